Source: an optimization exercise on an open RTL-to-GDS flow (aim: small area). Production flows keep margins and buffers that such runs may drop.
RTL that was checked went through simulation tests only; none was proved equivalent to the original.
The runs stand in the order in which they began. Some may have run side by side, so a run need not build on the results above it, and the first need not be the original design.
Not every run is shown, and edits may drop behaviour that the tests do not exercise.
Function not checked in runs 2 and 5: the RTL went through the layout flow alone.
Power and IR drop assume default switching activity.

--- flow/design.v ---
package tetris_pkg;
    localparam int board_wide = 10;
    localparam int board_high = 20;
    typedef logic [7:0] cell_t;
    typedef logic [3:0] pos_x_t;
    typedef logic [4:0] pos_y_t;
    typedef logic [1:0] rot_t;
    typedef logic [2:0] size_t;
    typedef logic [9:0] row_bits_t;
    typedef logic [3:0] bcd_t;
    typedef logic [15:0] score_t;
    typedef logic [21:0] shape_entry_t;
    typedef enum logic [2:0] {
        p_empty,
        p_i,
        p_o,
        p_t,
        p_s,
        p_z,
        p_j,
        p_l
    } piece_t;
    typedef enum logic [2:0] {
        cmd_start,
        cmd_left,
        cmd_right,
        cmd_rotate,
        cmd_down
    } cmd_t;
    typedef enum logic [2:0] {
        st_idle,
        st_play,
        st_land,
        st_clear,
        st_spawn,
        st_over
    } ctrl_state_t;
    localparam pos_x_t spawn_x = 4'd4;
    function automatic shape_entry_t shape_table(input logic [2:0] piece, input rot_t rot);
        case ({piece, rot})
            5'b001_00, 5'b001_10: shape_table = {3'd1, 3'd4, 16'h3210};
            5'b001_01, 5'b001_11: shape_table = {3'd4, 3'd1, 16'hC840};
            5'b010_00, 5'b010_01,
            5'b010_10, 5'b010_11: shape_table = {3'd2, 3'd2, 16'h5410};
            5'b011_00:            shape_table = {3'd2, 3'd3, 16'h5210};
            5'b011_01:            shape_table = {3'd3, 3'd2, 16'h9541};
            5'b011_10:            shape_table = {3'd2, 3'd3, 16'h6541};
            5'b011_11:            shape_table = {3'd3, 3'd2, 16'h8540};
            5'b100_00, 5'b100_10: shape_table = {3'd2, 3'd3, 16'h5421};
            5'b100_01, 5'b100_11: shape_table = {3'd3, 3'd2, 16'h9540};
            5'b101_00, 5'b101_10: shape_table = {3'd2, 3'd3, 16'h6510};
            5'b101_01, 5'b101_11: shape_table = {3'd3, 3'd2, 16'h8541};
            5'b110_00:            shape_table = {3'd2, 3'd3, 16'h6540};
            5'b110_01:            shape_table = {3'd3, 3'd2, 16'h8410};
            5'b110_10:            shape_table = {3'd2, 3'd3, 16'h6210};
            5'b110_11:            shape_table = {3'd3, 3'd2, 16'h9851};
            5'b111_00:            shape_table = {3'd2, 3'd3, 16'h6542};
            5'b111_01:            shape_table = {3'd3, 3'd2, 16'h9840};
            5'b111_10:            shape_table = {3'd2, 3'd3, 16'h4210};
            5'b111_11:            shape_table = {3'd3, 3'd2, 16'h9510};
            default:              shape_table = 22'h0;
        endcase
    endfunction
endpackage
module piece_shape (
    input  tetris_pkg::piece_t  piece,
    input  tetris_pkg::pos_x_t  pos_x,
    input  tetris_pkg::pos_y_t  pos_y,
    input  tetris_pkg::rot_t    rot,
    output tetris_pkg::cell_t [3:0] cells,
    output tetris_pkg::size_t   width,
    output tetris_pkg::size_t   height
);
    tetris_pkg::shape_entry_t entry;
    tetris_pkg::cell_t        base;
    assign entry = tetris_pkg::shape_table(piece, rot);
    assign base = tetris_pkg::cell_t'(pos_y * 8'd10 + pos_x);
    assign width  = entry[18:16];
    assign height = entry[21:19];
    always_comb begin
        for (int k = 0; k < 4; k++) begin
            cells[k] = tetris_pkg::cell_t'(base + entry[4*k+2 +: 2] * 8'd10 + entry[4*k +: 2]);
        end
    end
endmodule
module board_map (
    input  logic                      clk,
    input  logic                      rst_n,
    input  tetris_pkg::cell_t [3:0]   test_cells,
    input  tetris_pkg::cell_t [3:0]   cur_cells,
    input  logic                      land_en,
    input  logic                      shift_en,
    input  tetris_pkg::pos_y_t        shift_row,
    input  logic                      clear_en,
    output logic                      test_hit,
    output logic                      cur_hit,
    output logic                      full_found,
    output tetris_pkg::pos_y_t        full_row,
    input  tetris_pkg::pos_y_t        row_sel,
    output tetris_pkg::row_bits_t     row_bits
);
    localparam int board_cells = tetris_pkg::board_wide * tetris_pkg::board_high;
    logic [board_cells-1:0] fallen;
    always_comb begin
        test_hit = 1'b0;
        cur_hit  = 1'b0;
        for (int k = 0; k < 4; k++) begin
            if (test_cells[k] < 8'(board_cells)) begin
                test_hit = test_hit | fallen[test_cells[k]];
            end
            if (cur_cells[k] < 8'(board_cells)) begin
                cur_hit = cur_hit | fallen[cur_cells[k]];
            end
        end
    end
    always_comb begin
        full_found = 1'b0;
        full_row   = '0;
        for (int r = 0; r < tetris_pkg::board_high; r++) begin
            if (&fallen[r*tetris_pkg::board_wide +: tetris_pkg::board_wide]) begin
                full_found = 1'b1;
                full_row   = tetris_pkg::pos_y_t'(r);
            end
        end
    end
    always_comb begin
        row_bits = '0;
        for (int r = 0; r < tetris_pkg::board_high; r++) begin
            if (row_sel == tetris_pkg::pos_y_t'(r)) begin
                row_bits = fallen[r*tetris_pkg::board_wide +: tetris_pkg::board_wide];
            end
        end
    end
    always_ff @(posedge clk or negedge rst_n) begin
        if (!rst_n) begin
            fallen <= '0;
        end else if (clear_en) begin
            fallen <= '0;
        end else if (land_en) begin
            for (int k = 0; k < 4; k++) begin
                if (cur_cells[k] < 8'(board_cells)) begin
                    fallen[cur_cells[k]] <= 1'b1;
                end
            end
        end else if (shift_en) begin
            for (int r = 0; r < tetris_pkg::board_high; r++) begin
                if (shift_row == tetris_pkg::pos_y_t'(r)) begin
                    if (r == 0) begin
                        fallen[0 +: tetris_pkg::board_wide] <= '0;
                    end else begin
                        fallen[r*tetris_pkg::board_wide +: tetris_pkg::board_wide] <=
                            fallen[(r-1)*tetris_pkg::board_wide +: tetris_pkg::board_wide];
                    end
                end
            end
        end
    end
endmodule
module score_counter (
    input  logic               clk,
    input  logic               rst_n,
    input  logic               clear,
    input  logic               incr,
    output tetris_pkg::score_t score
);
    tetris_pkg::bcd_t [3:0] digit;
    logic [3:0] at_nine;
    logic [4:0] carry;
    assign score = digit;
    always_comb begin
        carry[0] = 1'b1;
        for (int k = 0; k < 4; k++) begin
            at_nine[k]   = digit[k] == 4'd9;
            carry[k + 1] = carry[k] & at_nine[k];
        end
    end
    always_ff @(posedge clk or negedge rst_n) begin
        if (!rst_n) begin
            digit <= '0;
        end else if (clear) begin
            digit <= '0;
        end else if (incr && !carry[4]) begin
            for (int k = 0; k < 4; k++) begin
                if (carry[k]) begin
                    digit[k] <= at_nine[k] ? 4'd0 : digit[k] + 4'd1;
                end
            end
        end
    end
endmodule
module game_ctrl #(
    parameter int GRAVITY_CYCLES = 3000
) (
    input  logic                    clk,
    input  logic                    rst_n,
    input  tetris_pkg::cmd_t        cmd,
    input  logic                    cmd_req,
    output logic                    cmd_ack,
    input  tetris_pkg::piece_t      next_piece,
    input  tetris_pkg::size_t       cur_width,
    input  tetris_pkg::size_t       cur_height,
    output tetris_pkg::piece_t      tst_piece,
    output tetris_pkg::pos_x_t      tst_pos_x,
    output tetris_pkg::pos_y_t      tst_pos_y,
    output tetris_pkg::rot_t        tst_rot,
    input  tetris_pkg::size_t       tst_width,
    input  tetris_pkg::size_t       tst_height,
    output logic                    land_en,
    output logic                    shift_en,
    output tetris_pkg::pos_y_t      shift_row,
    output logic                    clear_en,
    input  logic                    test_hit,
    input  logic                    cur_hit,
    input  logic                    full_found,
    input  tetris_pkg::pos_y_t      full_row,
    output logic                    score_clear,
    output logic                    score_incr,
    output logic                    playing,
    output logic                    game_over,
    output tetris_pkg::piece_t      cur_piece,
    output tetris_pkg::pos_x_t      piece_x,
    output tetris_pkg::pos_y_t      piece_y,
    output tetris_pkg::rot_t        piece_rot
);
    localparam int grav_w = $clog2(GRAVITY_CYCLES + 1);
    tetris_pkg::ctrl_state_t       state;
    logic              stable;
    logic              pending;
    logic              take;
    logic              do_start;
    logic              grav_fire;
    logic [grav_w-1:0] grav_cnt;
    tetris_pkg::cmd_t              act;
    logic              move_ok;
    logic              shifting;
    assign stable    = state == tetris_pkg::st_idle || state == tetris_pkg::st_play || state == tetris_pkg::st_over;
    assign take      = cmd_req && !cmd_ack && !pending && stable;
    assign do_start  = take && cmd == tetris_pkg::cmd_start;
    assign grav_fire = state == tetris_pkg::st_play && !take && !pending
                       && grav_cnt == grav_w'(GRAVITY_CYCLES - 1);
    assign act = take ? cmd : tetris_pkg::cmd_down;
    always_comb begin
        tst_piece = cur_piece;
        tst_pos_x = piece_x;
        tst_pos_y = piece_y;
        tst_rot   = piece_rot;
        case (act)
            tetris_pkg::cmd_left:   tst_pos_x = piece_x - 4'd1;
            tetris_pkg::cmd_right:  tst_pos_x = piece_x + 4'd1;
            tetris_pkg::cmd_rotate: tst_rot   = piece_rot + 2'd1;
            default:    tst_pos_y = piece_y + 5'd1;
        endcase
    end
    always_comb begin
        case (act)
            tetris_pkg::cmd_left:   move_ok = piece_x != '0;
            tetris_pkg::cmd_right:  move_ok = 32'(piece_x) + 32'(cur_width) < tetris_pkg::board_wide;
            tetris_pkg::cmd_rotate: move_ok = 32'(piece_x) + 32'(tst_width) <= tetris_pkg::board_wide
                                  && 32'(piece_y) + 32'(tst_height) <= tetris_pkg::board_high;
            default:    move_ok = 32'(piece_y) + 32'(cur_height) < tetris_pkg::board_high;
        endcase
        move_ok = move_ok && !test_hit;
    end
    assign land_en     = state == tetris_pkg::st_land;
    assign shift_en    = state == tetris_pkg::st_clear && shifting;
    assign clear_en    = do_start;
    assign score_clear = do_start;
    assign score_incr  = state == tetris_pkg::st_clear && !shifting && full_found;
    assign playing   = state == tetris_pkg::st_play || state == tetris_pkg::st_land || state == tetris_pkg::st_clear
                       || state == tetris_pkg::st_spawn;
    assign game_over = state == tetris_pkg::st_over;
    always_ff @(posedge clk or negedge rst_n) begin
        if (!rst_n) begin
            state     <= tetris_pkg::st_idle;
            cmd_ack   <= 1'b0;
            pending   <= 1'b0;
            grav_cnt  <= '0;
            shifting  <= 1'b0;
            shift_row <= '0;
            cur_piece <= tetris_pkg::p_empty;
            piece_x   <= '0;
            piece_y   <= '0;
            piece_rot <= '0;
        end else begin
            if (take) begin
                pending <= 1'b1;
            end else if (pending && stable) begin
                pending <= 1'b0;
                cmd_ack <= 1'b1;
            end else if (cmd_ack && !cmd_req) begin
                cmd_ack <= 1'b0;
            end
            if (state != tetris_pkg::st_play || take || grav_fire) begin
                grav_cnt <= '0;
            end else begin
                grav_cnt <= grav_cnt + 1'b1;
            end
            case (state)
                tetris_pkg::st_idle, tetris_pkg::st_over, tetris_pkg::st_play: begin
                    if (do_start) begin
                        cur_piece <= next_piece;
                        piece_x   <= tetris_pkg::spawn_x;
                        piece_y   <= '0;
                        piece_rot <= '0;
                        state     <= tetris_pkg::st_spawn;
                    end else if (state == tetris_pkg::st_play && (take || grav_fire)) begin
                        if (move_ok) begin
                            piece_x   <= tst_pos_x;
                            piece_y   <= tst_pos_y;
                            piece_rot <= tst_rot;
                        end else if (act == tetris_pkg::cmd_down) begin
                            state <= tetris_pkg::st_land;
                        end
                    end
                end
                tetris_pkg::st_land: begin
                    shifting <= 1'b0;
                    state    <= tetris_pkg::st_clear;
                end
                tetris_pkg::st_clear: begin
                    if (shifting) begin
                        if (shift_row == '0) begin
                            shifting <= 1'b0;
                        end else begin
                            shift_row <= shift_row - 5'd1;
                        end
                    end else if (full_found) begin
                        shifting  <= 1'b1;
                        shift_row <= full_row;
                    end else begin
                        cur_piece <= next_piece;
                        piece_x   <= tetris_pkg::spawn_x;
                        piece_y   <= '0;
                        piece_rot <= '0;
                        state     <= tetris_pkg::st_spawn;
                    end
                end
                tetris_pkg::st_spawn: begin
                    state <= cur_hit ? tetris_pkg::st_over : tetris_pkg::st_play;
                end
                default: begin
                    state <= tetris_pkg::st_idle;
                end
            endcase
        end
    end
endmodule
module tetris_core (
    input  logic        clk,
    input  logic        rst_n,
    input  logic [2:0]  cmd,
    input  logic        cmd_req,
    output logic        cmd_ack,
    input  logic [2:0]  next_piece,
    output logic        playing,
    output logic        game_over,
    output logic [15:0] score,
    output logic [2:0]  cur_piece,
    output logic [3:0]  piece_x,
    output logic [4:0]  piece_y,
    output logic [1:0]  piece_rot,
    input  logic [4:0]  row_sel,
    output logic [9:0]  row_bits
);
    localparam int GRAVITY_CYCLES = 3000;
    logic score_clear;
    logic score_incr;
    tetris_pkg::piece_t      tst_piece;
    tetris_pkg::pos_x_t      tst_pos_x;
    tetris_pkg::pos_y_t      tst_pos_y;
    tetris_pkg::rot_t        tst_rot;
    tetris_pkg::cell_t [3:0] cur_cells;
    tetris_pkg::cell_t [3:0] tst_cells;
    tetris_pkg::size_t       cur_width;
    tetris_pkg::size_t       cur_height;
    tetris_pkg::size_t       tst_width;
    tetris_pkg::size_t       tst_height;
    logic        land_en;
    logic        shift_en;
    tetris_pkg::pos_y_t      shift_row;
    logic        clear_en;
    logic        test_hit;
    logic        cur_hit;
    logic        full_found;
    tetris_pkg::pos_y_t      full_row;
    tetris_pkg::piece_t      cur_piece_t;
    assign cur_piece = cur_piece_t;
    game_ctrl #(
        .GRAVITY_CYCLES(GRAVITY_CYCLES)
    ) i_game_ctrl (
        .clk        (clk),
        .rst_n      (rst_n),
        .cmd        (tetris_pkg::cmd_t'(cmd)),
        .cmd_req    (cmd_req),
        .cmd_ack    (cmd_ack),
        .next_piece (tetris_pkg::piece_t'(next_piece)),
        .cur_width  (cur_width),
        .cur_height (cur_height),
        .tst_piece  (tst_piece),
        .tst_pos_x  (tst_pos_x),
        .tst_pos_y  (tst_pos_y),
        .tst_rot    (tst_rot),
        .tst_width  (tst_width),
        .tst_height (tst_height),
        .land_en    (land_en),
        .shift_en   (shift_en),
        .shift_row  (shift_row),
        .clear_en   (clear_en),
        .test_hit   (test_hit),
        .cur_hit    (cur_hit),
        .full_found (full_found),
        .full_row   (full_row),
        .score_clear(score_clear),
        .score_incr (score_incr),
        .playing    (playing),
        .game_over  (game_over),
        .cur_piece  (cur_piece_t),
        .piece_x    (piece_x),
        .piece_y    (piece_y),
        .piece_rot  (piece_rot)
    );
    piece_shape i_cur_shape (
        .piece (cur_piece_t),
        .pos_x (piece_x),
        .pos_y (piece_y),
        .rot   (piece_rot),
        .cells (cur_cells),
        .width (cur_width),
        .height(cur_height)
    );
    piece_shape i_test_shape (
        .piece (tst_piece),
        .pos_x (tst_pos_x),
        .pos_y (tst_pos_y),
        .rot   (tst_rot),
        .cells (tst_cells),
        .width (tst_width),
        .height(tst_height)
    );
    board_map i_board_map (
        .clk       (clk),
        .rst_n     (rst_n),
        .test_cells(tst_cells),
        .cur_cells (cur_cells),
        .land_en   (land_en),
        .shift_en  (shift_en),
        .shift_row (shift_row),
        .clear_en  (clear_en),
        .test_hit  (test_hit),
        .cur_hit   (cur_hit),
        .full_found(full_found),
        .full_row  (full_row),
        .row_sel   (row_sel),
        .row_bits  (row_bits)
    );
    score_counter i_score_counter (
        .clk  (clk),
        .rst_n(rst_n),
        .clear(score_clear),
        .incr (score_incr),
        .score(score)
    );
endmodule
--- flow/run.sh ---
#!/bin/bash
# synth_recipe.tcl (not shown) runs the flow's synth.tcl, then flattens the netlist and writes it again
# the make line also repeats each setting of config.mk as NAME=value (left out here)
make -C /OpenROAD-flow-scripts/flow DESIGN_CONFIG=/design/flow/config.mk WORK_HOME=/design/flow/orfs CLKGATE_MAP_FILE= SYNTH_SCRIPT=/design/flow/synth_recipe.tcl finish
--- flow/constraint.sdc ---
create_clock -name core_clock -period 10.0 [get_ports {clk}]
set_input_delay 2.0000 -clock core_clock [delete_from_list [all_inputs] [get_ports {clk}]]
set_output_delay 2.0000 -clock core_clock [all_outputs]
set_load 0.01 [all_outputs]
--- flow/config.mk ---
export PLATFORM = sky130hd
export DESIGN_NAME = tetris_core
export DESIGN_NICKNAME = tetris_core
export VERILOG_FILES = /design/flow/design.v
export SDC_FILE = /design/flow/constraint.sdc
export NUM_CORES = 4
export LEC_CHECK = 0
export CAP_MARGIN = 20
export CORE_MARGIN = 2
export CORE_UTILIZATION = 25
export SLEW_MARGIN = 20
==> reports/qor.txt, run 1 <==
CTS buffer count = 37
Max Slew Vio Count = 0
Post-CTS sizing = 0
Setup crit end kind = output pin
Clk slew on worst S/H paths = 0.05 ns
Drt pass-1 iters = 10
Die Height = 404.5 um
Worst relative slew slack = 7.568%
DR WL met2 = 109,900 um
Clock Tree Buf Depth = 3
Hold_buf cts = 0
Fin nets = 4,549
Die area = 0.1636 mm2
Vias = 48,130
Fill cell count = 16,820
Status = no timing/DRC/antenna violations
Setup repair bufs after CTS = 0
Critical-path top delay cell = clkdlybuf4s50_1
IO Pins = 57
Pin count of the biggest net entering global routing = 157
WL final = 294,900 um
Placement Rows = 146
Hold WC Path Type = flip-flop to flip-flop
Synth Flop Type = dfrtp_1
Initial DRC Count = 9,533
Initial core utilization = 25.24%
Routed WL per cell = 45.21 um
First-pass GRT wire length = 393,600 um
H-tree level count = 2
DPL Wire Length = 211,700 um
Setup CP Type = primary input to output pin
WP data arrival = 7.04 ns
Final hold violations = 0
Synth top area share = 24.71%
Final clock skew = 0.06256 ns
Most common cell after layout, fill and taps aside = nor2_1
Netlist cell types = 112
Largest cells by area after synthesis = mux4_2, dfrtp_1, mux2i_1, nor2_1, clkbuf_1
Share of cells above drive strength 1 = 22.69%
Initial antenna violation count = 29
DR DRC count = 0
Crit path max fanout = 18
Mapped cell area = 0.04011 mm2
Vias per cell = 7.377
RSZ-0062 raised after global routing = false
Post-synth ARST share = 100.0%
Final setup vio count = 0
Critical Path Source Type = primary input
Commonest non-fill, non-tap cells in the layout = nor2_1, mux4_2, nand2_1, buf_4, mux2i_1
CTS tree = built
Area of the multi-input gates = 0.03159 mm2
WL met1 = 102,100 um
Syn Nets = 4,652
#FFs+latches synth = 253
Post-route minimum period = 9.042 ns
Core Region = 0.1589 mm2
Total Routing Usage GR = 34.88%
Required time worst endpoint = 8.00 ns
Fmax = 110.6 MHz
DRT antenna net count = 0
Max-cap violations = 0
Total gr overflow = 0
Worst-skew pair later-pin latency = 0.67 ns
Fin Setup TNS = 0 ns
Sequential-to-total area share from yosys stat = 15.79%
CTS sink cnt = 253
Max Used Layer = met5
Average size of a mapped cell = 8.903 um2
Port bufs = 56
Post-layout util = 28.52%
Post-synthesis cell count = 4,505
Worst Tran Pin Value = 1.348 ns
Period utilization = 90.42%
CP Cell Sequence = clkdlybuf4s50_1 -> nand2b_1 -> nor2_1 -> nand3_1 -> nand2_1 -> a2111oi_0 -> buf_4 -> nor4_1 -> a2111oi_0 -> a21oi_1 -> clkdlybuf4s50_1
Die Span X = 404.5 um
Area delta synth->final = 13.00%
Clk root buf = clkbuf_16
Wire length on met3 = 51,730 um
Routability cong. = 1.147
Vias in the first global route = 44,080
Post-synth EDFFs = 0
Synth warn = 4
Sequential Area = 0.006331 mm2
Slowest cell delay on critical path = 0.97 ns
Post-synth top area cell = mux4_2
## cells in the mapped netlist (10+ instances only)
cell         n
buf_1       30
a22o_1      10
and3_1      26
o32ai_1     14
a211o_1     11
clkbuf_1   417
o22ai_1    131
o211ai_1    27
xnor2_1     65
a21oi_1    198
fa_1        22
nand3_1    107
a21o_1      16
nor3_1     138
o31ai_1     13
xor2_1      37
nor2_1     470
a211oi_1   125
dfrtp_1    253
o21ai_0    164
a2111oi_0   58
a22oi_1     53
and2_1      35
inv_1       85
or3_1       13
nand2_1    392
nand4_1     60
ha_1       111
mux2i_1    265
nor2b_1     37
nor4_1      58
mux2_2      38
nor3b_1     10
a31oi_1     37
o221ai_1    67
o2bb2ai_1   12
a221oi_1   129
mux4_2     440
nand2b_1    33
buf_2       79
a311oi_1    14
## per-layer routing
layer  GRT usage [%]  vias to the layer above
li1                -                    17530
met1           41.13                    23580
met2           45.80                     5365
met3           19.86                     1617
met4           26.54                       36
met5           2.706                        -
## worst paths after layout
path	from	to	slack, ns	cells past startpoint
min in group asynchronous	rst_n	i_game_ctrl.cur_piece[2]$_DFFE_PN0P_	1.35	1
worst max-delay path	row_sel[1]	row_bits[4]	0.96	11
worst max register to register	i_game_ctrl.piece_rot[0]$_DFFE_PN0P_	i_board_map.fallen[183]$_DFFE_PN0P_	1.90	19
max in group asynchronous	rst_n	i_board_map.fallen[87]$_DFFE_PN0P_	7.00	2
worst min-delay path	i_game_ctrl.grav_cnt[0]$_DFF_PN0_	i_game_ctrl.grav_cnt[0]$_DFF_PN0_	0.50	1
worst min register to register	i_game_ctrl.grav_cnt[0]$_DFF_PN0_	i_game_ctrl.grav_cnt[0]$_DFF_PN0_	0.50	1
## logic make-up (layout without fill, tap and decap cells)
logic type      count (synthesis)  count (layout)  share of synthesized area (%)
simple gates                 1428            1428                          16.49
compound gates               1197            1197                          21.22
buf+inv                       629             553                          6.280
flops                         253             253                          15.79
xor+xnor                      122             122                          3.269
other cells                     0              23                              0
fa+ha+maj                     133             133                          4.561
mux                           743             743                          32.39
## cell type report
type                            instances  share of cell area [%]
Tap cell                             2072                   5.720
Clock buffer                           47                   2.192
Multi-Input combinational cell       3623                   69.70
Antenna cell                           23                  0.1270
Sequential cell                       253                   13.97
Timing Repair Buffer                  398                   6.974
Clock inverter                         19                  0.5853
Inverter                               89                  0.7371
## critical path: cells and delay by family
kind	cells	cell delay (ns)
AO/OA/AOI/OAI	3	1.45
buffers and inverters	3	1.85
AND/OR/NAND/NOR	5	1.73
## stage by stage
step | hold slack (ns) | area, um2 | worst slack, ns | instances
floorplan | 0.4555 | 40110 | 1.362 | 4505
global placement | 0.4829 | 43940 | 0.3560 | 6432
detailed placement | 0.4789 | 43970 | 0.5060 | 6434
CTS | 0.4916 | 45230 | 1.125 | 6500
global route | 0.5217 | 45270 | 0.6210 | 6505
finish | 0.4953 | 45320 | 0.9575 | 6524
## registers in the layout (all words and copies together), names as in the netlist
signal and flops:
i_game_ctrl.state 3, i_game_ctrl.piece_rot 2, i_game_ctrl.cmd_ack 1, i_game_ctrl.shifting 1, i_score_counter.digit 16, i_game_ctrl.grav_cnt 12
i_board_map.fallen 200, i_game_ctrl.piece_x 4, i_game_ctrl.piece_y 5, i_game_ctrl.pending 1, i_game_ctrl.shift_row 5, i_game_ctrl.cur_piece 3
Power of run 1 is not shown: default switching activity piles up to over one toggle a cycle in this logic, so the estimate is an artifact.
==> run 2: changes to the inputs <==
==> flow/design.v (replaced) <==
package tetris_pkg;
    localparam int board_wide = 10;
    localparam int board_high = 20;
    localparam logic [3:0] spawn_x = 4'd4;
    function automatic logic [15:0] shape_box(input logic [2:0] piece, input logic [1:0] rot);
        case ({piece, rot})
            5'b001_00, 5'b001_10: shape_box = 16'h000F;
            5'b001_01, 5'b001_11: shape_box = 16'h1111;
            5'b010_00, 5'b010_01,
            5'b010_10, 5'b010_11: shape_box = 16'h0033;
            5'b011_00:            shape_box = 16'h0027;
            5'b011_01:            shape_box = 16'h0232;
            5'b011_10:            shape_box = 16'h0072;
            5'b011_11:            shape_box = 16'h0131;
            5'b100_00, 5'b100_10: shape_box = 16'h0036;
            5'b100_01, 5'b100_11: shape_box = 16'h0231;
            5'b101_00, 5'b101_10: shape_box = 16'h0063;
            5'b101_01, 5'b101_11: shape_box = 16'h0132;
            5'b110_00:            shape_box = 16'h0071;
            5'b110_01:            shape_box = 16'h0113;
            5'b110_10:            shape_box = 16'h0047;
            5'b110_11:            shape_box = 16'h0322;
            5'b111_00:            shape_box = 16'h0074;
            5'b111_01:            shape_box = 16'h0311;
            5'b111_10:            shape_box = 16'h0017;
            5'b111_11:            shape_box = 16'h0223;
            default:              shape_box = 16'h0000;
        endcase
    endfunction
    function automatic logic [2:0] shape_width(input logic [2:0] piece, input logic [1:0] rot);
        case (piece)
            3'd1:    shape_width = rot[0] ? 3'd1 : 3'd4;
            3'd2:    shape_width = 3'd2;
            3'd0:    shape_width = 3'd0;
            default: shape_width = rot[0] ? 3'd2 : 3'd3;
        endcase
    endfunction
    function automatic logic [2:0] shape_height(input logic [2:0] piece, input logic [1:0] rot);
        case (piece)
            3'd1:    shape_height = rot[0] ? 3'd4 : 3'd1;
            3'd2:    shape_height = 3'd2;
            3'd0:    shape_height = 3'd0;
            default: shape_height = rot[0] ? 3'd3 : 3'd2;
        endcase
    endfunction
endpackage
module piece_shape (
    input  logic [2:0]       piece,
    input  logic [3:0]       pos_x,
    input  logic [4:0]       pos_y,
    input  logic [1:0]       rot,
    output logic [3:0][9:0]  cols,
    output logic [19:0]      rows
);
    logic [15:0]     box;
    logic [3:0][3:0] pat;
    logic [9:0]      at_x;
    logic [19:0]     at_y;
    assign box = tetris_pkg::shape_box(piece, rot);
    always_comb begin
        for (int c = 0; c < 10; c++) begin
            at_x[c] = pos_x == 4'(c);
        end
        for (int r = 0; r < 20; r++) begin
            at_y[r] = pos_y == 5'(r);
        end
        for (int j = 0; j < 4; j++) begin
            logic [1:0] dy;
            dy     = 2'(j) - pos_y[1:0];
            pat[j] = box[4*dy +: 4];
        end
        for (int j = 0; j < 4; j++) begin
            for (int c = 0; c < 10; c++) begin
                cols[j][c] = 1'b0;
                for (int d = 0; d < 4; d++) begin
                    if (c - d >= 0) begin
                        cols[j][c] = cols[j][c] | (at_x[c - d >= 0 ? c - d : 0] & pat[j][d]);
                    end
                end
            end
        end
        for (int r = 0; r < 20; r++) begin
            rows[r] = 1'b0;
            for (int d = 0; d < 4; d++) begin
                if (r - d >= 0) begin
                    rows[r] = rows[r] | at_y[r - d >= 0 ? r - d : 0];
                end
            end
        end
    end
endmodule
module board_map (
    input  logic              clk,
    input  logic              rst_n,
    input  logic [3:0][9:0]   cols,
    input  logic [19:0]       rows,
    input  logic              land_en,
    input  logic              shift_en,
    input  logic [4:0]        shift_row,
    input  logic              clear_en,
    output logic              hit,
    output logic              full_found,
    output logic [4:0]        full_row,
    input  logic [4:0]        row_sel,
    output logic [9:0]        row_bits
);
    logic [19:0][9:0] fallen;
    logic             valid;
    always_ff @(posedge clk or negedge rst_n) begin
        if (!rst_n) begin
            valid <= 1'b0;
        end else if (clear_en) begin
            valid <= 1'b1;
        end
    end
    always_comb begin
        hit = 1'b0;
        for (int r = 0; r < 20; r++) begin
            hit = hit | (rows[r] & |(fallen[r] & cols[r % 4]));
        end
    end
    always_comb begin
        full_found = 1'b0;
        full_row   = '0;
        for (int r = 0; r < 20; r++) begin
            if (&fallen[r]) begin
                full_found = 1'b1;
                full_row   = 5'(r);
            end
        end
    end
    always_comb begin
        row_bits = '0;
        for (int r = 0; r < 20; r++) begin
            if (row_sel == 5'(r) && valid) begin
                row_bits = fallen[r];
            end
        end
    end
    always_ff @(posedge clk) begin
        for (int r = 0; r < 20; r++) begin
            logic sh;
            logic keep;
            sh   = shift_en && shift_row == 5'(r);
            keep = !sh && !clear_en;
            fallen[r] <= ({10{keep}} & fallen[r])
                       | ({10{sh}} & (r == 0 ? 10'd0 : fallen[r == 0 ? 0 : r - 1]))
                       | ({10{land_en & rows[r]}} & cols[r % 4]);
        end
    end
endmodule
module score_counter (
    input  logic        clk,
    input  logic        rst_n,
    input  logic        clear,
    input  logic        incr,
    output logic [15:0] score
);
    logic [3:0][3:0] digit;
    logic [3:0] at_nine;
    logic [4:0] carry;
    assign score = digit;
    always_comb begin
        carry[0] = 1'b1;
        for (int k = 0; k < 4; k++) begin
            at_nine[k]   = digit[k][3] & digit[k][0];
            carry[k + 1] = carry[k] & at_nine[k];
        end
    end
    always_ff @(posedge clk or negedge rst_n) begin
        if (!rst_n) begin
            digit <= '0;
        end else if (clear) begin
            digit <= '0;
        end else if (incr && !carry[4]) begin
            for (int k = 0; k < 4; k++) begin
                if (carry[k]) begin
                    digit[k] <= at_nine[k] ? 4'd0 : digit[k] + 4'd1;
                end
            end
        end
    end
endmodule
module game_ctrl #(
    parameter int GRAVITY_CYCLES = 3000
) (
    input  logic        clk,
    input  logic        rst_n,
    input  logic [2:0]  cmd,
    input  logic        cmd_req,
    output logic        cmd_ack,
    input  logic [2:0]  next_piece,
    output logic [3:0]  tst_pos_x,
    output logic [4:0]  tst_pos_y,
    output logic [1:0]  tst_rot,
    input  logic        hit,
    output logic        land_en,
    output logic        shift_en,
    output logic [4:0]  shift_row,
    output logic        clear_en,
    input  logic        full_found,
    input  logic [4:0]  full_row,
    output logic        score_clear,
    output logic        score_incr,
    output logic        playing,
    output logic        game_over,
    output logic [2:0]  cur_piece,
    output logic [3:0]  piece_x,
    output logic [4:0]  piece_y,
    output logic [1:0]  piece_rot
);
    localparam int grav_w = $clog2(GRAVITY_CYCLES + 1);
    localparam logic [2:0] st_idle  = 3'b000;
    localparam logic [2:0] st_over  = 3'b001;
    localparam logic [2:0] st_play  = 3'b100;
    localparam logic [2:0] st_land  = 3'b101;
    localparam logic [2:0] st_clear = 3'b110;
    localparam logic [2:0] st_spawn = 3'b111;
    logic [2:0]        state;
    logic              in_play;
    logic              stable;
    logic              pending;
    logic              take;
    logic              do_start;
    logic              grav_fire;
    logic [grav_w-1:0] grav_cnt;
    logic              shifting;
    logic              go_left;
    logic              go_right;
    logic              go_rot;
    logic              go_down;
    logic              wall_ok;
    logic              move_ok;
    logic [2:0]        cur_width;
    logic [2:0]        cur_height;
    logic [2:0]        tst_width;
    logic [2:0]        tst_height;
    assign in_play   = state == st_play;
    assign stable    = !state[2] || state[1:0] == 2'b00;
    assign take      = cmd_req && !cmd_ack && !pending && stable;
    assign do_start  = take && cmd == 3'd0;
    assign grav_fire = in_play && !take && !pending && grav_cnt == grav_w'(GRAVITY_CYCLES - 1);
    assign go_left  = take && cmd == 3'd1;
    assign go_right = take && cmd == 3'd2;
    assign go_rot   = take && cmd == 3'd3;
    assign go_down  = in_play && !go_left && !go_right && !go_rot;
    assign tst_pos_x = go_left ? piece_x - 4'd1 : go_right ? piece_x + 4'd1 : piece_x;
    assign tst_pos_y = piece_y + 5'(go_down);
    assign tst_rot   = piece_rot + 2'(go_rot);
    assign cur_width  = tetris_pkg::shape_width(cur_piece, piece_rot);
    assign cur_height = tetris_pkg::shape_height(cur_piece, piece_rot);
    assign tst_width  = tetris_pkg::shape_width(cur_piece, tst_rot);
    assign tst_height = tetris_pkg::shape_height(cur_piece, tst_rot);
    always_comb begin
        if (go_left) begin
            wall_ok = piece_x != 4'd0;
        end else if (go_right) begin
            wall_ok = 5'(piece_x) + 5'(cur_width) < 5'd10;
        end else if (go_rot) begin
            wall_ok = 5'(piece_x) + 5'(tst_width) <= 5'd10 && 6'(piece_y) + 6'(tst_height) <= 6'd20;
        end else begin
            wall_ok = 6'(piece_y) + 6'(cur_height) < 6'd20;
        end
    end
    assign move_ok = wall_ok && !hit;
    assign land_en     = state == st_land;
    assign shift_en    = state == st_clear && shifting;
    assign clear_en    = do_start;
    assign score_clear = do_start;
    assign score_incr  = state == st_clear && !shifting && full_found;
    assign playing   = state[2];
    assign game_over = state == st_over;
    always_ff @(posedge clk or negedge rst_n) begin
        if (!rst_n) begin
            cmd_ack <= 1'b0;
            pending <= 1'b0;
        end else begin
            if (take) begin
                pending <= 1'b1;
            end else if (stable) begin
                pending <= 1'b0;
            end
            cmd_ack <= (pending && stable) || (cmd_ack && cmd_req);
        end
    end
    always_ff @(posedge clk) begin
        if (!in_play || take || grav_fire) begin
            grav_cnt <= '0;
        end else begin
            grav_cnt <= grav_cnt + 1'b1;
        end
    end
    always_ff @(posedge clk) begin
        if (state == st_land) begin
            shifting <= 1'b0;
        end else if (state == st_clear) begin
            if (shifting) begin
                if (shift_row == 5'd0) begin
                    shifting <= 1'b0;
                end else begin
                    shift_row <= shift_row - 5'd1;
                end
            end else if (full_found) begin
                shifting  <= 1'b1;
                shift_row <= full_row;
            end
        end
    end
    always_ff @(posedge clk or negedge rst_n) begin
        if (!rst_n) begin
            state     <= st_idle;
            cur_piece <= 3'd0;
            piece_x   <= '0;
            piece_y   <= '0;
            piece_rot <= '0;
        end else begin
            case (state)
                st_idle, st_over, st_play: begin
                    if (do_start) begin
                        cur_piece <= next_piece;
                        piece_x   <= tetris_pkg::spawn_x;
                        piece_y   <= '0;
                        piece_rot <= '0;
                        state     <= st_spawn;
                    end else if (in_play && (take || grav_fire)) begin
                        if (move_ok) begin
                            piece_x   <= tst_pos_x;
                            piece_y   <= tst_pos_y;
                            piece_rot <= tst_rot;
                        end else if (go_down) begin
                            state <= st_land;
                        end
                    end
                end
                st_land: begin
                    state <= st_clear;
                end
                st_clear: begin
                    if (!shifting && !full_found) begin
                        cur_piece <= next_piece;
                        piece_x   <= tetris_pkg::spawn_x;
                        piece_y   <= '0;
                        piece_rot <= '0;
                        state     <= st_spawn;
                    end
                end
                st_spawn: begin
                    state <= hit ? st_over : st_play;
                end
                default: begin
                    state <= st_idle;
                end
            endcase
        end
    end
endmodule
module tetris_core (
    input  logic        clk,
    input  logic        rst_n,
    input  logic [2:0]  cmd,
    input  logic        cmd_req,
    output logic        cmd_ack,
    input  logic [2:0]  next_piece,
    output logic        playing,
    output logic        game_over,
    output logic [15:0] score,
    output logic [2:0]  cur_piece,
    output logic [3:0]  piece_x,
    output logic [4:0]  piece_y,
    output logic [1:0]  piece_rot,
    input  logic [4:0]  row_sel,
    output logic [9:0]  row_bits
);
    localparam int GRAVITY_CYCLES = 3000;
    logic             score_clear;
    logic             score_incr;
    logic [3:0]       tst_pos_x;
    logic [4:0]       tst_pos_y;
    logic [1:0]       tst_rot;
    logic [3:0][9:0]  tst_cols;
    logic [19:0]      tst_rows;
    logic             hit;
    logic             land_en;
    logic             shift_en;
    logic [4:0]       shift_row;
    logic             clear_en;
    logic             full_found;
    logic [4:0]       full_row;
    game_ctrl #(
        .GRAVITY_CYCLES(GRAVITY_CYCLES)
    ) i_game_ctrl (
        .clk        (clk),
        .rst_n      (rst_n),
        .cmd        (cmd),
        .cmd_req    (cmd_req),
        .cmd_ack    (cmd_ack),
        .next_piece (next_piece),
        .tst_pos_x  (tst_pos_x),
        .tst_pos_y  (tst_pos_y),
        .tst_rot    (tst_rot),
        .hit        (hit),
        .land_en    (land_en),
        .shift_en   (shift_en),
        .shift_row  (shift_row),
        .clear_en   (clear_en),
        .full_found (full_found),
        .full_row   (full_row),
        .score_clear(score_clear),
        .score_incr (score_incr),
        .playing    (playing),
        .game_over  (game_over),
        .cur_piece  (cur_piece),
        .piece_x    (piece_x),
        .piece_y    (piece_y),
        .piece_rot  (piece_rot)
    );
    piece_shape i_tst_shape (
        .piece(cur_piece),
        .pos_x(tst_pos_x),
        .pos_y(tst_pos_y),
        .rot  (tst_rot),
        .cols (tst_cols),
        .rows (tst_rows)
    );
    board_map i_board_map (
        .clk       (clk),
        .rst_n     (rst_n),
        .cols      (tst_cols),
        .rows      (tst_rows),
        .land_en   (land_en),
        .shift_en  (shift_en),
        .shift_row (shift_row),
        .clear_en  (clear_en),
        .hit       (hit),
        .full_found(full_found),
        .full_row  (full_row),
        .row_sel   (row_sel),
        .row_bits  (row_bits)
    );
    score_counter i_score_counter (
        .clk  (clk),
        .rst_n(rst_n),
        .clear(score_clear),
        .incr (score_incr),
        .score(score)
    );
endmodule
--- a/flow/config.mk
+++ b/flow/config.mk
@@ -7,5 +7,6 @@
 export LEC_CHECK = 0
+export ABC_AREA = 1
 export CAP_MARGIN = 20
 export CORE_MARGIN = 2
-export CORE_UTILIZATION = 25
+export CORE_UTILIZATION = 60
 export SLEW_MARGIN = 20
==> run 2 against run 1 <==
  * Flip-flop and latch count up 1
  * Register-to-register slack better by 1.8 ns
  * Critical endpoint is now row_bits[8]
  * Critical path type unchanged
  * Sequential share of layout area up 14 points
  * Via count down 56%
  * Clock skew down 0.047 ns
  * Largest cell class unchanged
  * Synthesized area down 57%
  * Synthesized cell count down 38%
  * Routed wire length down 74%
  * Final cell count down 50%
==> reports/qor.txt, run 2 <==
Fin nets = 2,883
Worst-skew pair later-pin latency = 0.58 ns
Worst Hold Launch = i_game_ctrl.grav_cnt[0]$_SDFF_PP0_
Most common cell in the synthesized netlist = nand2_1
Status = no timing/DRC/antenna violations
Required time worst endpoint = 8.00 ns
DPL Wire Length = 54,780 um
Final setup vio count = 0
Fin area = 0.01920 mm2
Largest family of logic cells by synthesized area = simple AND/OR/NAND/NOR gates
Clk slew on worst S/H paths = 0.06 ns
Placement Rows = 62
Post-synth ARST share = 14.17%
CTS tree = built
Hold slack = 0.4606 ns
Crit path max fanout = 10
Setup CP Type = primary input to output pin
Slack of the critical path = 1.858 ns
Simple-gate share of the synthesized area = 40.19%
Crit path max-delay family = simple AND/OR/NAND/NOR gates
H-tree level count = 1
Xor/xnor share of the synthesized area = 0.8606%
Setup crit end kind = output pin
Critical Path Source Type = primary input
Worst slack at placement = 2.089 ns
RR Startpoint = i_game_ctrl.state[2]$_DFFE_PN0P_
Total gr overflow = 0
Port bufs = 56
Vias in the first global route = 19,320
Slowest cell delay on critical path = 0.59 ns
Die area = 0.03021 mm2
Post-route minimum period = 8.142 ns
Syn Nets = 2,835
Commonest non-fill, non-tap cells in the layout = nand2_1, inv_1, nor2_1, dfxtp_1, nand3_1
Vias = 21,000
Core Region = 0.02855 mm2
Max Slew Vio Count = 0
Period utilization = 81.42%
Worst VDD drop = 0.2135 mV
Worst Tran Pin Value = 1.116 ns
Drt pass-1 iters = 10
Final clock skew = 0.01523 ns
Fmax = 122.8 MHz
Hold WC Path Type = flip-flop to flip-flop
Sequential-to-total area share from yosys stat = 30.72%
Commonest cells in the netlist = nand2_1, inv_1, nor2_1
IO Pins = 57
DR DRC count = 0
Top Registers = i_board_map.fallen (200), i_score_counter.digit (16), i_game_ctrl.grav_cnt (12)
RSZ-0062 raised after global routing = false
Post-synthesis cell count = 2,781
Max-cap violations = 0
Total Routing Usage GR = 48.66%
Synth top area share = 24.65%
First-pass GRT wire length = 113,000 um
Clk root buf = clkbuf_16
Average size of a mapped cell = 6.221 um2
CTS buffer count = 30
Synth Flop Type = dfxtp_1
Pleak = 8.598 nW
Post-synth EDFFs = 5
Worst hold path depth = 1
Initial core utilization = 60.61%
Share of cells above drive strength 1 = 5.152%
Hold Path Sink = i_game_ctrl.grav_cnt[0]$_SDFF_PP0_
Pin count of the biggest net entering global routing = 38
R2R depth = 30
Power consumption = 0.007196 W
Vias per cell = 6.484
Critical-path top delay cell = clkdlybuf4s50_1
Synth warn = 4
Die Span X = 173.8 um
Post-CTS sizing = 0
Initial antenna violation count = 1
Hold_buf cts = 0
Largest cells by area after synthesis = dfxtp_1, nand2_1, inv_1, nor2_1, dfrtp_1
Max reg flops = 200
Die Height = 173.8 um
RR Endpoint = i_game_ctrl.piece_y[0]$_DFFE_PN0P_
Netlist cell types = 52
WL final = 75,840 um
Mapped cell area = 0.01730 mm2
Final hold violations = 0
Clock Tree Buf Depth = 3
CTS sink cnt = 254
WP data arrival = 6.14 ns
Buf+Inv Stages, Crit Path = 3
Routability cong. = 1.085
#FFs+latches synth = 254
Area delta synth->final = 11.00%
DRT antenna net count = 0
Post-synthesis compound-gate area fraction = 15.74%
Worst relative slew slack = 25.30%
Most common cell after layout, fill and taps aside = nand2_1
Adder-Cell Fraction of Synth Area = 3.023%
Most flops, register = i_board_map.fallen
Register-to-register setup slack = 3.71 ns
Cell Area, Placed = 0.01813 mm2
Routed WL per cell = 23.41 um
CP Cell Sequence = clkdlybuf4s50_1 -> inv_1 -> nand2_1 -> nor2_1 -> nand2_1 -> o22ai_1 -> a211oi_1 -> o2111ai_1 -> o22ai_1 -> o21ai_0 -> nor4_1 -> nand3_1 -> nor3_1 -> nand4_1 -> clkdlybuf4s50_1
Post-synthesis mux area share = 0%
PwrDens = 374.7 mW/mm2
Fin Setup TNS = 0 ns
Setup repair bufs after CTS = 0
Post-synth top area cell = dfxtp_1
Initial DRC Count = 3,966
==> run 2: cell count changes in the layout (fill, tap and decap cells not counted), sizes merged, moves of 213 or more <==
| cell | previous run | this run |
|---|---|---|
| mux4 | 440 | 0 |
| mux2i | 265 | 0 |
| inv | 94 | 363 |
| dfxtp | 0 | 213 |
| buf | 344 | 6 |
| nand2 | 397 | 1030 |
| dfrtp | 253 | 36 |
==> run 2: how the worst max path moves through the flow <==
stage / from / to / cells after the start
floorplan: row_sel[1] / row_bits[4] / 14
CTS: row_sel[1] / row_bits[8] / 15
global placement: row_sel[1] / row_bits[8] / 15
detailed placement: cmd[1] / i_game_ctrl.piece_y[0]$_DFFE_PN0P_ / 30
finish: row_sel[1] / row_bits[8] / 15
global route: row_sel[3] / row_bits[2] / 17
==> run 2: logic make-up after synthesis <==
kind of cell               count (synthesis)
buffers and inverters                    416
xor gates and xnor gates                  17
AOI/OAI and AO/OA                        405
adders and majority gates                 40
DFF                                      254
and+or+nand+nor                         1649
==> run 2: where the power goes <==
part | leakage [nW] | internal (W) | switching (W) | total, W
clock | 0.532 | 0.000717 | 0.000479 | 0.00120
combinational | 5.78 | 0.00101 | 0.00294 | 0.00395
sequential | 2.29 | 0.00149 | 0.000559 | 0.00205
==> run 2: cell type report <==
class,count,area [um2]
timing repair buffer,61,593.1
tap,384,480.5
clock buffer,43,923.4
sequential,254,5315
multi-input combinational,2111,10350
clock inverter,13,146.4
antenna,2,5.005
fill,2645,9343
inverter,371,1393
==> run 2: per-stage QoR <==
stage	utilization (%)	std cells
floorplan	-	2781
global placement	63.51	3181
detailed placement	63.51	3181
CTS	67.26	3237
global route	67.26	3237
finish	67.27	3239
==> run 2: per-layer routing <==
| metal | vias to the layer above | track usage (%) | part of all wire (%) |
|---|---|---|---|
| met1 | 9500 | 59.25 | 35 |
| met5 | - | 0 | 0 |
| met3 | 429 | 16.78 | 15 |
| met4 | 0 | 36.66 | 9.2 |
| li1 | 9323 | - | - |
| met2 | 1749 | 70.80 | 41 |
==> run 3: changes to the inputs <==
--- a/flow/design.v
+++ b/flow/design.v
@@ -55,17 +55,17 @@
     logic [15:0]     box;
-    logic [3:0][3:0] pat;
-    logic [9:0]      at_x;
-    logic [19:0]     at_y;
+    logic [3:0][3:0] turn;
+    logic [9:0]      in_x;
     assign box = tetris_pkg::shape_box(piece, rot);
     always_comb begin
-        for (int c = 0; c < 10; c++) begin
-            at_x[c] = pos_x == 4'(c);
-        end
-        for (int r = 0; r < 20; r++) begin
-            at_y[r] = pos_y == 5'(r);
-        end
         for (int j = 0; j < 4; j++) begin
-            logic [1:0] dy;
-            dy     = 2'(j) - pos_y[1:0];
-            pat[j] = box[4*dy +: 4];
+            for (int i = 0; i < 4; i++) begin
+                logic [1:0] dy;
+                logic [1:0] dx;
+                dy         = 2'(j) - pos_y[1:0];
+                dx         = 2'(i) - pos_x[1:0];
+                turn[j][i] = box[{dy, dx}];
+            end
+        end
+        for (int c = 0; c < 10; c++) begin
+            in_x[c] = pos_x <= 4'(c) && 5'(c) <= 5'(pos_x) + 5'd3;
         end
@@ -73,8 +73,3 @@
             for (int c = 0; c < 10; c++) begin
-                cols[j][c] = 1'b0;
-                for (int d = 0; d < 4; d++) begin
-                    if (c - d >= 0) begin
-                        cols[j][c] = cols[j][c] | (at_x[c - d >= 0 ? c - d : 0] & pat[j][d]);
-                    end
-                end
+                cols[j][c] = in_x[c] & turn[j][c % 4];
             end
@@ -82,8 +77,3 @@
         for (int r = 0; r < 20; r++) begin
-            rows[r] = 1'b0;
-            for (int d = 0; d < 4; d++) begin
-                if (r - d >= 0) begin
-                    rows[r] = rows[r] | at_y[r - d >= 0 ? r - d : 0];
-                end
-            end
+            rows[r] = pos_y <= 5'(r) && 6'(r) <= 6'(pos_y) + 6'd3;
         end
@@ -91,2 +81,20 @@
 endmodule
+module board_row (
+    input  logic       clk,
+    input  logic       keep,      
+    input  logic       pull,      
+    input  logic       put,       
+    input  logic       in_box,    
+    input  logic [9:0] above,
+    input  logic [9:0] cols,      
+    output logic [9:0] cells,
+    output logic       hit,
+    output logic       full
+);
+    always_ff @(posedge clk) begin
+        cells <= ({10{keep}} & cells) | ({10{pull}} & above) | ({10{put}} & cols);
+    end
+    assign hit  = in_box & |(cells & cols);
+    assign full = &cells;
+endmodule
 module board_map (
@@ -100,2 +108,3 @@
     input  logic              clear_en,
+    input  logic              board_ok,
     output logic              hit,
@@ -107,16 +116,21 @@
     logic [19:0][9:0] fallen;
-    logic             valid;
-    always_ff @(posedge clk or negedge rst_n) begin
-        if (!rst_n) begin
-            valid <= 1'b0;
-        end else if (clear_en) begin
-            valid <= 1'b1;
-        end
-    end
-    always_comb begin
-        hit = 1'b0;
-        for (int r = 0; r < 20; r++) begin
-            hit = hit | (rows[r] & |(fallen[r] & cols[r % 4]));
-        end
+    logic [19:0]      row_hit;
+    logic [19:0]      row_full;
+    for (genvar r = 0; r < 20; r++) begin : g_row
+        logic sh;
+        assign sh = shift_en && shift_row == 5'(r);
+        board_row i_row (
+            .clk   (clk),
+            .keep  (!sh && !clear_en),
+            .pull  (r == 0 ? 1'b0 : sh),
+            .put   (land_en & rows[r]),
+            .in_box(rows[r]),
+            .above (fallen[r == 0 ? 0 : r - 1]),
+            .cols  (cols[r % 4]),
+            .cells (fallen[r]),
+            .hit   (row_hit[r]),
+            .full  (row_full[r])
+        );
     end
+    assign hit = |row_hit;
     always_comb begin
@@ -125,3 +139,3 @@
         for (int r = 0; r < 20; r++) begin
-            if (&fallen[r]) begin
+            if (row_full[r]) begin
                 full_found = 1'b1;
@@ -131,19 +145,10 @@
     end
+    logic [19:0] pick;
     always_comb begin
-        row_bits = '0;
         for (int r = 0; r < 20; r++) begin
-            if (row_sel == 5'(r) && valid) begin
-                row_bits = fallen[r];
-            end
+            pick[r] = row_sel == 5'(r) && board_ok;
         end
-    end
-    always_ff @(posedge clk) begin
+        row_bits = '0;
         for (int r = 0; r < 20; r++) begin
-            logic sh;
-            logic keep;
-            sh   = shift_en && shift_row == 5'(r);
-            keep = !sh && !clear_en;
-            fallen[r] <= ({10{keep}} & fallen[r])
-                       | ({10{sh}} & (r == 0 ? 10'd0 : fallen[r == 0 ? 0 : r - 1]))
-                       | ({10{land_en & rows[r]}} & cols[r % 4]);
+            row_bits = row_bits | ({10{pick[r]}} & fallen[r]);
         end
@@ -199,2 +204,3 @@
     output logic [4:0]  shift_row,
+    output logic        board_ok,
     output logic        clear_en,
@@ -211,3 +217,4 @@
 );
-    localparam int grav_w = $clog2(GRAVITY_CYCLES + 1);
+    localparam int grav_w = 12;
+    localparam logic [11:0] grav_last = 12'h489;
     localparam logic [2:0] st_idle  = 3'b000;
@@ -233,6 +240,2 @@
     logic              move_ok;
-    logic [2:0]        cur_width;
-    logic [2:0]        cur_height;
-    logic [2:0]        tst_width;
-    logic [2:0]        tst_height;
     assign in_play   = state == st_play;
@@ -241,3 +244,3 @@
     assign do_start  = take && cmd == 3'd0;
-    assign grav_fire = in_play && !take && !pending && grav_cnt == grav_w'(GRAVITY_CYCLES - 1);
+    assign grav_fire = in_play && !take && !pending && grav_cnt == grav_last;
     assign go_left  = take && cmd == 3'd1;
@@ -246,10 +249,41 @@
     assign go_down  = in_play && !go_left && !go_right && !go_rot;
-    assign tst_pos_x = go_left ? piece_x - 4'd1 : go_right ? piece_x + 4'd1 : piece_x;
-    assign tst_pos_y = piece_y + 5'(go_down);
-    assign tst_rot   = piece_rot + 2'(go_rot);
-    assign cur_width  = tetris_pkg::shape_width(cur_piece, piece_rot);
-    assign cur_height = tetris_pkg::shape_height(cur_piece, piece_rot);
-    assign tst_width  = tetris_pkg::shape_width(cur_piece, tst_rot);
-    assign tst_height = tetris_pkg::shape_height(cur_piece, tst_rot);
+    logic [3:0] flip_x;
+    logic [4:0] flip_y;
+    logic [1:0] flip_r;
+    always_comb begin
+        flip_x[0] = go_left | go_right;
+        for (int k = 1; k < 4; k++) begin
+            flip_x[k] = flip_x[k-1] & (go_right ? piece_x[k-1] : !piece_x[k-1]);
+        end
+        flip_y[0] = go_down;
+        for (int k = 1; k < 5; k++) begin
+            flip_y[k] = flip_y[k-1] & piece_y[k-1];
+        end
+        flip_r = {go_rot & piece_rot[0], go_rot};
+    end
+    assign tst_pos_x = piece_x ^ flip_x;
+    assign tst_pos_y = piece_y ^ flip_y;
+    assign tst_rot   = piece_rot ^ flip_r;
+    logic is_i;
+    logic is_o;
+    logic flat;
+    assign is_i = cur_piece == 3'd1;
+    assign is_o = cur_piece == 3'd2;
+    assign flat = !piece_rot[0];
     always_comb begin
+        logic [3:0] x_max_right;    
+        logic [3:0] x_max_turn;     
+        logic [4:0] y_max_turn;     
+        logic [4:0] y_max_down;     
+        if (is_i && flat) begin
+            x_max_right = 4'd5; x_max_turn = 4'd9; y_max_turn = 5'd16; y_max_down = 5'd18;
+        end else if (is_i) begin
+            x_max_right = 4'd8; x_max_turn = 4'd6; y_max_turn = 5'd19; y_max_down = 5'd15;
+        end else if (is_o) begin
+            x_max_right = 4'd7; x_max_turn = 4'd8; y_max_turn = 5'd18; y_max_down = 5'd17;
+        end else if (flat) begin
+            x_max_right = 4'd6; x_max_turn = 4'd8; y_max_turn = 5'd17; y_max_down = 5'd17;
+        end else begin
+            x_max_right = 4'd7; x_max_turn = 4'd7; y_max_turn = 5'd18; y_max_down = 5'd16;
+        end
         if (go_left) begin
@@ -257,7 +291,7 @@
         end else if (go_right) begin
-            wall_ok = 5'(piece_x) + 5'(cur_width) < 5'd10;
+            wall_ok = piece_x <= x_max_right;
         end else if (go_rot) begin
-            wall_ok = 5'(piece_x) + 5'(tst_width) <= 5'd10 && 6'(piece_y) + 6'(tst_height) <= 6'd20;
+            wall_ok = piece_x <= x_max_turn && piece_y <= y_max_turn;
         end else begin
-            wall_ok = 6'(piece_y) + 6'(cur_height) < 6'd20;
+            wall_ok = piece_y <= y_max_down;
         end
@@ -267,2 +301,3 @@
     assign shift_en    = state == st_clear && shifting;
+    assign board_ok    = state != st_idle;
     assign clear_en    = do_start;
@@ -285,23 +320,18 @@
     end
+    assign shifting  = grav_cnt[5];
+    assign shift_row = grav_cnt[4:0];
     always_ff @(posedge clk) begin
-        if (!in_play || take || grav_fire) begin
+        if (state == st_clear) begin
             grav_cnt <= '0;
-        end else begin
-            grav_cnt <= grav_cnt + 1'b1;
-        end
-    end
-    always_ff @(posedge clk) begin
-        if (state == st_land) begin
-            shifting <= 1'b0;
-        end else if (state == st_clear) begin
             if (shifting) begin
-                if (shift_row == 5'd0) begin
-                    shifting <= 1'b0;
-                end else begin
-                    shift_row <= shift_row - 5'd1;
-                end
-            end else if (full_found) begin
-                shifting  <= 1'b1;
-                shift_row <= full_row;
+                grav_cnt[5]   <= shift_row != 5'd0;
+                grav_cnt[4:0] <= shift_row - 5'd1;
+            end else begin
+                grav_cnt[5]   <= full_found;
+                grav_cnt[4:0] <= full_row;
             end
+        end else if (!in_play || take || grav_fire) begin
+            grav_cnt <= '0;
+        end else begin
+            grav_cnt <= {grav_cnt[10:0], ~(grav_cnt[11] ^ grav_cnt[10] ^ grav_cnt[9] ^ grav_cnt[3])};
         end
@@ -386,2 +416,3 @@
     logic             clear_en;
+    logic             board_ok;
     logic             full_found;
@@ -404,2 +435,3 @@
         .shift_row  (shift_row),
+        .board_ok   (board_ok),
         .clear_en   (clear_en),
@@ -433,2 +465,3 @@
         .clear_en  (clear_en),
+        .board_ok  (board_ok),
         .hit       (hit),
==> flow/flow/run.sh (new file) <==
#!/bin/bash
# Standard ORFS layout with an area-oriented ABC mapping (no adder
# extraction, no buffering or upsizing in ABC), small port buffers and a
# clock tree without dummy loads.
set -uo pipefail
here=$(pwd)
export FLOW_ABC_SCRIPT=$here/flow/area.script
bash standard.sh \
  SYNTH_SCRIPT=$here/flow/synth.tcl \
  ADDER_MAP_FILE= \
  "BUFFER_PORTS_ARGS=-buffer_cell sky130_fd_sc_hd__buf_1" \
  "CTS_ARGS=-sink_clustering_enable -repair_clock_nets -dont_use_dummy_load -buf_list sky130_fd_sc_hd__clkbuf_8 -sink_clustering_size 20 -sink_clustering_max_diameter 60" \
  finish > $here/orfs_make.log 2>&1
==> flow/flow/area.script (new file) <==
strash
dc2
resub -K 8
dc2
&get -n
&st
&dch
&nf -R 1000 -p -C 32
&put
==> flow/flow/synth.tcl (new file) <==
# synth_recipe.tcl with one change: the ABC mapping script is the area
# script beside this file instead of ORFS's speed script
proc synth {args} { yosys synth -nofsm -noshare {*}$args }
proc abc {args} {
  set i [lsearch -exact $args -script]
  if { $i >= 0 } {
    lset args [expr {$i + 1}] $::env(FLOW_ABC_SCRIPT)
  }
  yosys abc {*}$args
}
source $::env(SCRIPTS_DIR)/synth.tcl
# left out here: clear keep_hierarchy, flatten, clean up, hide names made inside functions, write 1_2_yosys.v
==> flow/standard.sh (new file) <==
#!/bin/bash
# synth_recipe.tcl (not shown) runs the flow's synth.tcl, then flattens the netlist and writes it again
# the make line also repeats each setting of config.mk as NAME=value (left out here)
make -C /OpenROAD-flow-scripts/flow DESIGN_CONFIG=/design/flow/config.mk WORK_HOME=/design/flow/orfs CLKGATE_MAP_FILE= SYNTH_SCRIPT=/design/flow/synth_recipe.tcl "${@:-finish}"
--- a/flow/config.mk
+++ b/flow/config.mk
@@ -7,6 +7,7 @@
 export LEC_CHECK = 0
-export ABC_AREA = 1
 export CAP_MARGIN = 20
+export CELL_PAD_IN_SITES_DETAIL_PLACEMENT = 1
+export CELL_PAD_IN_SITES_GLOBAL_PLACEMENT = 1
 export CORE_MARGIN = 2
-export CORE_UTILIZATION = 60
+export CORE_UTILIZATION = 40
 export SLEW_MARGIN = 20
removed: flow/run.sh
==> run 3 against run 2 <==
  * Still clean on timing, DRC and antenna
  * Synthesized cell count shrank 44%
  * Fmax down 11%
  * Die area grew 15%
  * Worst setup slack got worse by 0.98 ns
  * Synthesized area is 23% lower
  * Combinational power shrank 35%
  * Total power down 38%
  * Clock skew is 0.057 ns higher
  * Core utilization shrank 21 points
  * Largest cell class unchanged
  * Largest power group unchanged
==> reports/qor.txt, run 3 <==
Status = no timing/DRC/antenna violations
Clock Tree Buf Depth = 3
Most common cell in the synthesized netlist = dfxtp_1
RR Startpoint = i_game_ctrl.state[1]$_DFFE_PN0P_
Post-synth ARST share = 14.17%
Routability cong. = 1.111
Post-route minimum period = 9.117 ns
Critical-path top delay cell = nor2_1
Vias per cell = 7.946
Pleak = 5.038 nW
Period utilization = 91.17%
Initial DRC Count = 4,180
Largest cells by area after synthesis = dfxtp_1, a222oi_1, dfrtp_1, nor2_1, a221o_1
Required time worst endpoint = 10.53 ns
Vias = 17,240
Max-cap violations = 0
Slack of the critical path = 0.8829 ns
Post-synthesis cell count = 1,569
Setup crit end kind = flip-flop
Worst hold path depth = 1
Netlist cell types = 48
Hold slack = 0.4629 ns
Synth top area share = 31.91%
Hold WC Path Type = flip-flop to flip-flop
Power consumption = 0.004496 W
Die Span X = 186.4 um
Post-synth top area cell = dfxtp_1
Setup repair bufs after CTS = 0
Placement Rows = 66
RR Endpoint = i_game_ctrl.piece_x[2]$_DFFE_PN0P_
Crit path max fanout = 22
CTS buffer count = 30
Total Routing Usage GR = 48.02%
Commonest non-fill, non-tap cells in the layout = dfxtp_1, a222oi_1, nor2_1, nand2_1, clkinv_1
Routed WL per cell = 39.64 um
Placed instance count = 2,134
Max Slew Vio Count = 0
Clk slew on worst S/H paths = 0.08 ns
Fin nets = 1,738
Worst Hold Launch = i_game_ctrl.grav_cnt[6]$_SDFF_PP0_
Most common cell after layout, fill and taps aside = dfxtp_1
Worst slack at placement = 0.2688 ns
Worst-skew pair later-pin latency = 0.68 ns
Average size of a mapped cell = 8.478 um2
DR DRC count = 0
Commonest cells in the netlist = dfxtp_1, a222oi_1, nor2_1
Slowest cell delay on critical path = 1.11 ns
Register-to-register setup slack = 1.71 ns
Met2 Use GR = 67.25%
Buf+Inv Stages, Crit Path = 2
Post-CTS sizing = 0
Worst VDD drop = 0.4433 mV
Port bufs = 56
Crit path max-delay family = simple AND/OR/NAND/NOR gates
R2R depth = 27
M3 GR Usage = 20.74%
Initial core utilization = 40.78%
Final setup vio count = 0
Fmax = 109.7 MHz
DRT antenna net count = 0
Die area = 0.03473 mm2
Initial antenna violation count = 6
IO Pins = 57
DPL Wire Length = 63,330 um
Core Region = 0.03262 mm2
Worst Tran Pin Value = 1.207 ns
Top Registers = i_board_map.g_row.i_row.cells (200), i_score_counter.digit (16), i_game_ctrl.grav_cnt (12)
CTS sink cnt = 247
Post-synth EDFFs = 0
Most flops, register = i_board_map.g_row.i_row.cells
WL final = 85,980 um
Final clock skew = 0.07263 ns
Hold_buf cts = 0
Clk root buf = clkbuf_8
WP data arrival = 9.65 ns
Syn Nets = 1,583
Max reg flops = 200
Final hold violations = 0
Area delta synth->final = 13.39%
First-pass GRT wire length = 121,300 um
Pin count of the biggest net entering global routing = 44
Fin Setup TNS = 0 ns
Met1 GRT Util = 60.76%
Synth warn = 5
CTS tree = built
Vias in the first global route = 16,520
#FFs+latches synth = 247
Share of cells above drive strength 1 = 6.562%
Drt pass-1 iters = 12
Critical Path Source Type = primary input
GR peak layer = met2
Mapped cell area = 0.01330 mm2
RSZ-0062 raised after global routing = false
PwrDens = 298.1 mW/mm2
Die Height = 186.4 um
Layout Cells excl Fill = 2,169
Setup CP Type = primary input to flip-flop
Total gr overflow = 0
Hold Path Sink = i_game_ctrl.grav_cnt[7]$_SDFF_PP0_
H-tree level count = 1
Sequential-to-total area share from yosys stat = 38.49%
Synth Flop Type = dfxtp_1
Worst relative slew slack = 18.91%
run 3: cell types whose count changed after synthesis, sizes merged, moves of 65 or more:
cell / delta
o221ai: -90
o211ai: -88
nor2: -110
clkinv: +107
nand3: -160
inv: -363
nand2: -882
nor3: +65
a222oi: +205
a22oi: +75
run 3: cells by family (layout without fill, tap and decap cells):
group,Yosys count,in the layout,share of synthesized area (%)
DFF,247,247,38.49
and+or+nand+nor,631,631,22.59
buffers and inverters,115,268,3.245
xor gates and xnor gates,20,20,1.317
other,0,5,0
muxes,3,3,0.2540
AOI/OAI and AO/OA,553,553,34.10
run 3: power breakdown:
part,internal [W],switching [W]
Clock,0.000263,0.000389
Sequential,0.00107,0.000224
Combinational,0.000609,0.00194
run 3: final cells by class:
class                   count  area, um2
inverters                 115      431.7
clock buffers              30      412.9
flip-flops and latches    247       5120
multi-input cells        1207       7839
repair buffers            123      714.4
diodes                      5      12.51
well taps                 442      553.0
fillers                  3982      17540
run 3: metal layers:
layer / vias up / share of wire (%)
met3: 466 / 16
met1: 8393 / 37
met2: 1610 / 39
met5: - / 0.14
met4: 6 / 7.9
li1: 6760 / -
run 3: stage by stage:
step	cell area [um2]	utilization [%]
final	15080	46.24
after global routing	15070	46.20
after CTS	15040	46.12
after detailed placement	14630	44.86
after global placement	14630	44.86
after floorplan	13300	-
run 3: worst max-delay path by stage:
stage | startpoint | end | slack [ns] | cells past startpoint
floorplan | cmd_req | i_game_ctrl.piece_y[0]$_DFFE_PN0P_ | 1.52 | 22
global placement | cmd_req | i_game_ctrl.piece_x[0]$_DFFE_PN0P_ | 0.71 | 26
detailed placement | cmd_req | i_game_ctrl.piece_y[2]$_DFFE_PN0P_ | 0.27 | 26
CTS | cmd_req | i_game_ctrl.piece_x[0]$_DFFE_PN0P_ | 0.83 | 27
global route | cmd_req | i_game_ctrl.piece_x[0]$_DFFE_PN0P_ | 0.34 | 27
finish | cmd_req | i_game_ctrl.piece_x[2]$_DFFE_PN0P_ | 0.88 | 28
==> run 4: changes to the inputs <==
--- a/flow/config.mk
+++ b/flow/config.mk
@@ -12,2 +12,3 @@
 export CORE_UTILIZATION = 40
+export GPL_TIMING_DRIVEN = 0
 export SLEW_MARGIN = 20
==> run 4 against run 3 <==
  * Count of clock-buffer cells in the layout down 2
  * Critical path depth down 2
  * Largest power group unchanged
  * Sequential power about the same
  * Still clean on timing, DRC and antenna
  * Clock skew up 0.0058 ns
  * Synthesized cell count unchanged
==> reports/qor.txt, run 4 <==
Status = no timing/DRC/antenna violations
WP data arrival = 9.87 ns
Slack of the critical path = 0.6552 ns
Average size of a mapped cell = 8.478 um2
Netlist cell types = 48
Clk pwr share = 14.6%
Fin area = 0.01487 mm2
H-tree level count = 1
DPL Wire Length = 61,040 um
Post-synth top area cell = dfxtp_1
Worst hold path depth = 1
Initial core utilization = 40.78%
Top Registers = i_board_map.g_row.i_row.cells (200), i_score_counter.digit (16), i_game_ctrl.grav_cnt (12)
Placed instance count = 2,091
First-pass GRT wire length = 115,700 um
Setup CP Type = primary input to flip-flop
Required time worst endpoint = 10.52 ns
Clk slew on worst S/H paths = 0.08 ns
DR DRC count = 0
Hold slack = 0.4615 ns
Clock Tree Buf Depth = 3
Vias = 16,800
Post-synth EDFFs = 0
Synth top area share = 31.91%
WL final = 81,980 um
Synth Flop Type = dfxtp_1
Drt pass-1 iters = 12
Routability cong. = 1.093
Syn Nets = 1,583
DRT antenna net count = 0
Max-cap violations = 0
Sw Ratio = 58.62%
Core Region = 0.03262 mm2
Initial antenna violation count = 1
Setup crit end kind = flip-flop
Commonest cells in the netlist = dfxtp_1, a222oi_1, nor2_1
Largest cells by area after synthesis = dfxtp_1, a222oi_1, dfrtp_1, nor2_1, a221o_1
Layout Cells excl Fill = 2,119
Max reg flops = 200
Placement Rows = 66
Fill cell count = 3,936
Most common cell after layout, fill and taps aside = dfxtp_1
Initial DRC Count = 3,861
PwrDens = 287.7 mW/mm2
Worst relative slew slack = 15.30%
Post-synthesis cell count = 1,569
Fmax = 107.0 MHz
Most flops, register = i_board_map.g_row.i_row.cells
Final setup vio count = 0
Die Height = 186.4 um
Port bufs = 56
Total gr overflow = 0
Area delta synth->final = 11.76%
Register share of total power = 29.8%
#FFs+latches synth = 247
Clk root buf = clkbuf_8
Synth warn = 5
Pin count of the biggest net entering global routing = 31
Vias in the first global route = 15,920
R2R depth = 25
Share of cells above drive strength 1 = 6.023%
Internal power = 0.001770 W
Fin nets = 1,693
N_diodes = 0
Post-synth ARST share = 14.17%
Commonest non-fill, non-tap cells in the layout = dfxtp_1, a222oi_1, nor2_1, nand2_1, clkinv_1
Worst Tran Pin Value = 1.266 ns
CTS sink cnt = 247
Post-route minimum period = 9.345 ns
Vias per cell = 7.929
Crit path max fanout = 22
P_sw = 0.002507 W
Final hold violations = 0
Total Routing Usage GR = 45.40%
Mapped cell area = 0.01330 mm2
RSZ-0062 raised after global routing = false
Worst-skew pair later-pin latency = 0.67 ns
Die Span X = 186.4 um
Die area = 0.03473 mm2
IO Pins = 57
Pleak = 4.841 nW
Final clock skew = 0.07841 ns
Sequential-to-total area share from yosys stat = 38.49%
CTS tree = built
Cell Area, Placed = 0.01442 mm2
Hold WC Path Type = flip-flop to flip-flop
Max Slew Vio Count = 0
Period utilization = 93.45%
Critical Path Source Type = primary input
Post-layout util = 45.57%
Worst VDD drop = 0.5371 mV
Worst slack at placement = -0.7874 ns
CTS buffer count = 28
Gate power share = 55.7%
Routed WL per cell = 38.69 um
Most common cell in the synthesized netlist = dfxtp_1
## run 4: changes by cell type in the layout (fill, tap and decap cells not counted), moves of 5 or more
| cell | before | now |
|---|---|---|
| diode_2 | 5 | 0 |
| nor2_1 | 185 | 172 |
| nor3_2 | 8 | 14 |
| nor2_2 | 0 | 13 |
| o21ai_0 | 62 | 56 |
| buf_2 | 0 | 8 |
| nor3_1 | 98 | 92 |
| buf_4 | 67 | 8 |
| buf_6 | 0 | 7 |
## run 4: per-layer routing
layer,vias up,GRT usage (%),share of wire (%)
li1,6666,-,-
met1,8174,58.13,37
met2,1538,63.02,39
met3,419,17.30,16
met4,4,30.06,8.6
met5,-,1.923,0.13
## run 4: path summary, 6_finish.rpt
check	startpoint	endpoint	slack (ns)
max in group asynchronous	rst_n	i_score_counter.digit[12]$_DFFE_PN0P_	8.36
setup / recovery	cmd_req	i_game_ctrl.piece_x[3]$_DFFE_PN0P_	0.66
hold reg to reg	i_game_ctrl.grav_cnt[6]$_SDFF_PP0_	i_game_ctrl.grav_cnt[7]$_SDFF_PP0_	0.46
hold / removal	i_game_ctrl.grav_cnt[6]$_SDFF_PP0_	i_game_ctrl.grav_cnt[7]$_SDFF_PP0_	0.46
min in group asynchronous	rst_n	i_game_ctrl.cur_piece[0]$_DFFE_PN0P_	1.21
setup reg to reg	i_game_ctrl.state[1]$_DFFE_PN0P_	i_game_ctrl.piece_x[3]$_DFFE_PN0P_	1.48
## run 4: layout make-up
type,instances,area [um2],share of cell area (%)
Tap cell,442,553.0,3.720
Timing Repair Buffer,80,420.4,2.828
Inverter,115,431.7,2.904
Multi-Input combinational cell,1207,7955,53.51
Sequential cell,247,5120,34.44
Clock buffer,28,385.4,2.592
## run 4: kinds of logic after synthesis
| group | count (synthesis) | share of synthesized area (%) |
|---|---|---|
| flops | 247 | 38.49 |
| xor+xnor | 20 | 1.317 |
| buf+inv | 115 | 3.245 |
| simple gates | 631 | 22.59 |
| mux | 3 | 0.2540 |
| compound gates | 553 | 34.10 |
## run 4: metrics by stage
| step | TNS, ns | total power (W) |
|---|---|---|
| 2_1_floorplan | 0 | 0.002373 |
| 3_3_place_gp | -166.67 | 0.003375 |
| 3_5_place_dp | -8.745 | 0.003476 |
| 4_1_cts | 0 | 0.004077 |
| 5_1_grt | 0 | 0.004337 |
| 6_report | 0 | 0.004277 |
## run 4: worst max-delay path, stage by stage
cell	delay (ns)
buf_1	0.09
nor3b_1	0.47
nand2_1	0.20
or3_1	0.46
nor2_1	0.16
o21bai_1	0.25
xor2_2	0.55
nor2_1	0.32
nand2b_1	0.28
nand2_1	0.13
nor2_1	0.07
xnor2_1	0.25
nand2_2	0.52
nor2_1	0.13
a21oi_1	0.71
nor2_1	0.40
a222oi_1	0.42
nand4_1	0.18
a222oi_1	0.41
nand3_1	0.12
a221oi_1	0.26
o31ai_1	0.18
nor2_1	0.23
a31oi_1	0.10
or3_1	0.62
o31ai_1	0.36
## run 4: power groups by stage
stage | clock [W] | combinational (W) | sequential (W)
after floorplan | 0 | 0.00117 | 0.00120
after global placement | 0 | 0.00211 | 0.00127
after detailed placement | 0 | 0.00220 | 0.00127
after CTS | 0.000617 | 0.00221 | 0.00125
after global routing | 0.000652 | 0.00241 | 0.00127
final | 0.000622 | 0.00238 | 0.00127
## run 4: timing repair
action                     CTS  global route
setup buffers                0             0
pin swaps                    0             0
resized for setup            1             6
setup endpoints to repair   11            13
hold buffers                 0             0
==> run 5: changes to the inputs <==
--- a/flow/design.v
+++ b/flow/design.v
@@ -110,2 +110,3 @@
     output logic              hit,
+    input  logic [4:0]        box_y,
     output logic              full_found,
@@ -135,11 +136,16 @@
     assign hit = |row_hit;
+    logic [3:0] full_mod;
+    logic [3:0] full_at;
+    logic [1:0] full_dy;
     always_comb begin
-        full_found = 1'b0;
-        full_row   = '0;
+        full_mod = '0;
         for (int r = 0; r < 20; r++) begin
-            if (row_full[r]) begin
-                full_found = 1'b1;
-                full_row   = 5'(r);
-            end
+            full_mod[r % 4] = full_mod[r % 4] | (rows[r] & row_full[r]);
+        end
+        for (int d = 0; d < 4; d++) begin
+            full_at[d] = full_mod[2'(d) + box_y[1:0]];
         end
+        full_found = |full_at;
+        full_dy = full_at[3] ? 2'd3 : full_at[2] ? 2'd2 : full_at[1] ? 2'd1 : 2'd0;
+        full_row = box_y + 5'(full_dy);
     end
@@ -467,2 +473,3 @@
         .hit       (hit),
+        .box_y     (piece_y),
         .full_found(full_found),
==> run 5 against run 4 <==
  * Still clean
  * Combinational power grew 14%
  * Synthesized area rose by 1.4%
  * Synthesized cell count rose by 2.1%
  * Via count is 2.1% lower
  * Total power up 18%
  * First-iteration DRC count increased by 2.9%
  * Routed wire length decreased by 6.4%
  * Sequential power increased by 36%
  * Flip-flop and latch count unchanged
  * Core utilization decreased by 0.44 points
  * Clock skew grew 0.044 ns
  * Non-clock buffer count is 7 lower
  * Highest routed layer unchanged
==> reports/qor.txt, run 5 <==
Status = no timing/DRC/antenna violations
Average size of a mapped cell = 8.416 um2
Gate power share = 53.8%
CTS tree = built
Hold WC Path Type = flip-flop to flip-flop
Post-layout util = 45.13%
Register share of total power = 34.4%
Period utilization = 93.50%
Max-cap violations = 0
Routability cong. = 1.086
Pin count of the biggest net entering global routing = 24
Final clock skew = 0.1223 ns
DRT antenna net count = 0
Synth Flop Type = dfxtp_1
Port bufs = 56
Synth top area share = 31.48%
Cell Area, Placed = 0.01462 mm2
Worst VDD drop = 0.3552 mV
Clk root buf = clkbuf_8
Buf+Inv Stages, Crit Path = 1
P_sw = 0.002932 W
Pleak = 4.847 nW
Fin Setup TNS = 0 ns
Core Region = 0.03336 mm2
Clock Tree Buf Depth = 3
Clk slew on worst S/H paths = 0.08 ns
Required time worst endpoint = 10.52 ns
Initial antenna violation count = 1
CTS buffer count = 26
Post-synth EDFFs = 0
Fill cell count = 4,070
Crit path max fanout = 22
Initial DRC Count = 3,973
Clk pwr share = 11.8%
Commonest cells in the netlist = a222oi_1, dfxtp_1, nor2_1
Share of cells above drive strength 1 = 6.702%
Post-synthesis cell count = 1,602
Total gr overflow = 0
Area delta synth->final = 11.67%
Vias per cell = 7.647
First-pass GRT wire length = 110,000 um
Die area = 0.03519 mm2
Syn Nets = 1,616
Most flops, register = i_board_map.g_row.i_row.cells
Post-synth ARST share = 14.17%
Slack of the critical path = 0.6503 ns
Vias = 16,440
Die Height = 187.6 um
Worst relative slew slack = 15.00%
Die Span X = 187.6 um
Top Registers = i_board_map.g_row.i_row.cells (200), i_score_counter.digit (16), i_game_ctrl.grav_cnt (12)
Critical Path Source Type = primary input
Critical-path top delay cell = nor2_1
Total Routing Usage GR = 42.48%
Max Slew Vio Count = 0
Drt pass-1 iters = 12
Largest cells by area after synthesis = dfxtp_1, a222oi_1, dfrtp_1, nor2_1, nand2_1
DR DRC count = 0
Setup CP Type = primary input to flip-flop
IO Pins = 57
Worst-skew pair later-pin latency = 0.67 ns
Worst slack at placement = -0.9230 ns
Post-route minimum period = 9.350 ns
Max reg flops = 200
RSZ-0062 raised after global routing = false
Mapped cell area = 0.01348 mm2
Most common cell after layout, fill and taps aside = a222oi_1
Sw Ratio = 58.21%
Synth warn = 5
Internal power = 0.002105 W
Slowest cell delay on critical path = 0.52 ns
Fin area = 0.01506 mm2
Most common cell in the synthesized netlist = a222oi_1
#FFs+latches synth = 247
Fin nets = 1,717
Initial core utilization = 40.41%
Post-synth top area cell = dfxtp_1
DPL Wire Length = 56,880 um
Fmax = 107.0 MHz
Placement Rows = 67
Crit path max-delay family = simple AND/OR/NAND/NOR gates
Routed WL per cell = 35.68 um
H-tree level count = 1
Worst Tran Pin Value = 1.270 ns
Power consumption = 0.005037 W
WL final = 76,710 um
Sequential-to-total area share from yosys stat = 37.97%
CTS sink cnt = 247
Setup crit end kind = flip-flop
Commonest non-fill, non-tap cells in the layout = a222oi_1, dfxtp_1, nand2_1, clkinv_1, nor2_1
Final hold violations = 0
WP data arrival = 9.87 ns
PwrDens = 334.5 mW/mm2
Vias in the first global route = 15,560
Final setup vio count = 0
Hold_buf cts = 0
Most Frequent Cell on Critical Path = nor2_1
Netlist cell types = 57
[run 5: what timing repair did]
item                                    CTS  global route
gates resized for setup                   3             9
setup buffers                             0             0
endpoints found under the setup margin   11            13
[run 5: path summary, 6_finish.rpt]
kind | startpoint | endpoint | slack [ns] | cells after the start
min | i_game_ctrl.grav_cnt[7]$_SDFF_PP0_ | i_game_ctrl.grav_cnt[8]$_SDFF_PP0_ | 0.47 | 1
max reg2reg | i_game_ctrl.state[2]$_DFFE_PN0P_ | i_game_ctrl.piece_y[2]$_DFFE_PN0P_ | 1.46 | 29
min reg2reg | i_game_ctrl.grav_cnt[7]$_SDFF_PP0_ | i_game_ctrl.grav_cnt[8]$_SDFF_PP0_ | 0.47 | 1
max in group asynchronous | rst_n | i_game_ctrl.state[2]$_DFFE_PN0P_ | 8.28 | 2
min in group asynchronous | rst_n | i_game_ctrl.piece_x[2]$_DFFE_PN0P_ | 1.25 | 1
max | cmd_req | i_game_ctrl.piece_y[2]$_DFFE_PN0P_ | 0.65 | 29
[run 5: cells by family (layout without fill, tap and decap cells)]
| family | Yosys count | after routing | share of synthesized area [%] |
|---|---|---|---|
| and+or+nand+nor | 611 | 611 | 21.16 |
| AOI/OAI and AO/OA | 541 | 541 | 33.55 |
| DFF | 247 | 247 | 37.97 |
| buffers and inverters | 164 | 263 | 4.566 |
| xor gates and xnor gates | 30 | 30 | 1.949 |
| muxes | 9 | 9 | 0.8073 |
| other | 0 | 1 | 0 |
[run 5: layer usage]
metal | vias up | GRT usage, % | share of wire, %
met5 | - | 0 | 0.016
met4 | 2 | 26.08 | 7.3
met1 | 8082 | 55.72 | 38
li1 | 6753 | - | -
met2 | 1263 | 59.20 | 40
met3 | 340 | 15.22 | 15
[run 5: power groups by stage]
stage	sequential, W	combinational [W]	clock, W
2_1_floorplan	0.00147	0.00149	0
3_3_place_gp	0.00170	0.00236	0
3_5_place_dp	0.00170	0.00255	0
4_1_cts	0.00168	0.00256	0.000601
5_1_grt	0.00173	0.00286	0.000636
6_report	0.00173	0.00271	0.000595
[run 5: cell type report]
class,instances,area [um2],share of cell area (%)
flip-flops and latches,247,5120,34.00
clock buffers,26,357.8,2.377
inverters,164,615.6,4.088
multi-input cells,1191,8003,53.15
repair buffers,73,397.9,2.643
diodes,1,2.502,0.01662
well taps,448,560.5,3.723
[run 5: stage by stage]
step	hold WS (ns)	instances
after floorplan	0.4294	1602
after global placement	0.4418	2106
after detailed placement	0.4595	2123
after CTS	0.4718	2149
after global routing	0.4835	2149
final	0.4727	2150
[run 5: worst reg2reg max path: cells and delay by family, from the launching register on]
kind	cells	cell delay, ns
AO/OA/AOI/OAI	10	3.53
XOR/XNOR	2	0.49
flip-flops	1	0.51
AND/OR/NAND/NOR	17	3.90
==> run 6: changes to the inputs <==
--- a/flow/design.v
+++ b/flow/design.v
@@ -110,3 +110,2 @@
     output logic              hit,
-    input  logic [4:0]        box_y,
     output logic              full_found,
@@ -136,16 +135,11 @@
     assign hit = |row_hit;
-    logic [3:0] full_mod;
-    logic [3:0] full_at;
-    logic [1:0] full_dy;
     always_comb begin
-        full_mod = '0;
+        full_found = 1'b0;
+        full_row   = '0;
         for (int r = 0; r < 20; r++) begin
-            full_mod[r % 4] = full_mod[r % 4] | (rows[r] & row_full[r]);
-        end
-        for (int d = 0; d < 4; d++) begin
-            full_at[d] = full_mod[2'(d) + box_y[1:0]];
+            if (row_full[r]) begin
+                full_found = 1'b1;
+                full_row   = 5'(r);
+            end
         end
-        full_found = |full_at;
-        full_dy = full_at[3] ? 2'd3 : full_at[2] ? 2'd2 : full_at[1] ? 2'd1 : 2'd0;
-        full_row = box_y + 5'(full_dy);
     end
@@ -473,3 +467,2 @@
         .hit       (hit),
-        .box_y     (piece_y),
         .full_found(full_found),
--- a/flow/flow/run.sh
+++ b/flow/flow/run.sh
@@ -11,3 +11,3 @@
   "BUFFER_PORTS_ARGS=-buffer_cell sky130_fd_sc_hd__buf_1" \
-  "CTS_ARGS=-sink_clustering_enable -repair_clock_nets -dont_use_dummy_load -buf_list sky130_fd_sc_hd__clkbuf_8 -sink_clustering_size 20 -sink_clustering_max_diameter 60" \
+  "CTS_ARGS=-sink_clustering_enable -repair_clock_nets -dont_use_dummy_load -buf_list sky130_fd_sc_hd__clkbuf_8 -sink_clustering_size 12 -sink_clustering_max_diameter 90" \
   finish > $here/orfs_make.log 2>&1
--- a/flow/config.mk
+++ b/flow/config.mk
@@ -7,3 +7,3 @@
 export LEC_CHECK = 0
-export CAP_MARGIN = 20
+export CAP_MARGIN = 5
 export CELL_PAD_IN_SITES_DETAIL_PLACEMENT = 1
@@ -13,2 +13,3 @@
 export GPL_TIMING_DRIVEN = 0
-export SLEW_MARGIN = 20
+export SETUP_SLACK_MARGIN = 0.9
+export SLEW_MARGIN = 5
==> run 6 against run 5 <==
  * The layout now fails its checks (capacitance limit, slew limit)
  * Worst setup slack improved by 0.50 ns
  * Combinational power decreased by 11%
  * Sequential power decreased by 26%
  * Worst hold slack got worse by 0.0011 ns
  * Die area decreased by 1.3%
  * Total power decreased by 15%
  * Synthesized area decreased by 1.3%
  * Largest cell class unchanged
  * Cell area decreased by 1.6%
  * Highest routed layer unchanged
  * Flip-flop and latch count unchanged
  * First-iteration DRC count increased by 2.5%
==> reports/qor.txt, run 6 <==
Initial antenna violation count = 2
Final setup vio count = 0
Commonest non-fill, non-tap cells in the layout = dfxtp_1, a222oi_1, nor2_1, nand2_1, clkinv_1
Setup crit end kind = flip-flop
Critical path depth = 20
CTS tree = built
Synth warn = 5
Post-route minimum period = 8.848 ns
IO Pins = 57
Synth Flop Type = dfxtp_1
Setup CP Type = primary input to flip-flop
Core Region = 0.03262 mm2
Pin count of the biggest net entering global routing = 36
Fin Setup TNS = 0 ns
Area delta synth->final = 11.41%
Period utilization = 88.48%
Sw Ratio = 59.20%
Status = complete, but fails checks
Routability cong. = 1.093
Critical-path top delay cell = o21ai_0
Average size of a mapped cell = 8.478 um2
Worst Setup EP = i_game_ctrl.piece_rot[1]$_DFFE_PN0P_
Die area = 0.03473 mm2
Setup crit start = cmd_req
Drt pass-1 iters = 11
R2R depth = 19
Largest cells by area after synthesis = dfxtp_1, a222oi_1, dfrtp_1, nor2_1, a221o_1
Required time worst endpoint = 10.48 ns
Hold WC Path Type = flip-flop to flip-flop
Total gr overflow = 0
Final clock skew = 0.03897 ns
Final hold violations = 0
Netlist cell types = 48
Initial DRC Count = 4,072
Setup repair bufs after CTS = 0
Buf+Inv Stages, Crit Path = 1
Post-synth top area cell = dfxtp_1
DPL Wire Length = 60,890 um
Placement Rows = 66
Worst slack at placement = -0.8169 ns
RR Endpoint = i_game_ctrl.piece_rot[1]$_DFFE_PN0P_
Clk slew on worst S/H paths = 0.08 ns
Routed WL per cell = 39.11 um
Vias = 16,720
Clk root buf = clkbuf_8
H-tree level count = 1
WL final = 82,730 um
Total Routing Usage GR = 45.73%
DRT antenna net count = 0
Die Height = 186.4 um
CP Cell Sequence = buf_1 -> nor3b_2 -> nand3_1 -> or3_1 -> nand2_1 -> nor3_1 -> a21oi_1 -> or2_1 -> nand2_1 -> nand2_1 -> o21ai_0 -> nor2_1 -> a222oi_1 -> a41oi_1 -> nor4_2 -> o31ai_1 -> nor2_1 -> a31oi_1 -> or3_2 -> o31ai_1
Die Span X = 186.4 um
PwrDens = 288.7 mW/mm2
Max reg flops = 200
Most flops, register = i_board_map.g_row.i_row.cells
Initial core utilization = 40.78%
CTS buffer count = 24
Share of cells above drive strength 1 = 5.269%
WP data arrival = 9.33 ns
Max Slew Vio Count = 18
Register-to-register setup slack = 1.86 ns
Synth top area share = 31.91%
Vias in the first global route = 15,940
Post-synth ARST share = 14.17%
Slack of the critical path = 1.152 ns
Clk pwr share = 13.6%
Max-cap violations = 2
RR Startpoint = i_game_ctrl.state[1]$_DFFE_PN0P_
Post-synth EDFFs = 0
Port bufs = 56
Critical Path Source Type = primary input
Syn Nets = 1,583
Commonest cells in the netlist = dfxtp_1, a222oi_1, nor2_1
Crit path max-delay family = simple AND/OR/NAND/NOR gates
Pleak = 4.808 nW
#FFs+latches synth = 247
First-pass GRT wire length = 116,400 um
Most common cell in the synthesized netlist = dfxtp_1
Post-synthesis cell count = 1,569
Most Frequent Cell on Critical Path = nand2_1
Mapped cell area = 0.01330 mm2
Worst-skew pair later-pin latency = 0.61 ns
Slowest cell delay on critical path = 1.33 ns
CTS sink cnt = 247
Failed Checks = capacitance limit, slew limit
Worst Tran Pin Value = 1.548 ns
Crit path max fanout = 22
Fill cell count = 3,943
Clock Tree Buf Depth = 3
Vias per cell = 7.906
Gate power share = 56.5%
Fin nets = 1,686
Internal power = 0.001746 W
Top Registers = i_board_map.g_row.i_row.cells (200), i_score_counter.digit (16), i_game_ctrl.grav_cnt (12)
Hold_buf cts = 0
Hold slack = 0.4716 ns
Most common cell after layout, fill and taps aside = dfxtp_1
P_sw = 0.002533 W
RSZ-0062 raised after global routing = false
Register share of total power = 29.8%
DR DRC count = 0
Worst VDD drop = 0.5689 mV
Fmax = 113.0 MHz
Sequential-to-total area share from yosys stat = 38.49%
Worst relative slew slack = -3.568%
-- run 6: stage by stage --
stage | std cells | util [%] | instance area [um2] | power (W)
finish | 2115 | 45.43 | 14820 | 0.004279
global placement | 2067 | 43.12 | 14060 | 0.003375
floorplan | 1569 | - | 13300 | 0.002373
detailed placement | 2085 | 43.99 | 14350 | 0.003453
global route | 2112 | 45.41 | 14810 | 0.004328
CTS | 2109 | 45.18 | 14740 | 0.004051
-- run 6: layout make-up --
cell class | instances | area (um2) | share of cell area (%)
clock buffers | 24 | 330.3 | 2.229
well taps | 442 | 553.0 | 3.732
inverters | 115 | 431.7 | 2.913
repair buffers | 77 | 405.4 | 2.736
diodes | 3 | 7.507 | 0.05066
flip-flops and latches | 247 | 5120 | 34.55
multi-input cells | 1207 | 7971 | 53.79
-- run 6: worst register-to-register path, cell delays in order (launching register included) --
cell	delay [ns]
dfrtp_1	0.59
o21ai_0	0.31
nand3_1	0.21
or3_1	0.25
nand2_1	0.21
nor3_1	0.53
a21oi_1	0.20
or2_1	0.41
nand2_1	0.30
nand2_1	0.44
o21ai_0	1.33
nor2_1	0.56
a222oi_1	0.50
a41oi_1	0.20
nor4_2	0.53
o31ai_1	0.18
nor2_1	0.22
a31oi_1	0.10
or3_2	0.64
o31ai_1	0.33
-- run 6: power groups by stage --
stage | Clock (W) | Sequential, W | Combinational, W
after global routing | 0.000621 | 0.00127 | 0.00243
after global placement | 0 | 0.00127 | 0.00211
after floorplan | 0 | 0.00120 | 0.00117
final | 0.000584 | 0.00128 | 0.00242
after detailed placement | 0 | 0.00127 | 0.00218
after CTS | 0.000584 | 0.00125 | 0.00222
-- run 6: cell families after synthesis --
| kind of cell | Yosys count | share of synthesized area [%] |
|---|---|---|
| simple gates | 631 | 22.59 |
| compound gates | 553 | 34.10 |
| flops | 247 | 38.49 |
| buf+inv | 115 | 3.245 |
| xor+xnor | 20 | 1.317 |
| mux | 3 | 0.2540 |
-- run 6: worst min-delay path by stage --
stage          slack [ns]                                  to                                from  depth (start not counted)
5_1_grt              0.49  i_game_ctrl.grav_cnt[7]$_SDFF_PP0_  i_game_ctrl.grav_cnt[6]$_SDFF_PP0_                          1
3_5_place_dp         0.45  i_game_ctrl.grav_cnt[8]$_SDFF_PP0_  i_game_ctrl.grav_cnt[7]$_SDFF_PP0_                          1
4_1_cts              0.47  i_game_ctrl.grav_cnt[8]$_SDFF_PP0_  i_game_ctrl.grav_cnt[7]$_SDFF_PP0_                          1
3_3_place_gp         0.44  i_game_ctrl.grav_cnt[7]$_SDFF_PP0_  i_game_ctrl.grav_cnt[6]$_SDFF_PP0_                          1
2_1_floorplan        0.43  i_game_ctrl.grav_cnt[8]$_SDFF_PP0_  i_game_ctrl.grav_cnt[7]$_SDFF_PP0_                          1
6_report             0.47  i_game_ctrl.grav_cnt[7]$_SDFF_PP0_  i_game_ctrl.grav_cnt[6]$_SDFF_PP0_                          1
-- run 6: timing repair --
item / CTS / global route
gates cloned: 0 / 0
gates resized for setup: 12 / 10
endpoints found under the setup margin: 13 / 11
-- run 6: layer usage --
| metal | GRT usage, % | up-vias | part of all wire, % |
|---|---|---|---|
| met5 | 0 | - | 0.018 |
| met4 | 29.38 | 2 | 8.4 |
| met3 | 19.35 | 448 | 16 |
| met2 | 63.09 | 1520 | 38 |
| met1 | 58.16 | 8093 | 38 |
| li1 | - | 6658 | - |
==> run 7: changes to the inputs <==
--- a/flow/config.mk
+++ b/flow/config.mk
@@ -7,3 +7,3 @@
 export LEC_CHECK = 0
-export CAP_MARGIN = 5
+export CAP_MARGIN = 20
 export CELL_PAD_IN_SITES_DETAIL_PLACEMENT = 1
@@ -13,3 +13,2 @@
 export GPL_TIMING_DRIVEN = 0
-export SETUP_SLACK_MARGIN = 0.9
-export SLEW_MARGIN = 5
+export SLEW_MARGIN = 20
==> run 7 against run 6 <==
  * Now clean on timing, DRC and antenna
  * Highest routed layer is now met4
  * Die area did not move
  * Largest cell class unchanged
  * Count of clock-buffer cells in the layout unchanged
  * Flip-flop and latch count stayed put
  * Sequential share of layout area about the same
  * Clock skew grew 0.014 ns
  * Total power shrank 0.58%
==> reports/qor.txt, run 7 <==
RSZ-0062 raised after global routing = false
Die Height = 186.4 um
Synth Flop Type = dfxtp_1
DRT antenna net count = 0
Vias per cell = 7.947
Worst hold path depth = 1
Hold_buf cts = 0
Fin Setup TNS = 0 ns
Worst VDD drop = 0.5356 mV
PwrDens = 287.3 mW/mm2
Total gr overflow = 0
Clk root buf = clkbuf_8
Setup repair bufs after CTS = 0
Hold slack = 0.4703 ns
Max Slew Vio Count = 0
Post-route minimum period = 9.649 ns
Share of cells above drive strength 1 = 5.738%
Most common cell in the synthesized netlist = dfxtp_1
Post-synth EDFFs = 0
Core Region = 0.03262 mm2
First-pass GRT wire length = 116,000 um
Worst-skew pair later-pin latency = 0.64 ns
Mapped cell area = 0.01330 mm2
Fill cell count = 3,930
Routed WL per cell = 38.99 um
Post-synth ARST share = 14.17%
Total Routing Usage GR = 45.75%
N_diodes = 0
Most common cell after layout, fill and taps aside = dfxtp_1
Setup crit end kind = flip-flop
Final clock skew = 0.05248 ns
Cell Area, Placed = 0.01442 mm2
Final setup vio count = 0
Layout Cells excl Fill = 2,115
Port bufs = 56
Status = no timing/DRC/antenna violations
WP data arrival = 10.18 ns
Drt pass-1 iters = 11
Top Registers = i_board_map.g_row.i_row.cells (200), i_score_counter.digit (16), i_game_ctrl.grav_cnt (12)
Commonest non-fill, non-tap cells in the layout = dfxtp_1, a222oi_1, nor2_1, nand2_1, clkinv_1
Worst Tran Pin Value = 1.319 ns
Fin area = 0.01481 mm2
DPL Wire Length = 61,040 um
Placed instance count = 2,091
Most flops, register = i_board_map.g_row.i_row.cells
Max-cap violations = 0
Die Span X = 186.4 um
Worst slack at placement = -0.7874 ns
Die area = 0.03473 mm2
H-tree level count = 1
CTS tree = built
Area delta synth->final = 11.33%
Period utilization = 96.49%
Final hold violations = 0
Required time worst endpoint = 10.53 ns
Crit path max fanout = 22
Sequential-to-total area share from yosys stat = 38.49%
Pin count of the biggest net entering global routing = 31
Initial core utilization = 40.78%
Hold WC Path Type = flip-flop to flip-flop
IO Pins = 57
Slack of the critical path = 0.3507 ns
Clock Tree Buf Depth = 3
Synth top area share = 31.91%
Initial DRC Count = 4,148
Initial antenna violation count = 1
Post-synth top area cell = dfxtp_1
R2R depth = 23
Syn Nets = 1,583
Setup CP Type = primary input to flip-flop
Register-to-register setup slack = 1.21 ns
#FFs+latches synth = 247
Pleak = 4.812 nW
Largest cells by area after synthesis = dfxtp_1, a222oi_1, dfrtp_1, nor2_1, a221o_1
Synth warn = 5
Critical Path Source Type = primary input
WL final = 82,460 um
Commonest cells in the netlist = dfxtp_1, a222oi_1, nor2_1
Clk slew on worst S/H paths = 0.08 ns
Vias = 16,810
CTS sink cnt = 247
Vias in the first global route = 15,910
Average size of a mapped cell = 8.478 um2
Netlist cell types = 48
CTS buffer count = 24
Fin nets = 1,689
Worst relative slew slack = 11.17%
DR DRC count = 0
Routability cong. = 1.093
Max reg flops = 200
Post-synthesis cell count = 1,569
Placement Rows = 66
Fmax = 103.6 MHz
## run 7: cell counts after synthesis
Identical to the previous run, type by type.
## run 7: worst max-delay path, cell delays in order
cell	delay [ns]
buf_1	0.09
nor3b_1	0.49
nand2_1	0.22
or3_1	0.46
nor2_1	0.16
o21bai_1	0.26
xor2_2	0.56
nor2_1	0.32
nand2b_1	0.28
nand2_1	0.13
nor2_1	0.07
xnor2_1	0.53
and2_0	0.28
nand2_1	0.62
nand2_4	0.55
nor2_1	0.31
a222oi_1	0.57
a41oi_1	0.22
nor4_2	0.55
o31ai_1	0.19
nor2_1	0.23
a31oi_1	0.10
or3_1	0.63
o31ai_1	0.36
## run 7: metal layers
metal  track usage, %  share of wire (%)  vias up
li1                 -                  -     6665
met1            59.34                 37     8181
met2            63.25                 38     1538
met3            17.32                 16      424
met4            29.42                8.8        0
met5                0                  0        -
## run 7: stage by stage
stage | power, W | utilization [%]
2_1_floorplan | 0.002373 | -
3_3_place_gp | 0.003375 | 43.12
3_5_place_dp | 0.003476 | 44.20
4_1_cts | 0.004042 | 45.22
5_1_grt | 0.004311 | 45.40
6_report | 0.004254 | 45.40
## run 7: layout make-up
cell class	instances	area, um2	share of cell area [%]
Clock buffer	24	330.3	2.231
Sequential cell	247	5120	34.58
Tap cell	442	553.0	3.735
Inverter	115	431.7	2.915
Multi-Input combinational cell	1207	7953	53.70
Timing Repair Buffer	80	420.4	2.839
## run 7: report_power, final
group	total (W)	leakage, nW	switching [W]	internal, W
sequential	0.00127	2.17	0.000207	0.00107
clock	0.000594	0.173	0.000380	0.000214
combinational	0.00239	2.47	0.00193	0.000456
## run 7: cells by family after synthesis
family	share of synthesized area (%)
and+or+nand+nor	22.59
AOI/OAI and AO/OA	34.10
DFF	38.49
buffers and inverters	3.245
xor gates and xnor gates	1.317
muxes	0.2540
## run 7: worst paths after layout
kind	startpoint	end
min reg2reg	i_game_ctrl.grav_cnt[6]$_SDFF_PP0_	i_game_ctrl.grav_cnt[7]$_SDFF_PP0_
max reg2reg	i_game_ctrl.state[1]$_DFFE_PN0P_	i_game_ctrl.piece_x[3]$_DFFE_PN0P_
max in group asynchronous	rst_n	i_score_counter.digit[12]$_DFFE_PN0P_
max	cmd_req	i_game_ctrl.piece_x[3]$_DFFE_PN0P_
min	i_game_ctrl.grav_cnt[6]$_SDFF_PP0_	i_game_ctrl.grav_cnt[7]$_SDFF_PP0_
min in group asynchronous	rst_n	i_game_ctrl.cur_piece[0]$_DFFE_PN0P_
## run 7: repair_timing
action / CTS / global route
cloned: 0 / 0
setup endpoints to repair: 11 / 13
gates resized for setup: 1 / 5
==> run 8: changes to the inputs <==
--- a/flow/config.mk
+++ b/flow/config.mk
@@ -13,2 +13,3 @@
 export GPL_TIMING_DRIVEN = 0
+export SETUP_SLACK_MARGIN = 0.9
 export SLEW_MARGIN = 20
==> run 8 against run 7 <==
  * Fmax grew 12%
  * Non-clock buffer count is the same
  * Worst setup slack gained 1.0 ns
  * Final cell count grew 0.14%
  * Via count grew 0.21%
  * Sequential power is essentially flat
  * Clock power is essentially flat
  * Count of clock-buffer cells in the layout is the same
  * Critical path type unchanged
==> reports/qor.txt, run 8 <==
#FFs+latches synth = 247
Post-synth ARST share = 14.17%
Post-synthesis compound-gate area fraction = 34.10%
Synth warn = 5
Mapped cell area = 0.01330 mm2
Sequential-to-total area share from yosys stat = 38.49%
Fmax = 115.6 MHz
Required time worst endpoint = 10.51 ns
Critical-path top delay cell = xnor2_2
Layout Cells excl Fill = 2,118
Register share of total power = 29.8%
Status = no timing/DRC/antenna violations
P_sw = 0.002533 W
Share of cells above drive strength 1 = 6.276%
IO Pins = 57
CP Cell Sequence = buf_1 -> nor3b_2 -> nand3_1 -> or3_1 -> nand2_1 -> nor3_1 -> xnor2_2 -> nand2_1 -> nand2_2 -> nor2_1 -> a21oi_2 -> nor2_1 -> a222oi_1 -> nand4_1 -> a21oi_1 -> nand3_1 -> a221oi_1 -> o31ai_1 -> nor2_1 -> a31oi_1 -> or3_1 -> a31oi_1 -> a21oi_1
Worst VDD drop = 0.5386 mV
Synth top area share = 31.91%
Clk pwr share = 13.8%
Post-synthesis cell count = 1,569
Most common cell after layout, fill and taps aside = dfxtp_1
Setup CP Type = primary input to flip-flop
Pleak = 4.836 nW
Power consumption = 0.004277 W
Routability cong. = 1.093
R2R depth = 22
Slowest cell delay on critical path = 0.71 ns
Largest cells by area after synthesis = dfxtp_1, a222oi_1, dfrtp_1, nor2_1, a221o_1
Sw Ratio = 59.23%
Clk slew on worst S/H paths = 0.09 ns
PwrDens = 287.5 mW/mm2
Gate power share = 56.3%
Commonest non-fill, non-tap cells in the layout = dfxtp_1, a222oi_1, nor2_1, nand2_1, clkinv_1
Largest family of logic cells by synthesized area = compound AO/OA/AOI/OAI gates
Max Slew Vio Count = 0
First-pass GRT wire length = 116,300 um
Area delta synth->final = 11.84%
Total Routing Usage GR = 45.79%
DPL Wire Length = 61,040 um
CTS sink cnt = 247
Worst Hold Launch = i_game_ctrl.grav_cnt[6]$_SDFF_PP0_
Setup repair bufs after CTS = 0
Crit path max-delay family = simple AND/OR/NAND/NOR gates
Hold WC Path Type = flip-flop to flip-flop
Vias = 16,840
Vias per cell = 7.952
Hold Path Sink = i_game_ctrl.grav_cnt[7]$_SDFF_PP0_
Simple-gate share of the synthesized area = 22.59%
Average size of a mapped cell = 8.478 um2
Worst-skew pair later-pin latency = 0.65 ns
Slack of the critical path = 1.347 ns
Most common cell in the synthesized netlist = dfxtp_1
Period utilization = 86.53%
Netlist cell types = 48
Max-cap violations = 0
Fin nets = 1,689
Initial antenna violation count = 4
Hold_buf cts = 0
Setup crit end kind = flip-flop
Die Height = 186.4 um
Worst slack at placement = -0.7874 ns
Worst relative slew slack = 16.10%
Pin count of the biggest net entering global routing = 31
Post-synthesis mux area share = 0.2540%
Core Region = 0.03262 mm2
Syn Nets = 1,583
Most Frequent Cell on Critical Path = nor2_1
Commonest cells in the netlist = dfxtp_1, a222oi_1, nor2_1
RSZ-0062 raised after global routing = false
Final hold violations = 0
RR Endpoint = i_game_ctrl.piece_x[0]$_DFFE_PN0P_
Buf+Inv Stages, Crit Path = 1
H-tree level count = 1
Vias in the first global route = 15,900
Fin area = 0.01488 mm2
Post-route minimum period = 8.653 ns
Die area = 0.03473 mm2
Routed WL per cell = 38.98 um
Initial DRC Count = 3,959
RR Startpoint = i_game_ctrl.state[1]$_DFFE_PN0P_
Crit path max fanout = 22
Drt pass-1 iters = 14
WP data arrival = 9.16 ns
CTS tree = built
Placed instance count = 2,091
Clk root buf = clkbuf_8
DRT antenna net count = 0
Critical Path Source Type = primary input
Post-synth top area cell = dfxtp_1
Adder-Cell Fraction of Synth Area = 0%
Top Registers = i_board_map.g_row.i_row.cells (200), i_score_counter.digit (16), i_game_ctrl.grav_cnt (12)
Internal power = 0.001744 W
Clock Tree Buf Depth = 3
Most flops, register = i_board_map.g_row.i_row.cells
CTS buffer count = 24
Synth Flop Type = dfxtp_1
WL final = 82,550 um
Final setup vio count = 0
Xor/xnor share of the synthesized area = 1.317%
Total gr overflow = 0
Die Span X = 186.4 um
Max reg flops = 200
DR DRC count = 0
Placement Rows = 66
Cell Area, Placed = 0.01442 mm2
Register-to-register setup slack = 2.04 ns
Final clock skew = 0.05377 ns
Worst Tran Pin Value = 1.254 ns
Port bufs = 56
Post-synth EDFFs = 0
Worst hold path depth = 1
Initial core utilization = 40.78%
run 8: changes by cell type in the layout (fill, tap and decap cells not counted), sizes merged:
cell   change
diode      +3
run 8: cell families (layout without fill, tap and decap cells):
kind of cell,Yosys count,in the layout
and+or+nand+nor,631,631
xor gates and xnor gates,20,20
AOI/OAI and AO/OA,553,553
other,0,3
muxes,3,3
DFF,247,247
buffers and inverters,115,219
run 8: repair_timing:
action,CTS,global route
endpoints found under the setup margin,13,11
resized for setup,10,10
cloned,0,0
endpoints found under the hold margin,0,0
run 8: per-layer routing:
metal	up-vias	GRT usage, %	wire length, um
met3	418	18.34	12950
met2	1497	63.63	32100
met1	8261	58.51	30570
li1	6667	-	-
met5	-	1.099	0
met4	0	29.17	6934
run 8: final cells by class:
cell class / count / area [um2]
Antenna cell: 3 / 7.507
Timing Repair Buffer: 80 / 420.4
Multi-Input combinational cell: 1207 / 8014
Clock buffer: 24 / 330.3
Sequential cell: 247 / 5120
Tap cell: 442 / 553.0
Inverter: 115 / 431.7
Fill cell: 3926 / 17740
run 8: stage by stage:
step | TNS (ns) | util, % | hold slack (ns)
after floorplan | 0 | - | 0.4312
after global placement | -166.67 | 43.12 | 0.4420
after detailed placement | -8.745 | 44.20 | 0.4528
after CTS | 0 | 45.34 | 0.4730
after global routing | 0 | 45.61 | 0.4849
final | 0 | 45.61 | 0.4702
run 8: power groups by stage:
stage               Sequential [W]  Combinational [W]  Clock [W]
floorplan                  0.00120            0.00117          0
global placement           0.00127            0.00211          0
detailed placement         0.00127            0.00220          0
CTS                        0.00125            0.00223   0.000584
global route               0.00127            0.00243   0.000620
finish                     0.00128            0.00241   0.000591
run 8: worst max path at each step:
| stage | slack, ns | end | start | depth (start not counted) |
|---|---|---|---|---|
| CTS | 0.99 | i_game_ctrl.piece_x[3]$_DFFE_PN0P_ | cmd_req | 26 |
| finish | 1.35 | i_game_ctrl.piece_x[0]$_DFFE_PN0P_ | cmd_req | 23 |
| floorplan | 1.52 | i_game_ctrl.piece_y[0]$_DFFE_PN0P_ | cmd_req | 22 |
| global placement | -2.42 | i_game_ctrl.piece_y[0]$_DFFE_PN0P_ | cmd_req | 21 |
| global route | 1.02 | i_game_ctrl.piece_x[0]$_DFFE_PN0P_ | cmd_req | 25 |
| detailed placement | -0.79 | i_game_ctrl.piece_y[1]$_DFFE_PN0P_ | cmd_req | 24 |
==> run 9: changes to the inputs <==
==> flow/flow/area.script (replaced) <==
&get -n
&st
&dch
&nf -R 1000 -p -C 32
&put
strash
&get -n
&st
&dch
&nf -R 1000 -p -C 32
&put
==> run 9 against run 8 <==
  * Synthesized cell count up 1.1%
  * Final cell count up 0.52%
  * Worst setup slack better by 0.49 ns
  * Fmax up 6.0%
  * Critical path depth up 7
==> reports/qor.txt, run 9 <==
Status = no timing/DRC/antenna violations
Post-CTS sizing = 0
#FFs+latches synth = 247
Post-synth EDFFs = 0
Die area = 0.03448 mm2
Pin count of the biggest net entering global routing = 23
Crit path max fanout = 22
Vias = 15,400
WP data arrival = 8.65 ns
Final setup vio count = 0
Routed WL per cell = 30.51 um
Most common cell after layout, fill and taps aside = a222oi_1
Critical Path Source Type = primary input
Synth top area share = 32.14%
Sequential Area = 0.005120 mm2
Cell Area, Placed = 0.01437 mm2
Gate power share = 56.4%
Post-synth top area cell = dfxtp_1
DR DRC count = 0
Max Slew Vio Count = 0
Placement Rows = 66
Top Registers = i_board_map.g_row.i_row.cells (200), i_score_counter.digit (16), i_game_ctrl.grav_cnt (12)
Register share of total power = 31.9%
Fill cell count = 4,036
Slowest cell delay on critical path = 0.70 ns
CTS buffer count = 24
Worst Tran Pin Value = 1.330 ns
Most flops, register = i_board_map.g_row.i_row.cells
Final clock skew = 0.03564 ns
Core Region = 0.03254 mm2
CTS sink cnt = 247
CTS tree = built
Port bufs = 56
Sequential-to-total area share from yosys stat = 38.77%
N_diodes = 0
Worst VDD drop = 0.4067 mV
Clk slew on worst S/H paths = 0.09 ns
Hold WC Path Type = flip-flop to flip-flop
Post-synth ARST share = 14.17%
Worst relative slew slack = 11.27%
Fmax = 122.5 MHz
Hold_buf cts = 0
Worst slack at placement = 1.117 ns
Mapped cell area = 0.01321 mm2
IO Pins = 57
Die Span X = 185.7 um
RSZ-0062 raised after global routing = false
Area delta synth->final = 11.57%
Max-cap violations = 0
PwrDens = 335.4 mW/mm2
Buf+Inv Stages, Crit Path = 2
Setup CP Type = primary input to flip-flop
Setup crit end kind = flip-flop
Required time worst endpoint = 10.49 ns
Total Routing Usage GR = 37.24%
WL final = 64,960 um
Commonest non-fill, non-tap cells in the layout = a222oi_1, dfxtp_1, nand2_1, clkinv_1, nor2_1
Power consumption = 0.004941 W
Fin area = 0.01473 mm2
Clk pwr share = 11.7%
Most Frequent Cell on Critical Path = nand2_1
Crit path max-delay family = simple AND/OR/NAND/NOR gates
DRT antenna net count = 0
Setup repair bufs after CTS = 0
Initial core utilization = 40.59%
Max reg flops = 200
First-pass GRT wire length = 96,150 um
Sw Ratio = 57.73%
Commonest cells in the netlist = a222oi_1, dfxtp_1, nand2_1
Post-synthesis cell count = 1,587
Clock Tree Buf Depth = 3
Die Height = 185.7 um
Total gr overflow = 0
Initial DRC Count = 3,637
Netlist cell types = 45
DPL Wire Length = 46,950 um
Initial antenna violation count = 0
Fin nets = 1,703
Routability cong. = 0.9734
Pleak = 4.961 nW
Synth warn = 5
Worst-skew pair later-pin latency = 0.60 ns
Share of cells above drive strength 1 = 6.343%
Critical-path top delay cell = and2_0
Post-route minimum period = 8.162 ns
Area of the multi-input gates = 0.007654 mm2
Average size of a mapped cell = 8.321 um2
Largest cells by area after synthesis = dfxtp_1, a222oi_1, dfrtp_1, nand2_1, clkinv_1
Synth Flop Type = dfxtp_1
P_sw = 0.002853 W
Final hold violations = 0
Syn Nets = 1,601
Slack of the critical path = 1.838 ns
H-tree level count = 1
Vias in the first global route = 14,440
Period utilization = 81.62%
Vias per cell = 7.234
Drt pass-1 iters = 14
Clk root buf = clkbuf_8
Most common cell in the synthesized netlist = a222oi_1
Internal power = 0.002088 W
-- run 9: cell count changes in the layout (fill, tap and decap cells not counted), moves of 15 or more --
cell	delta
nor3_1	-55
clkinv_1	+62
nor2_1	-32
nor2_2	+15
nand3_1	+27
a221o_1	-62
a22oi_1	-36
nand2_1	+62
a222oi_1	+69
-- run 9: worst paths after layout --
| path | from | to | slack, ns | cells past startpoint |
|---|---|---|---|---|
| min in group asynchronous | rst_n | i_game_ctrl.piece_y[2]$_DFFE_PN0P_ | 1.33 | 1 |
| min | i_game_ctrl.grav_cnt[7]$_SDFF_PP0_ | i_game_ctrl.grav_cnt[8]$_SDFF_PP0_ | 0.47 | 1 |
| max in group asynchronous | rst_n | i_score_counter.digit[2]$_DFFE_PN0P_ | 8.22 | 2 |
| min reg2reg | i_game_ctrl.grav_cnt[7]$_SDFF_PP0_ | i_game_ctrl.grav_cnt[8]$_SDFF_PP0_ | 0.47 | 1 |
| max | cmd_req | i_game_ctrl.piece_y[1]$_DFFE_PN0P_ | 1.84 | 30 |
| max reg2reg | i_game_ctrl.state[1]$_DFFE_PN0P_ | i_game_ctrl.piece_y[1]$_DFFE_PN0P_ | 2.70 | 29 |
-- run 9: through the flow --
stage                     TNS, ns  util, %  cells  hold slack, ns
final                           0    45.28   2129          0.4665
after global routing            0    45.28   2129          0.4946
after CTS                       0    45.19   2129          0.4734
after detailed placement        0    44.17   2105          0.4521
after global placement     -73.17    42.93   2085          0.4310
after floorplan                 0        -   1587          0.4239
-- run 9: power by group through the flow --
stage	registers, W	clock network [W]	logic [W]
3_5_place_dp	0.00158	0	0.00266
5_1_grt	0.00160	0.000622	0.00290
4_1_cts	0.00155	0.000585	0.00267
2_1_floorplan	0.00144	0	0.00139
3_3_place_gp	0.00157	0	0.00244
6_report	0.00158	0.000578	0.00279
-- run 9: kinds of logic (layout without fill, tap and decap cells) --
group / after synthesis / in the layout / synth area share [%]
compound gates: 513 / 513 / 32.46
xor+xnor: 30 / 30 / 1.990
buf+inv: 177 / 277 / 5.031
flops: 247 / 247 / 38.77
mux: 5 / 5 / 0.4263
simple gates: 615 / 615 / 21.32
-- run 9: final cells by class --
cell class                 instances  share of cell area [%]
sequential                       247                   34.75
multi-input combinational       1163                   51.95
timing repair buffer              76                   2.794
inverter                         177                   4.510
clock buffer                      24                   2.242
tap                              442                   3.754
-- run 9: worst register-to-register path: cells and delay by family, from the launching register on --
| kind | cells | cell delay [ns] |
|---|---|---|
| xor gates and xnor gates | 1 | 0.42 |
| DFF | 1 | 0.50 |
| AOI/OAI and AO/OA | 13 | 2.80 |
| and+or+nand+nor | 14 | 3.31 |
| buffers and inverters | 1 | 0.17 |
-- run 9: layer usage --
metal	track usage (%)	vias to the layer above	routed length, um
li1	-	6612	-
met5	0	-	0
met3	6.320	238	7171
met4	20.69	0	4167
met1	50.94	7514	26210
met2	55.48	1037	27410
==> run 10: changes to the inputs <==
--- a/flow/flow/run.sh
+++ b/flow/flow/run.sh
@@ -11,3 +11,3 @@
   "BUFFER_PORTS_ARGS=-buffer_cell sky130_fd_sc_hd__buf_1" \
-  "CTS_ARGS=-sink_clustering_enable -repair_clock_nets -dont_use_dummy_load -buf_list sky130_fd_sc_hd__clkbuf_8 -sink_clustering_size 12 -sink_clustering_max_diameter 90" \
+  "CTS_ARGS=-sink_clustering_enable -repair_clock_nets -dont_use_dummy_load -buf_list sky130_fd_sc_hd__clkbuf_8 -sink_clustering_size 14 -sink_clustering_max_diameter 120" \
   finish > $here/orfs_make.log 2>&1
==> run 10 against run 9 <==
  * Clock skew rose by 0.015 ns
  * Sequential power barely moved
  * Non-clock buffer count did not move
  * Register-to-register slack got worse by 0.06 ns
  * Count of clock-buffer cells in the layout fell by 3
  * Total power fell by 0.73%
  * Sequential share of layout area rose by 0.098 points
==> reports/qor.txt, run 10 <==
Worst relative slew slack = 10.35%
Most Frequent Cell on Critical Path = nand2_1
Routed WL per cell = 30.49 um
Register-to-register setup slack = 2.64 ns
Most common cell in the synthesized netlist = a222oi_1
CTS buffer count = 21
Fmax = 121.6 MHz
Top Registers = i_board_map.g_row.i_row.cells (200), i_score_counter.digit (16), i_game_ctrl.grav_cnt (12)
WL final = 64,820 um
N_diodes = 0
Final hold violations = 0
Internal power = 0.002063 W
Critical-path top delay cell = and2_0
Worst-skew pair later-pin latency = 0.60 ns
CTS tree = built
Clk pwr share = 11.0%
Adder-Cell Fraction of Synth Area = 0%
Syn Nets = 1,601
R2R depth = 29
Drt pass-1 iters = 14
Period utilization = 82.24%
Final clock skew = 0.05021 ns
Layout Cells excl Fill = 2,126
Status = no timing/DRC/antenna violations
Max-cap violations = 0
Hold slack = 0.4656 ns
Vias in the first global route = 14,410
Max Slew Vio Count = 0
Die Span X = 185.7 um
Worst VDD drop = 0.4112 mV
Fin Setup TNS = 0 ns
Required time worst endpoint = 10.45 ns
Area delta synth->final = 11.26%
RR Startpoint = i_game_ctrl.state[1]$_DFFE_PN0P_
DPL Wire Length = 46,950 um
RR Endpoint = i_game_ctrl.piece_x[0]$_DFFE_PN0P_
Post-synthesis mux area share = 0.4264%
Most flops, register = i_board_map.g_row.i_row.cells
Initial core utilization = 40.59%
H-tree level count = 1
WP data arrival = 8.68 ns
Post-synthesis compound-gate area fraction = 32.46%
Port bufs = 56
Pleak = 4.939 nW
Fin nets = 1,700
Synth warn = 5
Sw Ratio = 57.95%
Clk slew on worst S/H paths = 0.10 ns
Post-synth EDFFs = 0
Sequential Area = 0.005120 mm2
Hold_buf cts = 0
Clk root buf = clkbuf_8
Core Region = 0.03254 mm2
Post-synthesis cell count = 1,587
Hold Path Sink = i_game_ctrl.grav_cnt[7]$_SDFF_PP0_
DRT antenna net count = 0
First-pass GRT wire length = 95,970 um
Setup crit end kind = flip-flop
Mapped cell area = 0.01321 mm2
Final setup vio count = 0
Post-layout util = 45.15%
Vias per cell = 7.250
Initial antenna violation count = 0
RSZ-0062 raised after global routing = false
Sequential-to-total area share from yosys stat = 38.77%
Most common cell after layout, fill and taps aside = a222oi_1
Setup CP Type = primary input to flip-flop
Hold WC Path Type = flip-flop to flip-flop
Synth top area share = 32.14%
PwrDens = 333.9 mW/mm2
Placement Rows = 66
Setup crit start = cmd_req
Commonest cells in the netlist = a222oi_1, dfxtp_1, nand2_1
Routability cong. = 0.9734
Netlist cell types = 45
Setup repair bufs after CTS = 0
Gate power share = 56.8%
Simple-gate share of the synthesized area = 21.32%
Largest family of logic cells by synthesized area = compound AO/OA/AOI/OAI gates
Commonest non-fill, non-tap cells in the layout = a222oi_1, dfxtp_1, nand2_1, clkinv_1, nor2_1
Vias = 15,410
Die area = 0.03448 mm2
Placed instance count = 2,105
CTS sink cnt = 247
Largest cells by area after synthesis = dfxtp_1, a222oi_1, dfrtp_1, nand2_1, clkinv_1
Critical Path Source Type = primary input
Post-route minimum period = 8.224 ns
Synth Flop Type = dfxtp_1
Worst hold path depth = 1
Xor/xnor share of the synthesized area = 1.990%
Post-CTS sizing = 0
Register share of total power = 32.2%
Clock Tree Buf Depth = 3
Fill cell count = 4,035
Share of cells above drive strength 1 = 6.176%
Max reg flops = 200
Slowest cell delay on critical path = 0.70 ns
Total gr overflow = 0
Post-synth ARST share = 14.17%
Pin count of the biggest net entering global routing = 23
Worst Tran Pin Value = 1.344 ns
Initial DRC Count = 3,458
Post-synth top area cell = dfxtp_1
#FFs+latches synth = 247
Average size of a mapped cell = 8.321 um2
P_sw = 0.002842 W
Total Routing Usage GR = 37.22%
Area of the multi-input gates = 0.007654 mm2
IO Pins = 57
Die Height = 185.7 um
Worst Hold Launch = i_game_ctrl.grav_cnt[6]$_SDFF_PP0_
Crit path max fanout = 22
DR DRC count = 0
## run 10: cell type report
class / count / share of cell area [%]
Timing Repair Buffer: 76 / 2.802
Clock buffer: 21 / 1.967
Inverter: 177 / 4.522
Multi-Input combinational cell: 1163 / 52.10
Tap cell: 442 / 3.764
Sequential cell: 247 / 34.85
## run 10: worst max-delay path: cells and delay by family
family	cells	cell delay, ns
AO/OA/AOI/OAI	12	2.33
XOR/XNOR	1	0.42
buffers and inverters	2	0.25
AND/OR/NAND/NOR	15	3.64
## run 10: power by group through the flow
| stage | logic (W) | clock network, W | registers (W) |
|---|---|---|---|
| finish | 0.00279 | 0.000542 | 0.00158 |
| global route | 0.00290 | 0.000585 | 0.00160 |
| CTS | 0.00267 | 0.000553 | 0.00155 |
| detailed placement | 0.00266 | 0 | 0.00158 |
| global placement | 0.00244 | 0 | 0.00157 |
| floorplan | 0.00139 | 0 | 0.00144 |
## run 10: how the worst max path moves through the flow
| stage | depth (start not counted) | slack, ns | to |
|---|---|---|---|
| 4_1_cts | 23 | 1.67 | i_game_ctrl.piece_x[0]$_DFFE_PN0P_ |
| 5_1_grt | 30 | 1.16 | i_game_ctrl.piece_y[1]$_DFFE_PN0P_ |
| 3_5_place_dp | 23 | 1.12 | i_game_ctrl.piece_y[1]$_DFFE_PN0P_ |
| 2_1_floorplan | 19 | 2.13 | i_game_ctrl.piece_x[2]$_DFFE_PN0P_ |
| 3_3_place_gp | 23 | -0.74 | i_game_ctrl.piece_x[2]$_DFFE_PN0P_ |
| 6_report | 30 | 1.78 | i_game_ctrl.piece_x[0]$_DFFE_PN0P_ |
## run 10: stage by stage
step	total power [W]	cell area (um2)	setup WS (ns)
floorplan	0.002831	13210	2.127
global placement	0.004007	13970	-0.7365
detailed placement	0.004231	14370	1.117
CTS	0.004772	14660	1.672
global route	0.005079	14690	1.159
finish	0.004905	14690	1.776
## run 10: per-layer routing
| layer | track usage (%) | wire length, um | part of all wire, % |
|---|---|---|---|
| met3 | 6.065 | 7357 | 11 |
| met4 | 21.17 | 4459 | 6.9 |
| met2 | 55.38 | 27300 | 42 |
| met5 | 0 | 0 | 0 |
| met1 | 50.96 | 25710 | 40 |
## run 10: cells by family after synthesis
kind of cell	count (synthesis)
AO/OA/AOI/OAI	513
XOR/XNOR	30
buffers and inverters	177
flip-flops	247
multiplexers	5
AND/OR/NAND/NOR	615

==> what the ideal ports hide <==
No port has a modelled driver above. Below, the same layouts with a new extraction and two added sets of constraints. Step 1 assumes that a clkbuf_16 drives the clock port and a buf_2 every other input. Step 2 times the ports against the registers' clock, not the clock port: input delays grow and output delays shrink by t, the midpoint of the rising clock arrivals with the driver on. Slacks: no drivers / after step 1 / after step 2; pairs: no drivers / after step 1.
run	t, ns	setup slack, ns	latest minus earliest clock arrival (ns)
run 1	0.730	0.958 / 0.857 / 0.416	0.063 / 0.063
run 2	0.627	1.858 / 1.827 / 1.827	0.016 / 0.015
run 3	0.695	0.883 / 0.909 / 0.214	0.072 / 0.073
run 4	0.675	0.655 / 0.683 / 0.008	0.083 / 0.082
run 5	0.662	0.650 / 0.678 / 0.015	0.123 / 0.123
run 6	0.641	1.152 / 1.183 / 0.542	0.039 / 0.039
run 7	0.669	0.351 / 0.379 / -0.290	0.053 / 0.052
run 8	0.667	1.347 / 1.374 / 0.707	0.055 / 0.055
run 9	0.633	1.838 / 1.863 / 1.230	0.041 / 0.041
run 10	0.624	1.776 / 1.799 / 1.175	0.050 / 0.050
With both steps, setup timing fails in run 7, where it was met with ideal ports. For run 3, which loses most, drivers alone change the setup slack by +0.026 ns; drivers and shift together by -0.669 ns.
